From an optimization exercise on the open Yosys and OpenROAD flow, aimed at small area and a short achievable clock period; shortcuts taken in it are not production practice.
Function was checked by simulation only, so behaviour that the tests miss may differ from the original.
Runs are listed by start time; runs that overlapped did not see each other's results, and the first one shown may already differ from the original design.
Not every run is shown, and edits may drop behaviour that the tests do not exercise.
Power and IR drop assume default switching activity.

--- design/flow/config.mk ---
export PLATFORM = sky130hd
export DESIGN_NAME = instruction_decode
export DESIGN_NICKNAME = instruction_decode
export VERILOG_FILES = /design/flow/design.v
export SDC_FILE = /design/flow/constraint.sdc
export NUM_CORES = 4
export LEC_CHECK = 0
export CAP_MARGIN = 20
export CORE_MARGIN = 2
export CORE_UTILIZATION = 40
export PLACE_DENSITY = 0.6
export SLEW_MARGIN = 20
--- design/flow/constraint.sdc ---
create_clock -name core_clock -period 18.0 [get_ports {i_clk}]
set_input_delay 3.6000 -clock core_clock [delete_from_list [all_inputs] [get_ports {i_clk}]]
set_output_delay 3.6000 -clock core_clock [all_outputs]
set_load 0.01 [all_outputs]
--- design/flow/design.v ---
package decode_pkg;
   localparam int WORD_W       = 32;
   localparam int REG_ADDR_W   = 5;
   localparam int REG_COUNT    = 1 << REG_ADDR_W;
   localparam int OPCODE_W     = 6;
   localparam int FUNC_W       = 6;
   localparam int IMM_W        = 16;
   localparam int SHAMT_W      = 5;
   localparam int JUMP_INDEX_W = 26;
   localparam int ALU_OP_W     = 4;
   typedef logic [WORD_W-1:0]       word_t;
   typedef logic [REG_ADDR_W-1:0]   reg_addr_t;
   typedef logic [OPCODE_W-1:0]     opcode_t;
   typedef logic [FUNC_W-1:0]       func_t;
   typedef logic [IMM_W-1:0]        imm_t;
   typedef logic [SHAMT_W-1:0]      shamt_t;
   typedef logic [JUMP_INDEX_W-1:0] jump_index_t;
   typedef logic [ALU_OP_W-1:0]     alu_op_t;
   localparam opcode_t OP_RTYPE = 6'b000000;
   localparam opcode_t OP_LB    = 6'b100000;
   localparam opcode_t OP_LH    = 6'b100001;
   localparam opcode_t OP_LW    = 6'b100011;
   localparam opcode_t OP_LBU   = 6'b100100;
   localparam opcode_t OP_LHU   = 6'b100101;
   localparam opcode_t OP_LWU   = 6'b100111;
   localparam opcode_t OP_SB    = 6'b101000;
   localparam opcode_t OP_SH    = 6'b101001;
   localparam opcode_t OP_SW    = 6'b101011;
   localparam opcode_t OP_ADDI  = 6'b001001;
   localparam opcode_t OP_ANDI  = 6'b001100;
   localparam opcode_t OP_ORI   = 6'b001101;
   localparam opcode_t OP_XORI  = 6'b001110;
   localparam opcode_t OP_LUI   = 6'b001111;
   localparam opcode_t OP_SLTI  = 6'b001010;
   localparam opcode_t OP_BEQ   = 6'b000100;
   localparam opcode_t OP_BNE   = 6'b000101;
   localparam opcode_t OP_J     = 6'b000010;
   localparam opcode_t OP_JAL   = 6'b000011;
   localparam opcode_t OP_HLT   = 6'b111111;
   localparam func_t FN_SLL  = 6'b000000;
   localparam func_t FN_SRL  = 6'b000010;
   localparam func_t FN_SRA  = 6'b000011;
   localparam func_t FN_SLLV = 6'b000100;
   localparam func_t FN_SRLV = 6'b000110;
   localparam func_t FN_SRAV = 6'b000111;
   localparam func_t FN_ADDU = 6'b100001;
   localparam func_t FN_SUBU = 6'b100011;
   localparam func_t FN_AND  = 6'b100100;
   localparam func_t FN_OR   = 6'b100101;
   localparam func_t FN_XOR  = 6'b100110;
   localparam func_t FN_NOR  = 6'b100111;
   localparam func_t FN_SLT  = 6'b101010;
   localparam func_t FN_JR   = 6'b001000;
   localparam func_t FN_JALR = 6'b001001;
   localparam alu_op_t ALU_ADD = 4'd0;
   localparam alu_op_t ALU_SUB = 4'd1;
   localparam alu_op_t ALU_AND = 4'd2;
   localparam alu_op_t ALU_OR  = 4'd3;
   localparam alu_op_t ALU_XOR = 4'd4;
   localparam alu_op_t ALU_NOR = 4'd5;
   localparam alu_op_t ALU_SRL = 4'd6;
   localparam alu_op_t ALU_SLL = 4'd7;
   localparam alu_op_t ALU_SRA = 4'd8;
   localparam alu_op_t ALU_SLT = 4'd10;
   localparam alu_op_t ALU_LUI = 4'd11;
   localparam reg_addr_t LINK_REG = 5'd31;
   typedef struct packed {
      alu_op_t    alu_op;
      logic       imm_sel;
      logic       zero_ext;
      logic       use_shamt;
   } ex_ctrl_t;
   typedef struct packed {
      logic       rd_en;
      logic       wr_en;
      logic       unsigned_ld;
      logic [1:0] size;
   } mem_ctrl_t;
   typedef struct packed {
      reg_addr_t  dest;
      logic       reg_we;
      logic       from_alu;
      logic       link_pc;
   } wb_ctrl_t;
   typedef struct packed {
      logic       is_branch;
      logic       branch_ne;
      logic       jump_reg;
      logic       jump_imm;
   } dec_flags_t;
endpackage
`timescale 1ns/1ns
module decode_control
   (
   input  decode_pkg::opcode_t    i_opcode,
   input  decode_pkg::func_t      i_func,
   input  decode_pkg::reg_addr_t  i_rt,
   input  decode_pkg::reg_addr_t  i_rd,
   output decode_pkg::ex_ctrl_t   o_ex,
   output decode_pkg::mem_ctrl_t  o_mem,
   output decode_pkg::wb_ctrl_t   o_wb,
   output decode_pkg::dec_flags_t o_flags,
   output logic       o_rtype
   );
   decode_pkg::alu_op_t fn_alu_op;
   logic    fn_known;
   logic    fn_shamt;
   logic    fn_jump;
   logic    fn_link;
   decode_pkg::wb_ctrl_t wb_raw;
   function automatic logic [1:0] access_size(input decode_pkg::opcode_t op);
      case (op[1:0])
         2'b00:   access_size = 2'd0;
         2'b01:   access_size = 2'd1;
         default: access_size = 2'd2;
      endcase
   endfunction
   always_comb begin
      fn_alu_op = decode_pkg::ALU_ADD;
      fn_known  = 1'b1;
      fn_shamt  = 1'b0;
      fn_jump   = 1'b0;
      fn_link   = 1'b0;
      case (i_func)
         decode_pkg::FN_SLL:  begin fn_alu_op = decode_pkg::ALU_SLL; fn_shamt = 1'b1; end
         decode_pkg::FN_SRL:  begin fn_alu_op = decode_pkg::ALU_SRL; fn_shamt = 1'b1; end
         decode_pkg::FN_SRA:  begin fn_alu_op = decode_pkg::ALU_SRA; fn_shamt = 1'b1; end
         decode_pkg::FN_SLLV: fn_alu_op = decode_pkg::ALU_SLL;
         decode_pkg::FN_SRLV: fn_alu_op = decode_pkg::ALU_SRL;
         decode_pkg::FN_SRAV: fn_alu_op = decode_pkg::ALU_SRA;
         decode_pkg::FN_ADDU: fn_alu_op = decode_pkg::ALU_ADD;
         decode_pkg::FN_SUBU: fn_alu_op = decode_pkg::ALU_SUB;
         decode_pkg::FN_AND:  fn_alu_op = decode_pkg::ALU_AND;
         decode_pkg::FN_OR:   fn_alu_op = decode_pkg::ALU_OR;
         decode_pkg::FN_XOR:  fn_alu_op = decode_pkg::ALU_XOR;
         decode_pkg::FN_NOR:  fn_alu_op = decode_pkg::ALU_NOR;
         decode_pkg::FN_SLT:  fn_alu_op = decode_pkg::ALU_SLT;
         decode_pkg::FN_JR:   fn_jump = 1'b1;
         decode_pkg::FN_JALR: begin fn_jump = 1'b1; fn_link = 1'b1; end
         default: fn_known = 1'b0;
      endcase
   end
   always_comb begin
      o_ex    = '0;
      o_mem   = '0;
      wb_raw  = '0;
      o_flags = '0;
      case (i_opcode)
         decode_pkg::OP_RTYPE: begin
            if (fn_known) begin
               o_ex.alu_op      = fn_alu_op;
               o_ex.use_shamt   = fn_shamt;
               wb_raw.dest      = i_rd;
               wb_raw.reg_we    = 1'b1;
               wb_raw.from_alu  = 1'b1;
               wb_raw.link_pc   = fn_link;
               o_flags.jump_reg = fn_jump;
            end
         end
         decode_pkg::OP_LB, decode_pkg::OP_LH, decode_pkg::OP_LW, decode_pkg::OP_LBU, decode_pkg::OP_LHU, decode_pkg::OP_LWU: begin
            o_ex.imm_sel      = 1'b1;
            o_mem.rd_en       = 1'b1;
            o_mem.unsigned_ld = i_opcode[2];
            o_mem.size        = access_size(i_opcode);
            wb_raw.dest       = i_rt;
            wb_raw.reg_we     = 1'b1;
         end
         decode_pkg::OP_SB, decode_pkg::OP_SH, decode_pkg::OP_SW: begin
            o_ex.imm_sel = 1'b1;
            o_mem.wr_en  = 1'b1;
            o_mem.size   = access_size(i_opcode);
         end
         decode_pkg::OP_ADDI, decode_pkg::OP_SLTI, decode_pkg::OP_ANDI, decode_pkg::OP_ORI, decode_pkg::OP_XORI, decode_pkg::OP_LUI: begin
            o_ex.imm_sel    = 1'b1;
            wb_raw.dest     = i_rt;
            wb_raw.reg_we   = 1'b1;
            wb_raw.from_alu = 1'b1;
            case (i_opcode)
               decode_pkg::OP_ADDI: o_ex.alu_op = decode_pkg::ALU_ADD;
               decode_pkg::OP_SLTI: o_ex.alu_op = decode_pkg::ALU_SLT;
               decode_pkg::OP_ANDI: o_ex.alu_op = decode_pkg::ALU_AND;
               decode_pkg::OP_ORI:  o_ex.alu_op = decode_pkg::ALU_OR;
               decode_pkg::OP_XORI: o_ex.alu_op = decode_pkg::ALU_XOR;
               default: o_ex.alu_op = decode_pkg::ALU_LUI;
            endcase
            o_ex.zero_ext = (i_opcode != decode_pkg::OP_ADDI) && (i_opcode != decode_pkg::OP_SLTI);
         end
         decode_pkg::OP_BEQ, decode_pkg::OP_BNE: begin
            o_ex.imm_sel      = 1'b1;
            o_flags.is_branch = 1'b1;
            o_flags.branch_ne = (i_opcode == decode_pkg::OP_BNE);
         end
         decode_pkg::OP_J: begin
            o_flags.jump_imm = 1'b1;
         end
         decode_pkg::OP_JAL: begin
            o_flags.jump_imm = 1'b1;
            wb_raw.dest      = decode_pkg::LINK_REG;
            wb_raw.reg_we    = 1'b1;
            wb_raw.link_pc   = 1'b1;
         end
         default: ;
      endcase
   end
   always_comb begin
      o_wb        = wb_raw;
      o_wb.reg_we = wb_raw.reg_we && (wb_raw.dest != '0);
   end
   assign o_rtype = (i_opcode == decode_pkg::OP_RTYPE);
endmodule
`timescale 1ns/1ns
module register_file
   (
   input  logic      i_clk,
   input  logic      i_rst,
   input  logic      i_we,
   input  decode_pkg::reg_addr_t i_waddr,
   input  decode_pkg::word_t     i_wdata,
   input  decode_pkg::reg_addr_t i_raddr_a,
   input  decode_pkg::reg_addr_t i_raddr_b,
   output decode_pkg::word_t     o_rdata_a,
   output decode_pkg::word_t     o_rdata_b
   );
   decode_pkg::word_t regs [decode_pkg::REG_COUNT];
   always_ff @(negedge i_clk) begin
      if (i_rst) begin
         for (int i = 0; i < decode_pkg::REG_COUNT; i++) begin
            regs[i] <= '0;
         end
      end else if (i_we) begin
         regs[i_waddr] <= i_wdata;
      end
   end
   assign o_rdata_a = regs[i_raddr_a];
   assign o_rdata_b = regs[i_raddr_b];
endmodule
`timescale 1ns/1ns
module branch_resolve
   (
   input  decode_pkg::word_t      i_rdata_a,
   input  decode_pkg::word_t      i_rdata_b,
   input  logic       i_fwd_sel_a,
   input  logic       i_fwd_sel_b,
   input  decode_pkg::word_t      i_fwd_data_a,
   input  decode_pkg::word_t      i_fwd_data_b,
   input  decode_pkg::dec_flags_t i_flags,
   output logic       o_branch_taken,
   output logic       o_jump_reg_taken,
   output logic       o_jump_imm_taken,
   output logic       o_redirect
   );
   decode_pkg::word_t cmp_a;
   decode_pkg::word_t cmp_b;
   logic  equal;
   assign cmp_a = i_fwd_sel_a ? i_fwd_data_a : i_rdata_a;
   assign cmp_b = i_fwd_sel_b ? i_fwd_data_b : i_rdata_b;
   assign equal = (cmp_a == cmp_b);
   assign o_branch_taken   = i_flags.is_branch && (equal ^ i_flags.branch_ne);
   assign o_jump_reg_taken = i_flags.jump_reg;
   assign o_jump_imm_taken = i_flags.jump_imm;
   assign o_redirect = o_branch_taken | o_jump_reg_taken | o_jump_imm_taken;
endmodule
`timescale 1ns/1ns
module id_ex_latch
   (
   input  logic      i_clk,
   input  logic      i_rst,
   input  logic      i_advance,
   input  decode_pkg::ex_ctrl_t  i_ex,
   input  decode_pkg::mem_ctrl_t i_mem,
   input  decode_pkg::wb_ctrl_t  i_wb,
   input  decode_pkg::word_t     i_a,
   input  decode_pkg::word_t     i_b,
   input  decode_pkg::imm_t      i_imm,
   input  decode_pkg::shamt_t    i_shamt,
   input  decode_pkg::word_t     i_pc,
   input  logic      i_redirect,
   output decode_pkg::ex_ctrl_t  o_ex,
   output decode_pkg::mem_ctrl_t o_mem,
   output decode_pkg::wb_ctrl_t  o_wb,
   output decode_pkg::word_t     o_a,
   output decode_pkg::word_t     o_b,
   output decode_pkg::imm_t      o_imm,
   output decode_pkg::shamt_t    o_shamt,
   output decode_pkg::word_t     o_pc,
   output logic      o_nop
   );
   always_ff @(posedge i_clk) begin
      if (i_rst) begin
         o_ex    <= '0;
         o_mem   <= '0;
         o_wb    <= '0;
         o_a     <= '0;
         o_b     <= '0;
         o_imm   <= '0;
         o_shamt <= '0;
         o_pc    <= '0;
         o_nop   <= 1'b0;
      end else if (i_advance) begin
         o_ex    <= i_ex;
         o_mem   <= i_mem;
         o_wb    <= i_wb;
         o_a     <= i_a;
         o_b     <= i_b;
         o_imm   <= i_imm;
         o_shamt <= i_shamt;
         o_pc    <= i_pc;
         o_nop   <= i_redirect;
      end
   end
endmodule
`timescale 1ns/1ns
module instruction_decode
   (
   input  logic        i_clk,
   input  logic        i_rst,
   input  logic        i_valid,
   input  logic [31:0] i_instruction,
   input  logic [31:0] i_pc,
   input  logic        i_regfile_we,
   input  logic [4:0]  i_regfile_addr,
   input  logic [31:0] i_regfile_data,
   input  logic        i_fwd_sel_a,
   input  logic        i_fwd_sel_b,
   input  logic [31:0] i_fwd_data_a,
   input  logic [31:0] i_fwd_data_b,
   output logic [6:0]  o_ex_ctrl,
   output logic [4:0]  o_mem_ctrl,
   output logic [7:0]  o_wb_ctrl,
   output logic [31:0] o_a,
   output logic [31:0] o_b,
   output logic [31:0] o_pc,
   output logic [15:0] o_imm,
   output logic [4:0]  o_shamt,
   output logic        o_nop,
   output logic        o_rtype,
   output logic        o_store,
   output logic        o_branch,
   output logic        o_branch_taken,
   output logic        o_jump_reg,
   output logic [31:0] o_jump_reg_addr,
   output logic        o_jump_imm,
   output logic [25:0] o_jump_index,
   output logic        o_halt
   );
   decode_pkg::opcode_t   opcode;
   decode_pkg::reg_addr_t rs;
   decode_pkg::reg_addr_t rt;
   decode_pkg::reg_addr_t rd;
   decode_pkg::shamt_t    shamt;
   decode_pkg::func_t     func;
   decode_pkg::imm_t      imm;
   logic       advance;
   decode_pkg::ex_ctrl_t   ex;
   decode_pkg::mem_ctrl_t  mem;
   decode_pkg::wb_ctrl_t   wb;
   decode_pkg::dec_flags_t flags;
   decode_pkg::word_t      rdata_a;
   decode_pkg::word_t      rdata_b;
   logic       redirect;
   assign opcode       = i_instruction[31:26];
   assign rs           = i_instruction[25:21];
   assign rt           = i_instruction[20:16];
   assign rd           = i_instruction[15:11];
   assign shamt        = i_instruction[10:6];
   assign func         = i_instruction[5:0];
   assign imm          = i_instruction[15:0];
   assign o_jump_index = i_instruction[25:0];
   assign advance = i_valid && (opcode != decode_pkg::OP_HLT);
   assign o_halt  = i_valid && (opcode == decode_pkg::OP_HLT);
   decode_control u_control (
      .i_opcode (opcode),
      .i_func   (func),
      .i_rt     (rt),
      .i_rd     (rd),
      .o_ex     (ex),
      .o_mem    (mem),
      .o_wb     (wb),
      .o_flags  (flags),
      .o_rtype  (o_rtype)
   );
   register_file u_regfile (
      .i_clk     (i_clk),
      .i_rst     (i_rst),
      .i_we      (advance && i_regfile_we),
      .i_waddr   (i_regfile_addr),
      .i_wdata   (i_regfile_data),
      .i_raddr_a (rs),
      .i_raddr_b (rt),
      .o_rdata_a (rdata_a),
      .o_rdata_b (rdata_b)
   );
   branch_resolve u_branch (
      .i_rdata_a        (rdata_a),
      .i_rdata_b        (rdata_b),
      .i_fwd_sel_a      (i_fwd_sel_a),
      .i_fwd_sel_b      (i_fwd_sel_b),
      .i_fwd_data_a     (i_fwd_data_a),
      .i_fwd_data_b     (i_fwd_data_b),
      .i_flags          (flags),
      .o_branch_taken   (o_branch_taken),
      .o_jump_reg_taken (o_jump_reg),
      .o_jump_imm_taken (o_jump_imm),
      .o_redirect       (redirect)
   );
   id_ex_latch u_latch (
      .i_clk      (i_clk),
      .i_rst      (i_rst),
      .i_advance  (advance),
      .i_ex       (ex),
      .i_mem      (mem),
      .i_wb       (wb),
      .i_a        (rdata_a),
      .i_b        (rdata_b),
      .i_imm      (imm),
      .i_shamt    (shamt),
      .i_pc       (i_pc),
      .i_redirect (redirect),
      .o_ex       (o_ex_ctrl),
      .o_mem      (o_mem_ctrl),
      .o_wb       (o_wb_ctrl),
      .o_a        (o_a),
      .o_b        (o_b),
      .o_imm      (o_imm),
      .o_shamt    (o_shamt),
      .o_pc       (o_pc),
      .o_nop      (o_nop)
   );
   assign o_store         = mem.wr_en;
   assign o_branch        = flags.is_branch;
   assign o_jump_reg_addr = rdata_a;
endmodule
--- design/flow/run.sh ---
#!/bin/bash
# synth_recipe.tcl (not shown) runs the flow's synth.tcl, then flattens the netlist and writes it again
# the make line also repeats each setting of config.mk as NAME=value (left out here)
make -C /OpenROAD-flow-scripts/flow DESIGN_CONFIG=/design/flow/config.mk WORK_HOME=/design/flow/orfs CLKGATE_MAP_FILE= SYNTH_SCRIPT=/design/flow/synth_recipe.tcl finish
==> flow_summary_export.csv, run 1 <==
group,metric,value,unit
die,dieHeight,396,um
cells_and_area,syn2layout_area_growth,22.7,%
logic_synthesis,ys.warnings.count,3,
global_routing,antenna_found_initial,53,
global_routing,grt_overflow_total,0,
global_routing,grt_pass1_wl,356000,um
timing,max-slew-margin-rel,0.154,
detailed_routing,drt-initial-drc-count,8233,
detailed_routing,wl_per_cell,32.6,um
clock_tree,cts.sinks,1157,
critical_path,reg2regPathDepth,11,
critical_path,cp_common_cell,"a2111o_1",
detailed_routing,ant_nets,0,
clock_tree,cts.path.max_buffers,3,
power,pwr_density_cell,105,nW/um^2
timing,hold_viol_final,0,
die,coreArea,152000,um^2
power,peakVddDrop,0.121,mV
logic_synthesis,seq_area_frac_synth,0.543,
job,drv_cap,0,
critical_path,cp.required,14400,ps
power,p_leak,30.8,nW
cells_and_area,num-nets-final,6019,
clock_tree,clock-root-buffer,"clkbuf_16",
logic_synthesis,synth_ff_type,"edfxtp_1",
placement,io_buffer_count,373,
critical_path,path_cells,"mux4_1, mux4_2, mux2_4, mux2i_4, xor2_1, nand3_1, a2111o_1, a2111o_1, or3_1, mux2i_1, clkdlybuf4s50_1",
logic_synthesis,syn_area,61500,um^2
hold_path,min_from,"u_latch.o_b[26]",
die,row_count,143,
critical_path,cp-start-kind,"flip-flop",
critical_path,setup.worst_path.end_class,"output pin",
logic_synthesis,synth_cells,4653,
critical_path,critical_path_class,"reg2out",
clock_tree,cts.clk_slew.worst_paths,60,ps
timing,worstMarginPinSlew,1270,ps
detailed_routing,first_pass_iters,8,
timing,slew_viol_final,0,
global_routing,grt_pass1_vias,49100,
hold_path,min_path_type,"reg2reg",
timing,rsz0062_at_grt,"false",
global_routing,grt_max_degree,113,
detailed_routing,wl_met1,89700,um
detailed_routing,vias_per_cell,6.08,
critical_path,cp_max_fo,3,
status,status,"timing/DRC/antenna clean",
timing,setup_ws,33.7,ps
cells_and_area,fill_cells,13400,
logic_synthesis,async_flop_share,0,
critical_path,worstPathArrival,14370,ps
cells_and_area,stdcell_count,8004,
placement,dp_slack,704,ps
logic_synthesis,synth_edf_count,1024,
detailed_routing,vias,48700,
global_routing,grt_use_total,0.326,
critical_path,endpoint,"o_branch_taken",
placement,dp_hpwl,156000,um
detailed_routing,drc_errors,0,
placement,place_area,67000,um^2
clock_tree,clkLatencyLatePin,780,ps
die,die_w,396,um
logic_synthesis,synth_nets,4824,
critical_path,r2r_start,"u_regfile.regs[29][22]",
die,ios,374,
critical_path,reg2reg_setup_slack,4630,ps
clock_tree,tritoncts,"done",
detailed_routing,wl_met2,120000,um
logic_synthesis,synth_cell_types,80,
detailed_routing,routed_wl,261000,um
cells_and_area,drive_above_1_share,0.149,
clock_tree,cts_buffers,131,
power,power.total,7.94,mW
die,die_area,157000,um^2
critical_path,cp_slowest_cell,"clkdlybuf4s50_1",
critical_path,reg2reg_to,"u_latch.o_nop",
clock_tree,cts_max_level,4,
timing,finClkSkew,39.4,ps
detailed_routing,highest_layer,"met5",
timing,setup_tns,0,ps
critical_path,critical-path-max-stage-delay,600,ps
placement,routabilityCongestion,0.895,
logic_synthesis,syn_area_per_cell,13.2,um^2
detailed_routing,wl_met3,36900,um
critical_path,cp-startpoint,"u_regfile.regs[29][22]",
placement,place_inst,6722,
die,start_util,0.404,
timing,setup_viol,0,
cells_and_area,finalInstanceArea,75500,um^2
logic_synthesis,ys_ff_latch,1157,
==> cell usage in the layout (no fill, tap or decap), types with 127 or more instances in the layout <==
cell type and count:
inv_1 1062, edfxtp_1 1024, buf_4 145, clkbuf_16 136, nand2_1 239, clkdlybuf4s50_1 356, and2_1 1037, mux4_2 371
nor2_1 131, mux2i_1 350, dfxtp_1 133, a21oi_1 127
==> routing by layer <==
metal	track usage	up-vias
li1	-	19800
met1	0.393	24100
met2	0.507	3968
met3	0.118	725
met4	0.180	22
met5	0	-
==> synth_stat cells, types with 32 or more instances <==
cell	n	area share
and2_1	1037	0.11
edfxtp_1	1024	0.50
mux4_2	371	0.14
mux2i_1	350	0.057
clkbuf_1	298	0.018
nand2_1	239	0.015
nor2_1	166	0.010
dfxtp_1	133	0.043
a21oi_1	127	0.010
a22oi_1	99	0.012
buf_4	80	0.0098
buf_2	68	0.0055
nor3_1	48	0.0039
o22ai_1	46	0.0047
nand3_1	45	0.0037
a221oi_1	44	0.0063
or2_2	44	0.0045
o21ai_0	32	0.0026
==> where the power goes <==
| part | total (mW) | switching [mW] | leakage [nW] | internal [mW] |
|---|---|---|---|---|
| combinational | 0.969 | 0.593 | 12.2 | 0.376 |
| clock | 3.82 | 1.77 | 7.75 | 2.05 |
| sequential | 3.16 | 0.0752 | 10.8 | 3.08 |
| total | 7.94 | 2.44 | 30.8 | 5.51 |
==> kinds of logic after synthesis <==
group	share of synthesized area
flops	0.543
simple gates	0.157
buf+inv	0.0390
xor+xnor	0.00484
compound gates	0.0567
mux	0.199
==> sequential cells by signal (all words and copies together) (netlist names) <==
signal / flops
u_latch.o_wb: 8
u_latch.o_b: 32
u_latch.o_nop: 1
u_latch.o_pc: 32
u_latch.o_ex: 7
u_regfile.regs: 1024
u_latch.o_a: 32
u_latch.o_imm: 16
u_latch.o_mem: 5
==> cell type report <==
type	instances	area, um^2	share of cell area
sequential	1157	33400	0.443
multi-input combinational	2995	26000	0.345
clock inverter	1122	4990	0.0661
tap	2030	2540	0.0337
antenna	19	47.5	0.000630
clock buffer	142	3480	0.0461
inverter	17	63.8	0.000845
timing repair buffer	522	4910	0.0650
==> worst min-delay path by stage <==
stage,slack [ps],cells past startpoint,end
2_1_floorplan,480,2,u_latch.o_b[26]
3_3_place_gp,440,2,u_latch.o_pc[27]
3_5_place_dp,450,2,u_latch.o_imm[12]
4_1_cts,450,2,u_latch.o_imm[12]
5_1_grt,470,2,u_latch.o_a[15]
6_report,450,2,u_latch.o_b[26]
==> metrics by stage <==
step	hold slack, ps	utilization
6_report	450	0.496
3_5_place_dp	446	0.440
2_1_floorplan	476	-
4_1_cts	454	0.495
5_1_grt	472	0.495
3_3_place_gp	441	0.440
==> worst max-delay path: cells and delay by family (launching register included) <==
family | cells | cell delay (ps)
buffers and inverters | 1 | 600
xor gates and xnor gates | 1 | 540
DFF | 1 | 390
AOI/OAI and AO/OA | 2 | 770
muxes | 5 | 1780
and+or+nand+nor | 2 | 490
==> timing repair <==
item,in CTS,in global routing
gates resized for setup,1,1
setup buffers,0,0
endpoints found under the setup margin,1,1
hold buffers,0,0
hold endpoints to repair,0,0
gates cloned,0,0
pin swaps,2,0
==> inputs of run 2 (changes only) <==
--- a/design/flow/design.v
+++ b/design/flow/design.v
@@ -213,30 +213,63 @@
    (
-   input  logic      i_clk,
-   input  logic      i_rst,
-   input  logic      i_we,
-   input  decode_pkg::reg_addr_t i_waddr,
-   input  decode_pkg::word_t     i_wdata,
-   input  decode_pkg::reg_addr_t i_raddr_a,
-   input  decode_pkg::reg_addr_t i_raddr_b,
-   output decode_pkg::word_t     o_rdata_a,
-   output decode_pkg::word_t     o_rdata_b
+   input  logic [2:0] i_col,
+   input  logic [2:0] i_sel,
+   output logic       o_bit_n
    );
-   decode_pkg::word_t regs [decode_pkg::REG_COUNT];
-   always_ff @(negedge i_clk) begin
-      if (i_rst) begin
-         for (int i = 0; i < decode_pkg::REG_COUNT; i++) begin
-            regs[i] <= '0;
-         end
-      end else if (i_we) begin
-         regs[i_waddr] <= i_wdata;
-      end
-   end
-   assign o_rdata_a = regs[i_raddr_a];
-   assign o_rdata_b = regs[i_raddr_b];
+   assign o_bit_n = ~|(i_col & i_sel);
+endmodule
+module register_file_pair
+   (
+   input  logic [1:0] i_col,
+   input  logic [1:0] i_sel,
+   output logic       o_bit_n
+   );
+   assign o_bit_n = ~|(i_col & i_sel);
+endmodule
+module register_file_join
+   (
+   input  logic [10:0] i_grp_n,
+   output logic        o_bit_n
+   );
+   assign o_bit_n = &i_grp_n;
 endmodule
 `timescale 1ns/1ns
+module branch_eq_bit
+   (
+   input  logic i_a_n,
+   input  logic i_b_n,
+   input  logic i_fwd_sel_a,
+   input  logic i_fwd_sel_b,
+   input  logic i_fwd_a_n,
+   input  logic i_fwd_b_n,
+   output logic o_eq
+   );
+   assign o_eq = ~(i_fwd_sel_a ? i_fwd_a_n : i_a_n) ~^ ~(i_fwd_sel_b ? i_fwd_b_n : i_b_n);
+endmodule
+module branch_ne4
+   (
+   input  logic [3:0] i_eq,
+   output logic       o_ne
+   );
+   assign o_ne = ~&i_eq;
+endmodule
+module branch_eq8
+   (
+   input  logic [1:0] i_ne,
+   output logic       o_eq
+   );
+   assign o_eq = ~|i_ne;
+endmodule
+module branch_pick
+   (
+   input  logic [3:0] i_eq8,
+   input  logic       i_take_eq,
+   input  logic       i_take_ne,
+   output logic       o_taken
+   );
+   assign o_taken = (i_take_eq && (&i_eq8)) || (i_take_ne && !(&i_eq8));
+endmodule
 module branch_resolve
    (
-   input  decode_pkg::word_t      i_rdata_a,
-   input  decode_pkg::word_t      i_rdata_b,
+   input  decode_pkg::word_t      i_rdata_a_n,
+   input  decode_pkg::word_t      i_rdata_b_n,
    input  logic       i_fwd_sel_a,
@@ -251,9 +284,32 @@
    );
-   decode_pkg::word_t cmp_a;
-   decode_pkg::word_t cmp_b;
-   logic  equal;
-   assign cmp_a = i_fwd_sel_a ? i_fwd_data_a : i_rdata_a;
-   assign cmp_b = i_fwd_sel_b ? i_fwd_data_b : i_rdata_b;
-   assign equal = (cmp_a == cmp_b);
-   assign o_branch_taken   = i_flags.is_branch && (equal ^ i_flags.branch_ne);
+   decode_pkg::word_t eq;
+   logic [7:0] ne4;
+   logic [3:0] eq8;
+   logic  take_eq;
+   logic  take_ne;
+   for (genvar j = 0; j < decode_pkg::WORD_W; j++) begin : g_bit
+      branch_eq_bit u_bit (
+         .i_a_n       (i_rdata_a_n[j]),
+         .i_b_n       (i_rdata_b_n[j]),
+         .i_fwd_sel_a (i_fwd_sel_a),
+         .i_fwd_sel_b (i_fwd_sel_b),
+         .i_fwd_a_n   (~i_fwd_data_a[j]),
+         .i_fwd_b_n   (~i_fwd_data_b[j]),
+         .o_eq        (eq[j])
+      );
+   end
+   for (genvar g = 0; g < 8; g++) begin : g_ne4
+      branch_ne4 u_ne4 (.i_eq(eq[4*g +: 4]), .o_ne(ne4[g]));
+   end
+   for (genvar h = 0; h < 4; h++) begin : g_eq8
+      branch_eq8 u_eq8 (.i_ne(ne4[2*h +: 2]), .o_eq(eq8[h]));
+   end
+   assign take_eq = i_flags.is_branch && !i_flags.branch_ne;
+   assign take_ne = i_flags.is_branch && i_flags.branch_ne;
+   branch_pick u_pick (
+      .i_eq8     (eq8),
+      .i_take_eq (take_eq),
+      .i_take_ne (take_ne),
+      .o_taken   (o_branch_taken)
+   );
    assign o_jump_reg_taken = i_flags.jump_reg;
@@ -265,47 +321,8 @@
    (
-   input  logic      i_clk,
-   input  logic      i_rst,
-   input  logic      i_advance,
-   input  decode_pkg::ex_ctrl_t  i_ex,
-   input  decode_pkg::mem_ctrl_t i_mem,
-   input  decode_pkg::wb_ctrl_t  i_wb,
-   input  decode_pkg::word_t     i_a,
-   input  decode_pkg::word_t     i_b,
-   input  decode_pkg::imm_t      i_imm,
-   input  decode_pkg::shamt_t    i_shamt,
-   input  decode_pkg::word_t     i_pc,
-   input  logic      i_redirect,
-   output decode_pkg::ex_ctrl_t  o_ex,
-   output decode_pkg::mem_ctrl_t o_mem,
-   output decode_pkg::wb_ctrl_t  o_wb,
-   output decode_pkg::word_t     o_a,
-   output decode_pkg::word_t     o_b,
-   output decode_pkg::imm_t      o_imm,
-   output decode_pkg::shamt_t    o_shamt,
-   output decode_pkg::word_t     o_pc,
-   output logic      o_nop
+   input  logic              i_hit,
+   input  decode_pkg::word_t i_wdata,
+   input  decode_pkg::word_t i_rdata_n,
+   output decode_pkg::word_t o_data
    );
-   always_ff @(posedge i_clk) begin
-      if (i_rst) begin
-         o_ex    <= '0;
-         o_mem   <= '0;
-         o_wb    <= '0;
-         o_a     <= '0;
-         o_b     <= '0;
-         o_imm   <= '0;
-         o_shamt <= '0;
-         o_pc    <= '0;
-         o_nop   <= 1'b0;
-      end else if (i_advance) begin
-         o_ex    <= i_ex;
-         o_mem   <= i_mem;
-         o_wb    <= i_wb;
-         o_a     <= i_a;
-         o_b     <= i_b;
-         o_imm   <= i_imm;
-         o_shamt <= i_shamt;
-         o_pc    <= i_pc;
-         o_nop   <= i_redirect;
-      end
-   end
+   assign o_data = i_hit ? i_wdata : ~i_rdata_n;
 endmodule
@@ -345,2 +362,4 @@
    );
+   localparam int N = decode_pkg::REG_COUNT;
+   localparam int W = decode_pkg::WORD_W;
    decode_pkg::opcode_t   opcode;
@@ -353,2 +372,3 @@
    logic       advance;
+   logic       we;
    decode_pkg::ex_ctrl_t   ex;
@@ -370,2 +390,3 @@
    assign o_halt  = i_valid && (opcode == decode_pkg::OP_HLT);
+   assign we      = advance && i_regfile_we;
    decode_control u_control (
@@ -381,20 +402,63 @@
    );
-   register_file u_regfile (
-      .i_clk     (i_clk),
-      .i_rst     (i_rst),
-      .i_we      (advance && i_regfile_we),
-      .i_waddr   (i_regfile_addr),
-      .i_wdata   (i_regfile_data),
-      .i_raddr_a (rs),
-      .i_raddr_b (rt),
-      .o_rdata_a (rdata_a),
-      .o_rdata_b (rdata_b)
-   );
+   decode_pkg::word_t regs [N];
+   decode_pkg::word_t wdata;
+   logic [N-1:0] row_en;
+   logic [N-1:0] sel_a;
+   logic [N-1:0] sel_b;
+   decode_pkg::word_t rd_a_n;
+   decode_pkg::word_t rd_b_n;
+   logic hit_a;
+   logic hit_b;
+   logic alt_sel_a;
+   logic alt_sel_b;
+   decode_pkg::word_t alt_a;
+   decode_pkg::word_t alt_b;
+   assign wdata = i_rst ? '0 : i_regfile_data;
+   always_comb begin
+      for (int i = 0; i < N; i++) begin
+         row_en[i] = i_rst || (we && (i_regfile_addr == i));
+      end
+   end
+   always_ff @(posedge i_clk) begin
+      for (int i = 0; i < N; i++) begin
+         if (row_en[i]) regs[i] <= wdata;
+      end
+   end
+   always_comb begin
+      for (int i = 0; i < N; i++) begin
+         sel_a[i] = !i_rst && (rs == i);
+         sel_b[i] = !i_rst && (rt == i);
+      end
+   end
+   for (genvar j = 0; j < W; j++) begin : g_read
+      decode_pkg::word_t col;
+      for (genvar i = 0; i < N; i++) begin : g_col
+         assign col[i] = regs[i][j];
+      end
+      logic [10:0] grp_a_n;
+      logic [10:0] grp_b_n;
+      for (genvar g = 0; g < 10; g++) begin : g_grp
+         register_file u_rd_a (.i_col(col[3*g +: 3]), .i_sel(sel_a[3*g +: 3]), .o_bit_n(grp_a_n[g]));
+         register_file u_rd_b (.i_col(col[3*g +: 3]), .i_sel(sel_b[3*g +: 3]), .o_bit_n(grp_b_n[g]));
+      end
+      register_file_pair u_rd_a_hi (.i_col(col[31:30]), .i_sel(sel_a[31:30]), .o_bit_n(grp_a_n[10]));
+      register_file_pair u_rd_b_hi (.i_col(col[31:30]), .i_sel(sel_b[31:30]), .o_bit_n(grp_b_n[10]));
+      register_file_join u_join_a (.i_grp_n(grp_a_n), .o_bit_n(rd_a_n[j]));
+      register_file_join u_join_b (.i_grp_n(grp_b_n), .o_bit_n(rd_b_n[j]));
+   end
+   assign hit_a = we && (i_regfile_addr == rs);
+   assign hit_b = we && (i_regfile_addr == rt);
+   id_ex_latch u_byp_a (.i_hit(hit_a), .i_wdata(wdata), .i_rdata_n(rd_a_n), .o_data(rdata_a));
+   id_ex_latch u_byp_b (.i_hit(hit_b), .i_wdata(wdata), .i_rdata_n(rd_b_n), .o_data(rdata_b));
+   assign alt_sel_a = i_fwd_sel_a || hit_a;
+   assign alt_sel_b = i_fwd_sel_b || hit_b;
+   assign alt_a     = i_fwd_sel_a ? i_fwd_data_a : i_regfile_data;
+   assign alt_b     = i_fwd_sel_b ? i_fwd_data_b : i_regfile_data;
    branch_resolve u_branch (
-      .i_rdata_a        (rdata_a),
-      .i_rdata_b        (rdata_b),
-      .i_fwd_sel_a      (i_fwd_sel_a),
-      .i_fwd_sel_b      (i_fwd_sel_b),
-      .i_fwd_data_a     (i_fwd_data_a),
-      .i_fwd_data_b     (i_fwd_data_b),
+      .i_rdata_a_n      (rd_a_n),
+      .i_rdata_b_n      (rd_b_n),
+      .i_fwd_sel_a      (alt_sel_a),
+      .i_fwd_sel_b      (alt_sel_b),
+      .i_fwd_data_a     (alt_a),
+      .i_fwd_data_b     (alt_b),
       .i_flags          (flags),
@@ -405,25 +469,27 @@
    );
-   id_ex_latch u_latch (
-      .i_clk      (i_clk),
-      .i_rst      (i_rst),
-      .i_advance  (advance),
-      .i_ex       (ex),
-      .i_mem      (mem),
-      .i_wb       (wb),
-      .i_a        (rdata_a),
-      .i_b        (rdata_b),
-      .i_imm      (imm),
-      .i_shamt    (shamt),
-      .i_pc       (i_pc),
-      .i_redirect (redirect),
-      .o_ex       (o_ex_ctrl),
-      .o_mem      (o_mem_ctrl),
-      .o_wb       (o_wb_ctrl),
-      .o_a        (o_a),
-      .o_b        (o_b),
-      .o_imm      (o_imm),
-      .o_shamt    (o_shamt),
-      .o_pc       (o_pc),
-      .o_nop      (o_nop)
-   );
+   always_ff @(posedge i_clk) begin
+      if (i_rst || advance) begin
+         o_a <= rdata_a;
+         o_b <= rdata_b;
+      end
+   end
+   always_ff @(posedge i_clk) begin
+      if (i_rst) begin
+         o_ex_ctrl  <= '0;
+         o_mem_ctrl <= '0;
+         o_wb_ctrl  <= '0;
+         o_imm      <= '0;
+         o_shamt    <= '0;
+         o_pc       <= '0;
+         o_nop      <= 1'b0;
+      end else if (advance) begin
+         o_ex_ctrl  <= ex;
+         o_mem_ctrl <= mem;
+         o_wb_ctrl  <= wb;
+         o_imm      <= imm;
+         o_shamt    <= shamt;
+         o_pc       <= i_pc;
+         o_nop      <= redirect;
+      end
+   end
    assign o_store         = mem.wr_en;
==> design/flow/flow/run.sh (new file) <==
#!/bin/bash
# Standard ORFS layout, with plain buffers on the ports, a larger setup
# margin for the resizer so that repair_timing keeps shortening the
# input-to-output paths past zero slack, and an extra antenna repair with
# margin after global routing.
set -euo pipefail
bash standard.sh SETUP_SLACK_MARGIN=9 \
  "BUFFER_PORTS_ARGS=-buffer_cell sky130_fd_sc_hd__buf_1" \
  "POST_GLOBAL_ROUTE_TCL=$PWD/flow/post_grt.tcl" \
  finish > flow_make.log 2>&1
==> design/flow/flow/post_grt.tcl (new file) <==
# After global routing: repair antennas again with a ratio margin, so that
# fewer violations are left for the detailed router's repair-and-reroute loop.
repair_antennas -iterations 5 -ratio_margin 20
check_placement -verbose
write_guides $::env(RESULTS_DIR)/route.guide
==> design/flow/standard.sh (new file) <==
#!/bin/bash
# synth_recipe.tcl (not shown) runs the flow's synth.tcl, then flattens the netlist and writes it again
# the make line also repeats each setting of config.mk as NAME=value (left out here)
make -C /OpenROAD-flow-scripts/flow DESIGN_CONFIG=/design/flow/config.mk WORK_HOME=/design/flow/orfs CLKGATE_MAP_FILE= SYNTH_SCRIPT=/design/flow/synth_recipe.tcl "${@:-finish}"
--- a/design/flow/config.mk
+++ b/design/flow/config.mk
@@ -8,5 +8,12 @@
 export CAP_MARGIN = 20
+export CELL_PAD_IN_SITES_DETAIL_PLACEMENT = 1
+export CELL_PAD_IN_SITES_GLOBAL_PLACEMENT = 1
 export CORE_MARGIN = 2
-export CORE_UTILIZATION = 40
+export CORE_UTILIZATION = 45
+export CTS_BUF_LIST = sky130_fd_sc_hd__clkbuf_8
 export PLACE_DENSITY = 0.6
+export SETUP_SLACK_MARGIN = 5
 export SLEW_MARGIN = 20
+export SYNTH_HIERARCHICAL = 1
+export SYNTH_MINIMUM_KEEP_SIZE = 0
+export TNS_END_PERCENT = 10
removed: design/flow/run.sh
==> run 2 against run 1 <==
- still clean
- critical path type is now in2out
- register-to-register slack gained 9300 ps
- critical path depth grew 4
- cell count shrank 33%
- clock skew grew 28 ps
- first-iteration DRC count grew 13%
- via count shrank 17%
- critical endpoint unchanged
==> flow_summary_export.csv, run 2 <==
group,metric,value,unit
logic_synthesis,seq_area_frac_synth,0.689,
die,dieHeight,335,um
timing,max-slew-margin-rel,0.274,
global_routing,use_met3,0.137,
logic_synthesis,synthAdderAreaFrac,0,
placement,routabilityCongestion,0.913,
clock_tree,cts.path.max_buffers,3,
critical_path,path_cells,"buf_4, nor2b_1, nand2_2, nor2_4, buf_6, a222oi_1, nand4_1, nor3_2, mux2i_1, xnor2_2, nand4_1, nor2_4, nand4_1, mux2_4, buf_6",
logic_synthesis,synthXorXnorAreaFrac,0.00780,
timing,slew_viol_final,0,
power,peakVddDrop,0.0664,mV
cells_and_area,syn2layout_area_growth,20.5,%
power,switching_share,0.276,
cells_and_area,seq_area,34100,um^2
detailed_routing,drt-initial-drc-count,9302,
logic_synthesis,synth_area_leaders,"edfxtp_1, a222oi_1, dfxtp_1, mux2i_1, nand2_1",
power,pwr_density_cell,104,nW/um^2
critical_path,critical_path_class,"in2out",
detailed_routing,first_pass_iters,14,
cells_and_area,regMostFlops,"regs",
detailed_routing,wl_per_cell,43.4,um
cells_and_area,num-nets-final,3969,
cells_and_area,finalInstanceArea,59500,um^2
critical_path,worstPathArrival,7580,ps
logic_synthesis,async_flop_share,0,
die,ios,374,
placement,io_buffer_count,373,
clock_tree,post_cts_resized,269,
power,power.switching,1.71,mW
detailed_routing,routed_wl,233000,um
logic_synthesis,yosys-top-cells-count,"edfxtp_1, a222oi_1, nand2_1, nand4_1, mux2i_1",
placement,dp_slack,5070,ps
power,power_frac_comb,0.103,
status,status,"timing/DRC/antenna clean",
global_routing,use_met1,0.523,
power,p_clk_frac,0.359,
cells_and_area,final_util,0.547,
clock_tree,cts_hold_buffers,0,
die,start_util,0.454,
logic_synthesis,synth_comb_area_leader,"compound AO/OA/AOI/OAI gates",
die,die_w,335,um
global_routing,antenna_found_initial,4,
die,row_count,121,
power,p_int,4.49,mW
timing,worstMarginPinSlew,1090,ps
detailed_routing,drc_errors,0,
timing,setup_ws,6820,ps
logic_synthesis,synth_cells,3099,
logic_synthesis,synth_mux_area_frac,0.0418,
timing,fin_crit,11180,ps
clock_tree,cts.sinks,1157,
hold_path,min_path_type,"reg2reg",
clock_tree,cts_buffers,193,
timing,setup_viol,0,
power,power_frac_seq,0.538,
cells_and_area,final_common_cell,"edfxtp_1",
clock_tree,tritoncts,"done",
cells_and_area,fill_cells,10400,
critical_path,critPathBufInv,3,
global_routing,grt_max_degree,88,
timing,timing.final.crit_share,0.621,
critical_path,cp_max_fo,21,
logic_synthesis,synth_cell_types,68,
logic_synthesis,synth_compound_area_frac,0.167,
cells_and_area,drive_above_1_share,0.240,
power,p_leak,20.3,nW
detailed_routing,vias_per_cell,7.50,
logic_synthesis,synth_edf_count,1088,
global_routing,met2_usage,0.605,
logic_synthesis,syn_area,49400,um^2
logic_synthesis,ys.warnings.count,9,
timing,hold_viol_final,0,
detailed_routing,vias,40300,
clock_tree,cts_max_level,4,
timing,setup_tns,0,ps
logic_synthesis,syn_area_per_cell,15.9,um^2
critical_path,critPathTopFamily,"simple AND/OR/NAND/NOR gates",
logic_synthesis,ys_ff_latch,1157,
critical_path,cp.required,14400,ps
critical_path,critical-path-max-stage-delay,480,ps
critical_path,cp_slowest_cell,"xnor2_2",
timing,clock.fmax,89.4,MHz
global_routing,grt_overflow_total,0,
cells_and_area,largest_reg_flops,1024,
global_routing,busiest_layer,"met2",
logic_synthesis,yosysMostFrequentCell,"edfxtp_1",
logic_synthesis,synth_ff_type,"edfxtp_1",
critical_path,cp-start-kind,"input pin",
clock_tree,clkLatencyLatePin,900,ps
clock_tree,clock-root-buffer,"clkbuf_8",
job,drv_cap,0,
cells_and_area,multi_input_area,15700,um^2
timing,finClkSkew,67.3,ps
clock_tree,cts.clk_slew.worst_paths,60,ps
global_routing,grt_pass1_wl,318000,um
critical_path,setup.worst_path.end_class,"output pin",
timing,hold_slack,456,ps
placement,place_area,53800,um^2
cells_and_area,final_cell_mix,"edfxtp_1, a222oi_1, buf_1",
logic_synthesis,synth_top_area_share,0.661,
global_routing,grt_use_total,0.408,
clock_tree,postCtsSetupBuffers,95,
logic_synthesis,synth_nets,3270,
logic_synthesis,yosysTopAreaCell,"edfxtp_1",
die,die_area,112000,um^2
global_routing,grt_pass1_vias,40100,
detailed_routing,ant_nets,0,
placement,dp_hpwl,135000,um
critical_path,cp_common_cell,"nand4_1",
die,coreArea,109000,um^2
logic_synthesis,yosys.area_share.simple,0.0741,
-- run 2: cell count changes in the layout (fill, tap and decap cells not counted), sizes merged, moves of 58 or more --
cell           change
clkinv            +68
buf              +440
o21ai             +58
edfxtp            +64
a222oi           +639
and2            -1029
inv              -941
clkdlybuf4s50    -356
dfxtp             -64
nor2              -81
nand4            +122
mux2i            -218
a21oi            -121
mux4             -372
-- run 2: area by class of cell --
type / instances / share of cell area
Clock inverter: 155 / 0.0147
Timing Repair Buffer: 611 / 0.0694
Antenna cell: 6 / 0.000252
Clock buffer: 195 / 0.0451
Multi-Input combinational cell: 1762 / 0.264
Tap cell: 1414 / 0.0297
Sequential cell: 1157 / 0.572
Inverter: 73 / 0.00469
-- run 2: stage by stage --
| stage | instances | total power [mW] |
|---|---|---|
| 3_5_place_dp | 4911 | 3.95 |
| 2_1_floorplan | 3099 | 3.63 |
| 3_3_place_gp | 4908 | 3.93 |
| 4_1_cts | 5361 | 6.18 |
| 6_report | 5373 | 6.20 |
-- run 2: path summary, 6_finish.rpt --
kind | end | slack (ps) | startpoint | depth (start not counted)
max | o_branch_taken | 6820 | i_instruction[19] | 15
max reg2reg | o_nop | 13880 | regs[12][15] | 12
min | o_wb_ctrl[5] | 460 | o_wb_ctrl[5] | 2
min reg2reg | o_wb_ctrl[5] | 460 | o_wb_ctrl[5] | 2
-- run 2: Yosys stat by module, one instance, submodules excluded --
module / flip-flops and latches / times used / cells inside
decode_control: 0 / 1 / 97
register_file_pair: 0 / 64 / 1
instruction_decode: 1157 / 1 / 1721
branch_pick: 0 / 1 / 2
register_file: 0 / 640 / 1
branch_ne4: 0 / 8 / 1
branch_resolve: 0 / 1 / 69
register_file_join: 0 / 64 / 4
branch_eq_bit: 0 / 32 / 3
branch_eq8: 0 / 4 / 1
id_ex_latch: 0 / 2 / 71
-- run 2: routing by layer --
layer | share of wire | vias up
li1 | - | 15400
met1 | 0.35 | 20300
met2 | 0.43 | 3811
met3 | 0.15 | 817
met4 | 0.064 | 4
met5 | 0.000099 | -
-- run 2: logic make-up after synthesis --
logic type                count (synthesis)
DFF                                    1157
and+or+nand+nor                         677
xor gates and xnor gates                 44
buffers and inverters                   180
AOI/OAI and AO/OA                       843
muxes                                   198
-- run 2: power groups by stage --
stage          Clock (mW)  Combinational [mW]  Sequential [mW]
4_1_cts              2.24               0.611             3.33
6_report             2.22               0.639             3.34
2_1_floorplan           0               0.266             3.37
3_5_place_dp            0               0.566             3.39
3_3_place_gp            0               0.557             3.37
-- run 2: worst min-delay path: cells and delay by family (launching register included) --
kind | cells | cell delay [ps]
mux | 1 | 50
simple gates | 1 | 50
flops | 1 | 310
==> inputs of run 3 (changes only) <==
--- a/design/flow/design.v
+++ b/design/flow/design.v
@@ -227,35 +227,28 @@
 endmodule
-module register_file_join
-   (
-   input  logic [10:0] i_grp_n,
-   output logic        o_bit_n
-   );
-   assign o_bit_n = &i_grp_n;
-endmodule
 `timescale 1ns/1ns
-module branch_eq_bit
+module branch_ne_bit
    (
-   input  logic i_a_n,
-   input  logic i_b_n,
+   input  logic i_a,
+   input  logic i_b,
    input  logic i_fwd_sel_a,
    input  logic i_fwd_sel_b,
-   input  logic i_fwd_a_n,
-   input  logic i_fwd_b_n,
-   output logic o_eq
+   input  logic i_fwd_a,
+   input  logic i_fwd_b,
+   output logic o_ne
    );
-   assign o_eq = ~(i_fwd_sel_a ? i_fwd_a_n : i_a_n) ~^ ~(i_fwd_sel_b ? i_fwd_b_n : i_b_n);
+   assign o_ne = (i_fwd_sel_a ? i_fwd_a : i_a) ^ (i_fwd_sel_b ? i_fwd_b : i_b);
 endmodule
-module branch_ne4
+module branch_eq4
    (
-   input  logic [3:0] i_eq,
-   output logic       o_ne
+   input  logic [3:0] i_ne,
+   output logic       o_eq
    );
-   assign o_ne = ~&i_eq;
+   assign o_eq = ~|i_ne;
 endmodule
-module branch_eq8
+module branch_ne16
    (
-   input  logic [1:0] i_ne,
-   output logic       o_eq
+   input  logic [3:0] i_eq,
+   output logic       o_ne
    );
-   assign o_eq = ~|i_ne;
+   assign o_ne = ~&i_eq;
 endmodule
@@ -263,3 +256,3 @@
    (
-   input  logic [3:0] i_eq8,
+   input  logic [1:0] i_ne16,
    input  logic       i_take_eq,
@@ -268,3 +261,3 @@
    );
-   assign o_taken = (i_take_eq && (&i_eq8)) || (i_take_ne && !(&i_eq8));
+   assign o_taken = (i_ne16 != 2'b00) ? i_take_ne : i_take_eq;
 endmodule
@@ -272,4 +265,4 @@
    (
-   input  decode_pkg::word_t      i_rdata_a_n,
-   input  decode_pkg::word_t      i_rdata_b_n,
+   input  decode_pkg::word_t      i_rdata_a,
+   input  decode_pkg::word_t      i_rdata_b,
    input  logic       i_fwd_sel_a,
@@ -284,5 +277,5 @@
    );
-   decode_pkg::word_t eq;
-   logic [7:0] ne4;
-   logic [3:0] eq8;
+   decode_pkg::word_t ne;
+   logic [7:0] eq4;
+   logic [1:0] ne16;
    logic  take_eq;
@@ -290,17 +283,17 @@
    for (genvar j = 0; j < decode_pkg::WORD_W; j++) begin : g_bit
-      branch_eq_bit u_bit (
-         .i_a_n       (i_rdata_a_n[j]),
-         .i_b_n       (i_rdata_b_n[j]),
+      branch_ne_bit u_bit (
+         .i_a         (i_rdata_a[j]),
+         .i_b         (i_rdata_b[j]),
          .i_fwd_sel_a (i_fwd_sel_a),
          .i_fwd_sel_b (i_fwd_sel_b),
-         .i_fwd_a_n   (~i_fwd_data_a[j]),
-         .i_fwd_b_n   (~i_fwd_data_b[j]),
-         .o_eq        (eq[j])
+         .i_fwd_a     (i_fwd_data_a[j]),
+         .i_fwd_b     (i_fwd_data_b[j]),
+         .o_ne        (ne[j])
       );
    end
-   for (genvar g = 0; g < 8; g++) begin : g_ne4
-      branch_ne4 u_ne4 (.i_eq(eq[4*g +: 4]), .o_ne(ne4[g]));
+   for (genvar g = 0; g < 8; g++) begin : g_eq4
+      branch_eq4 u_eq4 (.i_ne(ne[4*g +: 4]), .o_eq(eq4[g]));
    end
-   for (genvar h = 0; h < 4; h++) begin : g_eq8
-      branch_eq8 u_eq8 (.i_ne(ne4[2*h +: 2]), .o_eq(eq8[h]));
+   for (genvar h = 0; h < 2; h++) begin : g_ne16
+      branch_ne16 u_ne16 (.i_eq(eq4[4*h +: 4]), .o_ne(ne16[h]));
    end
@@ -309,3 +302,3 @@
    branch_pick u_pick (
-      .i_eq8     (eq8),
+      .i_ne16    (ne16),
       .i_take_eq (take_eq),
@@ -323,6 +316,6 @@
    input  decode_pkg::word_t i_wdata,
-   input  decode_pkg::word_t i_rdata_n,
+   input  decode_pkg::word_t i_rdata,
    output decode_pkg::word_t o_data
    );
-   assign o_data = i_hit ? i_wdata : ~i_rdata_n;
+   assign o_data = i_hit ? i_wdata : i_rdata;
 endmodule
@@ -407,4 +400,4 @@
    logic [N-1:0] sel_b;
-   decode_pkg::word_t rd_a_n;
-   decode_pkg::word_t rd_b_n;
+   decode_pkg::word_t rd_a;
+   decode_pkg::word_t rd_b;
    logic hit_a;
@@ -445,4 +438,4 @@
       register_file_pair u_rd_b_hi (.i_col(col[31:30]), .i_sel(sel_b[31:30]), .o_bit_n(grp_b_n[10]));
-      register_file_join u_join_a (.i_grp_n(grp_a_n), .o_bit_n(rd_a_n[j]));
-      register_file_join u_join_b (.i_grp_n(grp_b_n), .o_bit_n(rd_b_n[j]));
+      assign rd_a[j] = ~&grp_a_n;
+      assign rd_b[j] = ~&grp_b_n;
    end
@@ -450,4 +443,4 @@
    assign hit_b = we && (i_regfile_addr == rt);
-   id_ex_latch u_byp_a (.i_hit(hit_a), .i_wdata(wdata), .i_rdata_n(rd_a_n), .o_data(rdata_a));
-   id_ex_latch u_byp_b (.i_hit(hit_b), .i_wdata(wdata), .i_rdata_n(rd_b_n), .o_data(rdata_b));
+   id_ex_latch u_byp_a (.i_hit(hit_a), .i_wdata(wdata), .i_rdata(rd_a), .o_data(rdata_a));
+   id_ex_latch u_byp_b (.i_hit(hit_b), .i_wdata(wdata), .i_rdata(rd_b), .o_data(rdata_b));
    assign alt_sel_a = i_fwd_sel_a || hit_a;
@@ -457,4 +450,4 @@
    branch_resolve u_branch (
-      .i_rdata_a_n      (rd_a_n),
-      .i_rdata_b_n      (rd_b_n),
+      .i_rdata_a        (rd_a),
+      .i_rdata_b        (rd_b),
       .i_fwd_sel_a      (alt_sel_a),
==> run 3 against run 2 <==
- still clean on timing, DRC and antenna
- sequential power about the same
- global-route usage down 3.0 points
- die area down 0.82%
- clock skew down 27 ps
- cell count down 0.69%
- critical path depth up 3
- routed wire length down 5.0%
- hold slack better by 1.7 ps
- worst setup slack worse by 110 ps
- largest cell class unchanged
==> flow_summary_export.csv, run 3 <==
group,metric,value,unit
status,status,"timing/DRC/antenna clean",
job,drv_cap,0,
placement,io_buffer_count,373,
critical_path,reg2reg_setup_slack,9710,ps
global_routing,grt_overflow_total,0,
critical_path,cp-startpoint,"i_instruction[25]",
critical_path,cp_max_fo,16,
die,die_area,112000,um^2
global_routing,antenna_found_initial,17,
logic_synthesis,synth_area_leaders,"edfxtp_1, a222oi_1, dfxtp_1, mux2i_1, nand4_1",
cells_and_area,largest_reg_flops,1024,
die,start_util,0.452,
logic_synthesis,synth_ff_type,"edfxtp_1",
logic_synthesis,synth_cells,2962,
timing,setup_viol,0,
die,row_count,121,
detailed_routing,drc_errors,0,
logic_synthesis,synth_edf_count,1088,
critical_path,critical_path_class,"in2out",
logic_synthesis,yosysTopAreaCell,"edfxtp_1",
logic_synthesis,synth_top_area_share,0.667,
detailed_routing,drt-initial-drc-count,9217,
critical_path,reg2reg_to,"o_b[14]",
logic_synthesis,synth_nets,3133,
logic_synthesis,syn_area_per_cell,16.5,um^2
clock_tree,cts_hold_buffers,0,
clock_tree,cts_max_level,4,
cells_and_area,regMostFlops,"regs",
die,coreArea,108000,um^2
timing,setup_tns,0,ps
logic_synthesis,seq_area_frac_synth,0.695,
clock_tree,tritoncts,"done",
placement,dp_hpwl,119000,um
die,dieHeight,334,um
timing,fin_crit,11290,ps
cells_and_area,final_common_cell,"edfxtp_1",
timing,finClkSkew,40.2,ps
power,peakVddDrop,0.0627,mV
cells_and_area,syn2layout_area_growth,22.9,%
clock_tree,post_cts_resized,212,
global_routing,grt_pass1_vias,39800,
global_routing,grt_max_degree,95,
clock_tree,postCtsSetupBuffers,120,
critical_path,cp-start-kind,"input pin",
timing,hold_viol_final,0,
logic_synthesis,yosysMostFrequentCell,"edfxtp_1",
cells_and_area,num-nets-final,3933,
clock_tree,cts_buffers,193,
logic_synthesis,syn_area,49000,um^2
logic_synthesis,yosys-top-cells-count,"edfxtp_1, a222oi_1, nand4_1, nand2_1, nor2_1",
hold_path,min_path_type,"reg2reg",
cells_and_area,final_cell_mix,"edfxtp_1, a222oi_1, buf_1",
logic_synthesis,ys_ff_latch,1157,
power,p_leak,20.5,nW
die,ios,374,
critical_path,setup.worst_path.end_class,"output pin",
clock_tree,clock-root-buffer,"clkbuf_8",
global_routing,grt_use_total,0.378,
clock_tree,cts.clk_slew.worst_paths,60,ps
detailed_routing,routed_wl,221000,um
cells_and_area,drive_above_1_share,0.256,
critical_path,worstPathArrival,7690,ps
critical_path,endpoint,"o_branch_taken",
logic_synthesis,ys.warnings.count,9,
critical_path,cp.required,14400,ps
timing,max-slew-margin-rel,0.280,
critical_path,reg2regPathDepth,55,
detailed_routing,vias,39200,
timing,clock.fmax,88.6,MHz
die,die_w,334,um
timing,worstMarginPinSlew,1080,ps
timing,slew_viol_final,0,
logic_synthesis,synth_cell_types,58,
detailed_routing,ant_nets,0,
clock_tree,clkLatencyLatePin,910,ps
detailed_routing,vias_per_cell,7.36,
detailed_routing,first_pass_iters,14,
critical_path,r2r_start,"regs[12][14]",
power,pwr_density_cell,105,nW/um^2
global_routing,grt_pass1_wl,298000,um
timing,timing.final.crit_share,0.627,
timing,hold_slack,458,ps
clock_tree,cts.path.max_buffers,3,
clock_tree,cts.sinks,1157,
placement,routabilityCongestion,0.880,
logic_synthesis,async_flop_share,0,
detailed_routing,wl_per_cell,41.5,um
[run 3: logic make-up (layout without fill, tap and decap cells)]
family,after synthesis,in the layout,synth area share
DFF,1157,1157,0.695
AOI/OAI and AO/OA,776,776,0.157
and+or+nand+nor,611,611,0.0638
muxes,262,262,0.0614
buffers and inverters,112,1067,0.0151
xor gates and xnor gates,44,44,0.00787
other,0,5,0
[run 3: cell type report]
class,count,area (um^2)
diodes,5,12.5
clock buffers,200,2750
clock inverters,150,945
fillers,10200,48200
inverters,11,46.3
multi-input cells,1693,15600
flip-flops and latches,1157,34100
well taps,1414,1770
repair buffers,706,5070
[run 3: modules after synthesis, one instance, submodules excluded]
module / area, um^2 / flops+latches
branch_pick: 15.0 / 0
id_ex_latch: 544 / 0
decode_control: 608 / 0
branch_eq4: 12.5 / 0
branch_ne_bit: 28.8 / 0
branch_resolve: 33.8 / 0
instruction_decode: 39000 / 1157
branch_ne16: 6.26 / 0
register_file: 10.0 / 0
register_file_pair: 12.5 / 0
[run 3: through the flow]
| step | setup WS [ps] | instances | instance area (um^2) | utilization | power [mW] |
|---|---|---|---|---|---|
| final | 6710 | 5336 | 60200 | 0.555 | 6.31 |
| after CTS | 7000 | 5264 | 59100 | 0.545 | 6.26 |
| after detailed placement | 5740 | 4785 | 53400 | 0.493 | 3.94 |
| after global placement | 5870 | 4785 | 53400 | 0.492 | 3.92 |
| after floorplan | 7470 | 2962 | 49300 | - | 3.64 |
[run 3: worst max-delay path, stage by stage]
cell	delay, ps
buf_1	90
buf_6	170
nor2b_4	70
nand2_4	110
buf_4	140
nor2_4	60
buf_12	170
a222oi_1	380
nand4_1	340
nor2_4	310
nand4_1	210
mux2i_1	270
xor2_1	170
nor4_4	420
nand4_1	390
nor2_4	270
mux2_4	340
buf_6	130
[run 3: per-layer routing]
layer	GRT usage	vias to the layer above	wire (um)
li1	-	15200	-
met2	0.575	3477	99400
met3	0.128	714	32300
met1	0.485	19800	78100
met5	0	-	85
met4	0.183	14	11600
[run 3: power by group]
part           total [mW]  internal, mW  switching, mW
Combinational       0.666         0.212          0.455
Sequential           3.34          3.21          0.131
Clock                2.30          1.18           1.12
[run 3: how the worst min path moves through the flow]
stage               slack, ps          from           end  cells past startpoint
CTS                       460      o_imm[4]      o_imm[4]                      2
floorplan                 480  o_ex_ctrl[0]  o_ex_ctrl[0]                      2
finish                    460  o_ex_ctrl[3]  o_ex_ctrl[3]                      2
detailed placement        450      o_imm[4]      o_imm[4]                      2
global placement          440      o_pc[22]      o_pc[22]                      2
==> inputs of run 4 (changes only) <==
==> design/flow/design.v: back to that of run 2 <==
--- a/design/flow/config.mk
+++ b/design/flow/config.mk
@@ -13,2 +13,4 @@
 export CTS_BUF_LIST = sky130_fd_sc_hd__clkbuf_8
+export CTS_CLUSTER_DIAMETER = 60
+export CTS_CLUSTER_SIZE = 16
 export PLACE_DENSITY = 0.6
==> run 4 against run 3 <==
- via count is 2.5% higher
- clock power is 22% lower
- worst setup slack worse by 150 ps
- register-to-register slack gained 3800 ps
- die area up 0.83%
==> flow_summary_export.csv, run 4 <==
group,metric,value,unit
status,status,"timing/DRC/antenna clean",
critical_path,cp_slowest_cell,"a222oi_1",
critical_path,critical-path-max-stage-delay,640,ps
power,p_leak,20.1,nW
timing,hold_slack,463,ps
critical_path,critical_path_class,"in2out",
logic_synthesis,yosysMostFrequentCell,"edfxtp_1",
logic_synthesis,synth_cell_types,68,
critical_path,cp-start-kind,"input pin",
detailed_routing,vias,40200,
clock_tree,cts.path.max_buffers,3,
logic_synthesis,syn_area_per_cell,15.9,um^2
power,power.total,5.78,mW
detailed_routing,vias_per_cell,7.61,
clock_tree,cts.clk_slew.worst_paths,90,ps
clock_tree,clock-root-buffer,"clkbuf_8",
global_routing,grt_overflow_total,0,
critical_path,reg2regPathDepth,12,
timing,finClkSkew,47.9,ps
cells_and_area,final_cell_mix,"edfxtp_1, a222oi_1, buf_1",
critical_path,path_cells,"buf_6, nand2b_4, buf_4, nor2_2, buf_12, a222oi_1, nand4_1, nor3_4, mux2i_1, xnor2_1, nand4_1, nor2_2, nand4_1, mux2_4, buf_6",
timing,setup_tns,0,ps
clock_tree,clkLatencyLatePin,880,ps
timing,fin_crit,11440,ps
die,row_count,121,
clock_tree,post_cts_resized,296,
logic_synthesis,ys.warnings.count,9,
timing,clock.fmax,87.4,MHz
critical_path,reg2reg_setup_slack,13550,ps
critical_path,cp.required,14400,ps
critical_path,worstPathArrival,7840,ps
logic_synthesis,synth_cells,3099,
power,peakVddDrop,0.0819,mV
placement,io_buffer_count,373,
timing,timing.final.crit_share,0.636,
die,die_area,112000,um^2
logic_synthesis,async_flop_share,0,
global_routing,grt_max_degree,88,
cells_and_area,num-nets-final,3950,
hold_path,min_path_type,"reg2reg",
logic_synthesis,ys_ff_latch,1157,
logic_synthesis,synth_area_leaders,"edfxtp_1, a222oi_1, dfxtp_1, mux2i_1, nand2_1",
detailed_routing,wl_per_cell,45.3,um
detailed_routing,drt-initial-drc-count,9912,
die,ios,374,
cells_and_area,syn2layout_area_growth,20.4,%
logic_synthesis,synth_top_area_share,0.661,
cells_and_area,stdcell_count,5286,
global_routing,antenna_found_initial,9,
global_routing,grt_pass1_vias,39900,
critical_path,cp_max_fo,32,
cells_and_area,drive_above_1_share,0.247,
clock_tree,cts_hold_buffers,0,
die,die_w,335,um
logic_synthesis,syn_area,49400,um^2
global_routing,grt_pass1_wl,323000,um
die,coreArea,109000,um^2
critical_path,cp_common_cell,"nand4_1",
clock_tree,cts_max_level,3,
timing,worstMarginPinSlew,1090,ps
power,pwr_density_cell,97.3,nW/um^2
timing,max-slew-margin-rel,0.272,
detailed_routing,routed_wl,239000,um
cells_and_area,regMostFlops,"regs",
job,drv_cap,0,
timing,setup_viol,0,
clock_tree,postCtsSetupBuffers,135,
placement,dp_hpwl,135000,um
cells_and_area,largest_reg_flops,1024,
logic_synthesis,yosysTopAreaCell,"edfxtp_1",
logic_synthesis,synth_nets,3270,
global_routing,grt_use_total,0.416,
placement,place_inst,4911,
cells_and_area,multi_input_area,15800,um^2
cells_and_area,final_common_cell,"edfxtp_1",
cells_and_area,seq_area,34100,um^2
critical_path,r2r_start,"regs[6][5]",
clock_tree,tritoncts,"done",
logic_synthesis,yosys-top-cells-count,"edfxtp_1, a222oi_1, nand2_1, nand4_1, mux2i_1",
die,dieHeight,335,um
clock_tree,cts.sinks,1157,
detailed_routing,ant_nets,0,
placement,routabilityCongestion,0.913,
clock_tree,cts_buffers,107,
detailed_routing,first_pass_iters,14,
detailed_routing,drc_errors,0,
die,start_util,0.454,
logic_synthesis,synth_edf_count,1088,
critical_path,setup.worst_path.end_class,"output pin",
critical_path,cp-startpoint,"i_instruction[16]",
logic_synthesis,seq_area_frac_synth,0.689,
timing,slew_viol_final,0,
critical_path,reg2reg_to,"o_nop",
critical_path,endpoint,"o_branch_taken",
logic_synthesis,synth_ff_type,"edfxtp_1",
timing,hold_viol_final,0,
cells_and_area,fill_cells,10300,
## run 4: logic make-up (layout without fill, tap and decap cells)
kind of cell              after synthesis  after routing  synth area share
AOI/OAI and AO/OA                     843            843             0.167
buffers and inverters                 180            943            0.0203
and+or+nand+nor                       677            677            0.0741
muxes                                 198            198            0.0418
xor gates and xnor gates               44             44           0.00780
other                                   0             10                 0
DFF                                  1157           1157             0.689
## run 4: metrics by stage
step                cell area [um^2]  utilization  worst slack, ps
detailed placement             53800        0.494             5070
CTS                            59000        0.542             7070
floorplan                      49700            -             7730
finish                         59500        0.546             6560
global placement               53700        0.493             5190
## run 4: layer usage
layer	global-route usage	wire length, um
met5	0	41
met1	0.526	82100
met3	0.151	37000
met2	0.611	103000
met4	0.248	17100
## run 4: Yosys stat by module (local to each module, per instance)
module	cells	flip-flops and latches	area, um^2	copies in the design
branch_eq8	1	0	3.75	4
branch_eq_bit	3	0	28.8	32
branch_ne4	1	0	6.26	8
branch_pick	2	0	17.5	1
branch_resolve	69	0	274	1
decode_control	97	0	608	1
id_ex_latch	71	0	460	2
instruction_decode	1721	1157	37600	1
register_file	1	0	10.0	640
register_file_join	4	0	27.5	64
register_file_pair	1	0	12.5	64
## run 4: worst min-delay path by stage
| stage | to | startpoint | depth (start not counted) | slack, ps |
|---|---|---|---|---|
| global placement | o_pc[29] | o_pc[29] | 2 | 440 |
| CTS | o_wb_ctrl[5] | o_wb_ctrl[5] | 2 | 470 |
| detailed placement | o_wb_ctrl[5] | o_wb_ctrl[5] | 2 | 450 |
| finish | o_wb_ctrl[5] | o_wb_ctrl[5] | 2 | 460 |
| floorplan | o_ex_ctrl[0] | o_ex_ctrl[0] | 2 | 480 |
## run 4: where the power goes
group	leakage (nW)	internal, mW	total (mW)	switching [mW]
clock network	1.19	0.744	1.79	1.04
logic	7.74	0.191	0.661	0.470
registers	11.1	3.20	3.33	0.132
total	20.1	4.14	5.78	1.65
## run 4: critical path: cells and delay by family
kind,cells,cell delay [ps]
and+or+nand+nor,7,2190
muxes,2,550
xor gates and xnor gates,1,190
buffers and inverters,4,620
AOI/OAI and AO/OA,1,640
## run 4: layout make-up
type / count / area share
Clock inverter: 84 / 0.0145
Inverter: 73 / 0.00469
Clock buffer: 108 / 0.0250
Antenna cell: 10 / 0.000421
Timing Repair Buffer: 678 / 0.0864
Tap cell: 1414 / 0.0298
Multi-Input combinational cell: 1762 / 0.267
Sequential cell: 1157 / 0.573
==> inputs of run 5 (changes only) <==
--- a/design/flow/config.mk
+++ b/design/flow/config.mk
@@ -7,3 +7,3 @@
 export LEC_CHECK = 0
-export CAP_MARGIN = 20
+export CAP_MARGIN = 10
 export CELL_PAD_IN_SITES_DETAIL_PLACEMENT = 1
@@ -17,3 +17,3 @@
 export SETUP_SLACK_MARGIN = 5
-export SLEW_MARGIN = 20
+export SLEW_MARGIN = 10
 export SYNTH_HIERARCHICAL = 1
==> run 5 against run 4 <==
- still clean on timing, DRC and antenna
- critical path type unchanged
- clock skew down 11 ps
- sequential cell count stayed put
- die area unchanged
- highest routed layer unchanged
- register-to-register slack gained 240 ps
- critical endpoint unchanged
==> flow_summary_export.csv, run 5 <==
group,metric,value,unit
status,status,"timing/DRC/antenna clean",
global_routing,antenna_found_initial,7,
timing,hold_viol_final,0,
job,drv_cap,0,
global_routing,grt_max_degree,88,
detailed_routing,first_pass_iters,12,
clock_tree,cts_buffers,105,
logic_synthesis,synth_top_area_share,0.661,
timing,setup_viol,0,
logic_synthesis,async_flop_share,0,
critical_path,worstPathArrival,7670,ps
logic_synthesis,seq_area_frac_synth,0.689,
cells_and_area,syn2layout_area_growth,19.2,%
critical_path,critPathBufInv,4,
die,row_count,121,
clock_tree,postCtsSetupBuffers,117,
cells_and_area,final_cell_mix,"edfxtp_1, a222oi_1, buf_1",
logic_synthesis,yosys-top-cells-count,"edfxtp_1, a222oi_1, nand2_1, nand4_1, mux2i_1",
timing,finClkSkew,36.5,ps
logic_synthesis,synth_cells,3099,
timing,slew_viol_final,0,
global_routing,grt_pass1_vias,40000,
clock_tree,cts_hold_buffers,0,
logic_synthesis,syn_area_per_cell,15.9,um^2
logic_synthesis,synth_area_leaders,"edfxtp_1, a222oi_1, dfxtp_1, mux2i_1, nand2_1",
logic_synthesis,yosysTopAreaCell,"edfxtp_1",
cells_and_area,final_common_cell,"edfxtp_1",
timing,max-slew-margin-rel,0.0985,
placement,io_buffer_count,373,
detailed_routing,routed_wl,237000,um
critical_path,setup.worst_path.end_class,"output pin",
logic_synthesis,ys_ff_latch,1157,
die,die_area,112000,um^2
cells_and_area,final_util,0.541,
critical_path,cp_max_fo,11,
hold_path,min_path_type,"reg2reg",
die,dieHeight,335,um
timing,clock.fmax,88.7,MHz
placement,dp_hpwl,134000,um
critical_path,path_cells,"clkbuf_16, buf_16, nor2b_4, nand2_4, nor2_4, buf_4, a222oi_1, nand4_1, nor3_4, mux2i_1, xnor2_2, nand4_1, nor2_4, nand4_1, mux2_4, buf_6",
detailed_routing,drc_errors,0,
detailed_routing,vias,40100,
clock_tree,cts.path.max_buffers,3,
power,power.total,5.68,mW
critical_path,cp_slowest_cell,"nand4_1",
clock_tree,post_cts_resized,304,
cells_and_area,stdcell_count,5244,
clock_tree,clkLatencyLatePin,880,ps
detailed_routing,drt-initial-drc-count,9076,
logic_synthesis,ys.warnings.count,9,
power,peakVddDrop,0.0703,mV
clock_tree,tritoncts,"done",
cells_and_area,regMostFlops,"regs",
cells_and_area,largest_reg_flops,1024,
logic_synthesis,synth_cell_types,68,
clock_tree,clock-root-buffer,"clkbuf_8",
detailed_routing,wl_per_cell,45.2,um
logic_synthesis,synth_ff_type,"edfxtp_1",
critical_path,cp-start-kind,"input pin",
global_routing,grt_pass1_wl,322000,um
logic_synthesis,synth_edf_count,1088,
power,pwr_density_cell,96.5,nW/um^2
logic_synthesis,syn_area,49400,um^2
critical_path,cp.required,14400,ps
global_routing,grt_overflow_total,0,
timing,timing.final.crit_share,0.626,
cells_and_area,num-nets-final,3913,
cells_and_area,finalInstanceArea,58900,um^2
cells_and_area,fill_cells,10300,
detailed_routing,vias_per_cell,7.64,
timing,worstMarginPinSlew,1350,ps
die,coreArea,109000,um^2
detailed_routing,ant_nets,0,
placement,place_area,53700,um^2
logic_synthesis,synth_nets,3270,
global_routing,grt_use_total,0.415,
logic_synthesis,yosysMostFrequentCell,"edfxtp_1",
placement,routabilityCongestion,0.913,
critical_path,critical_path_class,"in2out",
critical_path,cp_common_cell,"nand4_1",
critical_path,critical-path-max-stage-delay,540,ps
cells_and_area,drive_above_1_share,0.238,
placement,place_inst,4908,
timing,fin_crit,11270,ps
critical_path,critPathTopFamily,"simple AND/OR/NAND/NOR gates",
clock_tree,cts.clk_slew.worst_paths,90,ps
die,start_util,0.454,
clock_tree,cts.sinks,1157,
clock_tree,cts_max_level,3,
die,ios,374,
die,die_w,335,um
power,p_leak,19.8,nW
timing,setup_tns,0,ps
==> run 5: final cells by class <==
cell class / count / area, um^2 / area share
inverter: 73 / 279 / 0.00474
tap: 1414 / 1770 / 0.0300
antenna: 11 / 27.5 / 0.000468
clock buffer: 107 / 1470 / 0.0250
sequential: 1157 / 34100 / 0.578
timing repair buffer: 643 / 4760 / 0.0808
multi-input combinational: 1762 / 15800 / 0.269
clock inverter: 77 / 703 / 0.0119
==> run 5: logic make-up after synthesis <==
| family | share of synthesized area |
|---|---|
| XOR/XNOR | 0.00780 |
| buffers and inverters | 0.0203 |
| AO/OA/AOI/OAI | 0.167 |
| flip-flops | 0.689 |
| AND/OR/NAND/NOR | 0.0741 |
| multiplexers | 0.0418 |
==> run 5: power breakdown <==
group          internal, mW  switching [mW]
clock network         0.677            1.02
registers              3.20           0.132
logic                 0.181           0.465
==> run 5: final timing paths <==
path / endpoint / slack [ps] / cells after the start / from
max: o_branch_taken / 6730 / 16 / i_rst
min: o_wb_ctrl[5] / 460 / 2 / o_wb_ctrl[5]
max reg2reg: o_nop / 13790 / 12 / regs[12][8]
min reg2reg: o_wb_ctrl[5] / 460 / 2 / o_wb_ctrl[5]
==> run 5: metal layers <==
layer / global-route usage / wire length [um]
met1: 0.528 / 83000
met2: 0.608 / 102000
met3: 0.148 / 36200
met4: 0.253 / 16000
met5: 0 / 27
==> run 5: worst register-to-register path, cell delays in order, from the launching register on <==
cell      delay [ps]
edfxtp_1         420
a222oi_1         430
nand4_1          540
nor3_4           520
mux2i_1          190
xnor2_2          270
nand4_1          190
nor2_4           280
nand4_1          310
mux2_4           400
or3_1            360
nand2_1           70
mux2i_1           90
==> run 5: through the flow <==
step                      setup slack, ps  hold WS (ps)
after floorplan                      7730           479
after global placement               5190           442
after detailed placement             5110           446
after CTS                            7090           467
final                                6730           461
==> run 5: modules after synthesis (local to each module, per instance) <==
module              flip-flops and latches  copies in the design
branch_eq_bit                            0                    32
branch_resolve                           0                     1
register_file                            0                   640
decode_control                           0                     1
branch_ne4                               0                     8
register_file_pair                       0                    64
branch_pick                              0                     1
id_ex_latch                              0                     2
register_file_join                       0                    64
branch_eq8                               0                     4
instruction_decode                    1157                     1

separate check: timing with driven ports:
The results above use ideal ports. As a check the final layouts listed here were re-extracted and re-timed, cells and wires unchanged.
Step 1, drivers: a clkbuf_16 drives i_clk and a buf_2 each remaining input, both assumed.
Step 2 times the ports against the registers' clock, not the clock port: input delays grow and output delays shrink by t, the midpoint of the rising clock arrivals with the driver on.
Slacks: ideal ports / drivers / drivers and shift; pairs: ideal ports / drivers.
run | t (ns) | setup WS [ns] | hold slack, ns | clock arrival spread, ns | cell pins on the clock port's net
run 2 | 0.945 | 6.818 / 6.765 / 6.765 | 0.456 / 0.456 / 0.456 | 0.073 / 0.073 | 1
run 3 | 0.954 | 6.707 / 6.677 / 5.767 | 0.458 / 0.458 / 0.458 | 0.047 / 0.047 | 1
run 4 | 0.933 | 6.557 / 6.515 / 6.515 | 0.463 / 0.463 / 0.463 | 0.050 / 0.049 | 1
run 5 | 0.924 | 6.728 / 6.667 / 6.667 | 0.461 / 0.461 / 0.461 | 0.045 / 0.045 | 1
After both steps every run listed still meets setup and hold. For run 3, which loses most, drivers alone change the setup slack by -0.030 ns; drivers and shift together by -0.940 ns.
